This is an optimization exercise on Yosys and OpenROAD, whose aim is small area and a short achievable clock period, not a production implementation.
Function was checked by simulation only, so behaviour that the tests miss may differ from the original.
Order is by start time. A run may have started before the one above it ended, and the first run may already hold edits.
Not every run is shown, and edits may drop behaviour that the tests do not exercise.
Power is estimated from default activity; no workload was simulated.

<file path="flow/config.mk">
export PLATFORM = sky130hd
export DESIGN_NAME = riscvPipe
export DESIGN_NICKNAME = riscvPipe
export VERILOG_FILES = /design/flow/design.v
export SDC_FILE = /design/flow/constraint.sdc
export NUM_CORES = 4
export LEC_CHECK = 0
export CAP_MARGIN = 20
export CORE_MARGIN = 2
export CORE_UTILIZATION = 30
export SLEW_MARGIN = 30
</file>
<file path="flow/design.v">
package riscvPkg;
    typedef enum logic [6:0] {
        opR   = 7'b0110011,  
        opImm = 7'b0010011   
    } opcode_e;
    typedef enum logic [3:0] {
        aluAnd = 4'b0000,
        aluOr  = 4'b0001,
        aluAdd = 4'b0010,
        aluSub = 4'b0110,
        aluSll = 4'b0111
    } aluOp_e;
endpackage
`timescale 1ns/1ns
module instrDecoder (
    input  logic                   clk,
    input  logic                   reset,
    input  logic [32-1:0]    instr,
    output logic [5-1:0] rs1,
    output logic [5-1:0] rs2,
    output riscvPkg::aluOp_e       aluOperation,
    output logic                   useImm,
    output logic                   regWrite,
    output logic [64-1:0]       immediate,
    output logic [5-1:0] destReg
);
    logic [32-1:0]    ifIdInstr;    
    logic [6:0]             opcode;
    logic [5-1:0] rd;
    logic [2:0]             funct3;
    logic [3:0]             functKey;     
    riscvPkg::aluOp_e                 decOp;
    logic                   decUseImm;
    logic                   decWrite;
    logic [64-1:0]       decImm;
    always_ff @(posedge clk or posedge reset) begin
        if (reset) begin
            ifIdInstr <= '0;  
        end else begin
            ifIdInstr <= instr;
        end
    end
    assign opcode   = ifIdInstr[6:0];
    assign rd       = ifIdInstr[11:7];
    assign funct3   = ifIdInstr[14:12];
    assign rs1      = ifIdInstr[19:15];
    assign rs2      = ifIdInstr[24:20];
    assign functKey = {ifIdInstr[30], funct3};
    assign decImm = {{(64-12){ifIdInstr[31]}}, ifIdInstr[31:20]};
    always_comb begin
        decOp     = riscvPkg::aluAdd;  
        decUseImm = 1'b0;
        decWrite  = 1'b0;
        case (opcode)
            riscvPkg::opR: begin
                decWrite = 1'b1;
                case (functKey)
                    4'b0000: decOp = riscvPkg::aluAdd;
                    4'b1000: decOp = riscvPkg::aluSub;
                    4'b0111: decOp = riscvPkg::aluAnd;
                    4'b0110: decOp = riscvPkg::aluOr;
                    4'b0001: decOp = riscvPkg::aluSll;
                    default: decWrite = 1'b0;  
                endcase
            end
            riscvPkg::opImm: begin
                decUseImm = 1'b1;
                decWrite  = (funct3 == 3'b000);  
            end
            default: begin
                decWrite = 1'b0;
            end
        endcase
    end
    always_ff @(posedge clk or posedge reset) begin
        if (reset) begin
            aluOperation <= riscvPkg::aluAdd;
            useImm       <= 1'b0;
            regWrite     <= 1'b0;
            immediate    <= '0;
            destReg      <= '0;
        end else begin
            aluOperation <= decOp;
            useImm       <= decUseImm;
            regWrite     <= decWrite && (rd != '0);
            immediate    <= decImm;
            destReg      <= rd;
        end
    end
endmodule
`timescale 1ns/1ns
module operandUnit (
    input  logic                   clk,
    input  logic                   reset,
    input  logic [5-1:0] rs1,
    input  logic [5-1:0] rs2,
    input  logic [5-1:0] exMemRd,
    input  logic                   exMemRegWrite,
    input  logic [64-1:0]       exMemResult,
    input  logic                   retireValid,
    input  logic [5-1:0] retireRd,
    input  logic [64-1:0]       retireData,
    output logic [64-1:0]       operandA,
    output logic [64-1:0]       operandB
);
    logic [64-1:0]       regs [32];
    logic [64-1:0]       readData1;
    logic [64-1:0]       readData2;
    logic [64-1:0]       idExData1;    
    logic [64-1:0]       idExData2;
    logic [5-1:0] idExRs1;      
    logic [5-1:0] idExRs2;
    always_ff @(posedge clk or posedge reset) begin
        if (reset) begin
            for (int i = 0; i < 32; i++) begin
                regs[i] <= '0;
            end
        end else if (retireValid) begin
            regs[retireRd] <= retireData;
        end
    end
    assign readData1 = (retireValid && (retireRd == rs1)) ? retireData : regs[rs1];
    assign readData2 = (retireValid && (retireRd == rs2)) ? retireData : regs[rs2];
    always_ff @(posedge clk or posedge reset) begin
        if (reset) begin
            idExData1 <= '0;
            idExData2 <= '0;
            idExRs1   <= '0;
            idExRs2   <= '0;
        end else begin
            idExData1 <= readData1;
            idExData2 <= readData2;
            idExRs1   <= rs1;
            idExRs2   <= rs2;
        end
    end
    always_comb begin
        if (exMemRegWrite && (exMemRd == idExRs1)) begin
            operandA = exMemResult;
        end else if (retireValid && (retireRd == idExRs1)) begin
            operandA = retireData;
        end else begin
            operandA = idExData1;
        end
        if (exMemRegWrite && (exMemRd == idExRs2)) begin
            operandB = exMemResult;
        end else if (retireValid && (retireRd == idExRs2)) begin
            operandB = retireData;
        end else begin
            operandB = idExData2;
        end
    end
endmodule
`timescale 1ns/1ns
module executeUnit (
    input  logic                   clk,
    input  logic                   reset,
    input  logic [64-1:0]       operandA,
    input  logic [64-1:0]       operandB,
    input  riscvPkg::aluOp_e       aluOperation,
    input  logic                   useImm,
    input  logic                   regWrite,
    input  logic [64-1:0]       immediate,
    input  logic [5-1:0] destReg,
    output logic [5-1:0] exMemRd,
    output logic                   exMemRegWrite,
    output logic [64-1:0]       exMemResult,
    output logic                   retireValid,
    output logic [5-1:0] retireRd,
    output logic [64-1:0]       retireData
);
    logic [64-1:0] aluB;
    logic [64-1:0] aluResult;
    assign aluB = useImm ? immediate : operandB;  
    always_comb begin
        case (aluOperation)
            riscvPkg::aluAnd:  aluResult = operandA & aluB;
            riscvPkg::aluOr:   aluResult = operandA | aluB;
            riscvPkg::aluAdd:  aluResult = operandA + aluB;
            riscvPkg::aluSub:  aluResult = operandA - aluB;
            riscvPkg::aluSll:  aluResult = operandA << aluB[5:0];  
            default: aluResult = '0;
        endcase
    end
    always_ff @(posedge clk or posedge reset) begin
        if (reset) begin
            exMemRd       <= '0;
            exMemRegWrite <= 1'b0;
            exMemResult   <= '0;
            retireValid   <= 1'b0;
            retireRd      <= '0;
            retireData    <= '0;
        end else begin
            exMemRd       <= destReg;
            exMemRegWrite <= regWrite;
            exMemResult   <= aluResult;
            retireValid   <= exMemRegWrite;
            retireRd      <= exMemRd;
            retireData    <= exMemResult;
        end
    end
endmodule
`timescale 1ns/1ns
module riscvPipe (
    input  logic                   clk,
    input  logic                   reset,
    input  logic [32-1:0]    instr,
    output logic                   retireValid,
    output logic [5-1:0] retireRd,
    output logic [64-1:0]       retireData
);
    logic [5-1:0] rs1;
    logic [5-1:0] rs2;
    riscvPkg::aluOp_e                 aluOperation;
    logic                   useImm;
    logic                   regWrite;
    logic [64-1:0]       immediate;
    logic [5-1:0] destReg;
    logic [64-1:0]       operandA;
    logic [64-1:0]       operandB;
    logic [5-1:0] exMemRd;
    logic                   exMemRegWrite;
    logic [64-1:0]       exMemResult;
    instrDecoder decoder_i (
        .clk          (clk),
        .reset        (reset),
        .instr        (instr),
        .rs1          (rs1),
        .rs2          (rs2),
        .aluOperation (aluOperation),
        .useImm       (useImm),
        .regWrite     (regWrite),
        .immediate    (immediate),
        .destReg      (destReg)
    );
    operandUnit operands_i (
        .clk           (clk),
        .reset         (reset),
        .rs1           (rs1),
        .rs2           (rs2),
        .exMemRd       (exMemRd),
        .exMemRegWrite (exMemRegWrite),
        .exMemResult   (exMemResult),
        .retireValid   (retireValid),
        .retireRd      (retireRd),
        .retireData    (retireData),
        .operandA      (operandA),
        .operandB      (operandB)
    );
    executeUnit execute_i (
        .clk           (clk),
        .reset         (reset),
        .operandA      (operandA),
        .operandB      (operandB),
        .aluOperation  (aluOperation),
        .useImm        (useImm),
        .regWrite      (regWrite),
        .immediate     (immediate),
        .destReg       (destReg),
        .exMemRd       (exMemRd),
        .exMemRegWrite (exMemRegWrite),
        .exMemResult   (exMemResult),
        .retireValid   (retireValid),
        .retireRd      (retireRd),
        .retireData    (retireData)
    );
endmodule
</file>
<file path="flow/constraint.sdc">
create_clock -name core_clock -period 8.0 [get_ports {clk}]
set_input_delay 1.6000 -clock core_clock [delete_from_list [all_inputs] [get_ports {clk}]]
set_output_delay 1.6000 -clock core_clock [all_outputs]
set_load 0.01 [all_outputs]
</file>
<file path="flow/run.sh">
#!/bin/bash
# synth_recipe.tcl (not shown) runs the flow's synth.tcl, then flattens the netlist and writes it again
# the make line also repeats each setting of config.mk as NAME=value (left out here)
make -C /OpenROAD-flow-scripts/flow DESIGN_CONFIG=/design/flow/config.mk WORK_HOME=/design/flow/orfs CLKGATE_MAP_FILE= SYNTH_SCRIPT=/design/flow/synth_recipe.tcl finish
</file>
==> run notes, run 1 <==
* Final GP Congestion at 1.013
* Core region area at 0.4061 mm2
* Initial antenna violation count at 51
* Grt met3 use at 13.37%
* Nets at 10360
* Clock Latency Late Sink at 1.02 ns
* Critical path required time at 8.78 ns
* Most frequent cells in the layout: dfrtp_1, mux2_2, a22oi_1
* Max Clk Rate at 0.1318 GHz
* DR vias/cell at 7.038
* Critical Path AT at 8.37 ns
* Wirelength per Cell at 41.13 um
* Fin worst setup slack at 0.4120 ns
* Max cap viols at 0
* Die Area at 0.4127 mm2
* Fin crit share at 94.85%
* Layer with the highest usage: met2
* Sw frac at 29.05%
* Crit Path Class: register to register
* Site Rows at 234
* Yosys top cell area share at 48.59%
* Final ANT Viol Nets at 0
* Max_slew headroom at 16.79%
* Layout fillers at 40350
* DP Cell Count at 15430
* Wirelength, routed at 654500 um
* Port Buffers at 103
* CTS Buf Count at 241
* Met2 Use GR at 41.79%
* Post-route insts no fill at 15910
* Internal power at 19.96 mW
* Nature of the critical path startpoint: register
* Max clock buf depth at 4
* Worst vdd ir at 0.1891 mV
* Syn Inst Count at 10560
* First-pass GRT wire length at 886500 um
* # hold bufs at CTS at 0
* FF+latch count, synth at 2375
* Met1 Use GR at 37.79%
* Die span in x at 642.4 um
* I/O pin cnt at 104
* Setup tns final at 0 ns
* Status: complete, no violations
* # DRC at 0
* FF/Latch Area at 0.05944 mm2
* Post-Syn Nets at 10660
* First-pass DRT Iterations at 11
* Top post-synthesis cells by area: dfrtp_1, mux2_2, a221oi_1, a22o_1, a22oi_1
* Initial Utilization at 30.11%
* Worst-path clk slew at 0.07 ns
* Critical Path Fanout Max at 19
* Layout area overhead at 14.38%
* Pre-CTS setup slack at 0.2533 ns
* Switch Pwr at 8.174 mW
* Share of the yosys chip area belonging to registers at 48.61%
* Final Hold Viols at 0
* Share of cells above drive strength 1 at 29.79%
* CTS Root Cell: clkbuf_16
* Count of different cell masters after synthesis at 81
* Starting DRT DRC Count at 22810
* Yosys top cell by area: dfrtp_1
* DR vias at 112000
* DP HPWL at 377200 um
* GRT Total Usage at 30.31%
* Clock power share at 43.6%
* Final Instance Area at 0.1399 mm2
* Fin crit period at 7.588 ns
* Most common cell after layout, fill and taps aside: dfrtp_1
* # setup viols final at 0
* Hold Crit Class: register to register
* Seq pwr share at 44.5%
* Fin. max-slew vios at 0
* Largest net degree at the start of global routing at 181
* Worst Setup End Kind: register
* EDFF count, synth at 0
* Post-synth ARST share at 100.0%
* GRT overflow at 0
* Synth Flop Type: dfrtp_1
* Chip Height at 642.4 um
* Synth warn at 4
* Static Leakage at 62.73 nW
* Comb pwr share at 11.9%
* # H-tree levels at 4
* RSZ-0062 raised after global routing: no
* Clock sink total at 2375
* Avg Cell Area, Syn at 11.58 um2
* Area of the multi-input gates at 0.05943 mm2
* Number of global-route vias before repair at 103700
* Measured slew at the worst slew-check pin at 1.248 ns
* Pwr/cell area at 201.2 mW/mm2
* CTS tree: built
* Cell Area, Placed at 0.1312 mm2
* Clock Skew at 0.1326 ns
* Post-Syn Area at 0.1223 mm2
-- cell usage after synthesis, types with 51 or more instances --
cell type	count
dfrtp_1	2374
mux2_2	2066
nand2_1	319
o32ai_1	128
a21oi_1	250
nand3_1	273
maj3_1	51
buf_1	131
clkbuf_1	911
a22oi_1	666
o21ai_0	369
a221oi_1	660
ha_1	67
xnor2_1	97
a22o_1	642
nor3_1	142
mux2i_1	195
nor2_1	253
nand4_1	282
a31oi_1	103
-- power groups by stage --
stage	combinational [mW]	sequential (mW)	clock (mW)
global route	3.39	12.5	12.7
detailed placement	3.15	12.7	0
CTS	3.16	12.5	12.2
finish	3.34	12.5	12.3
floorplan	1.61	12.7	0
global placement	3.17	12.7	0
-- critical path: stages (launching register included) --
cell and delay [ns]:
dfrtp_1 0.42, xnor2_1 0.39, nand2_2 0.34, o21ai_0 0.47, a21oi_1 0.13, nor3_1 0.57, nand4_2 0.26, or4_1 0.99
nor2_1 0.36, a21oi_1 0.12, xnor2_1 0.17, ha_1 0.45, and4_1 0.30, nand2_1 0.12, o22ai_1 0.09, a2111oi_0 0.43
buf_4 0.21, o21a_1 0.13, and3_1 0.28, nor4_1 0.09, nor4_1 0.34, buf_4 0.23, xnor2_1 0.09, a221oi_1 0.31
o21ai_0 0.15
-- cell type report --
class	instances	area share (%)
Clock inverter	99	0.9072
Sequential cell	2375	42.50
Antenna cell	36	0.06442
Inverter	41	0.1127
Timing Repair Buffer	552	4.013
Multi-Input combinational cell	7043	42.50
Tap cell	5428	4.856
Clock buffer	339	5.050
-- through the flow --
step / power [mW] / hold slack, ns / util, %
floorplan: 14.33 / 0.3312 / -
global placement: 15.89 / 0.3342 / 32.26
detailed placement: 15.86 / 0.3363 / 32.32
CTS: 27.88 / 0.3510 / 34.37
global route: 28.63 / 0.3611 / 34.42
finish: 28.14 / 0.3499 / 34.44
-- final timing paths --
kind	depth (start not counted)	from	end	slack, ns
max	24	operands_i.idExRs2[1]	execute_i.exMemResult[52]	0.41
min	0	decoder_i.destReg[0]	execute_i.exMemRd[0]	0.35
max reg2reg	24	operands_i.idExRs2[1]	execute_i.exMemResult[52]	0.41
min reg2reg	0	decoder_i.destReg[0]	execute_i.exMemRd[0]	0.35
max in group asynchronous	5	reset	operands_i.regs[11][57]	4.89
min in group asynchronous	2	reset	decoder_i.ifIdInstr[24]	0.98
-- sequential cells by signal (all words and copies together), names as in the netlist, 3 cells and up --
signal,flops
decoder_i.aluOperation,3
decoder_i.destReg,5
decoder_i.ifIdInstr,32
decoder_i.immediate,8
execute_i.exMemRd,5
execute_i.exMemResult,64
execute_i.retireData,64
execute_i.retireRd,5
operands_i.idExData1,64
operands_i.idExData2,64
operands_i.idExRs1,5
operands_i.idExRs2,4
operands_i.regs,2048
-- kinds of logic after synthesis --
group                      count (synthesis)  synth area share, %
AOI/OAI and AO/OA                       3050                18.97
DFF                                     2375                48.61
muxes                                   2262                20.64
and+or+nand+nor                         1466                6.024
buffers and inverters                   1137                3.592
xor gates and xnor gates                 146                1.046
adders and majority gates                119                1.119
-- routing by layer --
layer  wire, um  share of wire (%)
met1     233800                 36
met2     257800                 39
met3     105300                 16
met4      56900                8.7
met5        652               0.10
-- timing repair --
item / in CTS / in global routing
gates resized for setup: 0 / 5
setup buffers: 0 / 1
endpoints found under the setup margin: 0 / 10
==> run 2: changes to the inputs <==
==> flow/design.v (replaced) <==
package riscvPkg;
    typedef enum logic [6:0] {
        opR   = 7'b0110011,  
        opImm = 7'b0010011   
    } opcode_e;
    typedef enum logic [3:0] {
        aluAnd = 4'b0000,
        aluOr  = 4'b0001,
        aluAdd = 4'b0010,
        aluSub = 4'b0110,
        aluSll = 4'b0111
    } aluOp_e;
endpackage
`timescale 1ns/1ns
module instrDecoder (
    input  logic                   clk,
    input  logic                   reset,
    input  logic [32-1:0]    instr,
    input  logic                   exWrite,      
    input  logic [5-1:0] exRd,
    output logic [32-1:1]  rs1Sel,       
    output logic [32-1:1]  rs2Sel,       
    output logic                   bypassA,      
    output logic                   bypassB,
    output logic                   regWrite,
    output logic [5-1:0] destReg,
    output logic                   useImm,
    output logic                   opSub,
    output logic                   opAnd,
    output logic                   opOr,
    output logic                   opSll,
    output logic [11:0]            imm
);
    logic [6:0]             opcode;
    logic [2:0]             funct3;
    logic [3:0]             functKey;
    logic [5-1:0] rd;
    logic [5-1:0] rs1;
    logic [5-1:0] rs2;
    logic                   isR;
    logic                   isI;
    logic                   decWrite;
    assign opcode   = instr[6:0];
    assign rd       = instr[11:7];
    assign funct3   = instr[14:12];
    assign rs1      = instr[19:15];
    assign rs2      = instr[24:20];
    assign functKey = {instr[30], funct3};
    assign isR      = (opcode == riscvPkg::opR);
    assign isI      = (opcode == riscvPkg::opImm);
    always_comb begin
        decWrite = 1'b0;
        if (isR) begin
            case (functKey)
                4'b0000, 4'b1000, 4'b0111, 4'b0110, 4'b0001: decWrite = 1'b1;
                default: decWrite = 1'b0;
            endcase
        end else if (isI) begin
            decWrite = (funct3 == 3'b000);
        end
    end
    always_ff @(posedge clk or posedge reset) begin
        if (reset) begin
            regWrite <= 1'b0;
            bypassA  <= 1'b0;
            bypassB  <= 1'b0;
        end else begin
            regWrite <= decWrite && (rd != '0);
            bypassA  <= exWrite && (exRd == rs1);
            bypassB  <= exWrite && (exRd == rs2) && !isI;
        end
    end
    always_ff @(posedge clk) begin
        for (int i = 1; i < 32; i++) begin
            rs1Sel[i] <= (rs1 == i);
            rs2Sel[i] <= (rs2 == i) && !isI;
        end
        destReg <= rd;
        useImm  <= isI;
        opSub   <= isR && (functKey == 4'b1000);
        opAnd   <= isR && (functKey == 4'b0111);
        opOr    <= isR && (functKey == 4'b0110);
        opSll   <= isR && (functKey == 4'b0001);
        imm     <= instr[31:20];
    end
endmodule
`timescale 1ns/1ns
module operandUnit (
    input  logic                   clk,
    input  logic                   reset,
    input  logic [32-1:1]  rs1Sel,
    input  logic [32-1:1]  rs2Sel,
    input  logic                   bypassA,
    input  logic                   bypassB,
    input  logic                   useImm,
    input  logic [11:0]            imm,
    input  logic                   wbValid,
    input  logic [5-1:0] wbRd,
    input  logic [64-1:0]       wbData,
    output logic [64-1:0]       idExA,
    output logic [64-1:0]       idExB
);
    logic [64-1:0]      regs [32-1:1];
    logic [32-1:1] regValid;
    logic [32-1:1] selA;
    logic [32-1:1] selB;
    logic [64-1:0]      readA;
    logic [64-1:0]      readB;
    always_ff @(posedge clk or posedge reset) begin
        if (reset) begin
            regValid <= '0;
        end else if (wbValid) begin
            regValid[wbRd] <= 1'b1;
        end
    end
    always_ff @(posedge clk) begin
        for (int i = 1; i < 32; i++) begin
            if (wbValid && (wbRd == i)) regs[i] <= wbData;
        end
    end
    assign selA = rs1Sel & regValid & {(32-1){!bypassA}};
    assign selB = rs2Sel & regValid & {(32-1){!bypassB}};
    always_comb begin
        readA = bypassA ? wbData : '0;
        readB = bypassB ? wbData : '0;
        for (int i = 1; i < 32; i++) begin
            readA = readA | ({64{selA[i]}} & regs[i]);
            readB = readB | ({64{selB[i]}} & regs[i]);
        end
        if (useImm) readB = {{(64-12){imm[11]}}, imm};
    end
    always_ff @(posedge clk) begin
        idExA <= readA;
        idExB <= readB;
    end
endmodule
`timescale 1ns/1ns
module executeUnit (
    input  logic                   clk,
    input  logic                   reset,
    input  logic [64-1:0]       idExA,
    input  logic [64-1:0]       idExB,
    input  logic                   fwdA,
    input  logic                   fwdB,
    input  logic                   opSub,
    input  logic                   opAnd,
    input  logic                   opOr,
    input  logic                   opSll,
    input  logic                   regWrite,
    input  logic [5-1:0] destReg,
    output logic                   retireValid,
    output logic [5-1:0] retireRd,
    output logic [64-1:0]       retireData
);
    logic [64-1:0] a;
    logic [64-1:0] b;
    logic [64:0]   sum;
    logic [64-1:0] aluResult;
    assign a = fwdA ? retireData : idExA;
    assign b = fwdB ? retireData : idExB;
    assign sum = {a, 1'b1} + {b ^ {64{opSub}}, opSub};
    always_comb begin
        if (opAnd)      aluResult = a & b;
        else if (opOr)  aluResult = a | b;
        else if (opSll) aluResult = a << b[5:0];  
        else            aluResult = sum[64:1];
    end
    always_ff @(posedge clk or posedge reset) begin
        if (reset) begin
            retireValid <= 1'b0;
        end else begin
            retireValid <= regWrite;
        end
    end
    always_ff @(posedge clk) begin
        retireRd   <= destReg;
        retireData <= aluResult;
    end
endmodule
`timescale 1ns/1ns
module riscvPipe (
    input  logic                   clk,
    input  logic                   reset,
    input  logic [32-1:0]    instr,
    output logic                   retireValid,
    output logic [5-1:0] retireRd,
    output logic [64-1:0]       retireData
);
    logic [32-1:1]  rs1Sel;
    logic [32-1:1]  rs2Sel;
    logic                   bypassA;
    logic                   bypassB;
    logic                   idWrite;
    logic [5-1:0] idRd;
    logic                   idUseImm;
    logic                   idSub;
    logic                   idAnd;
    logic                   idOr;
    logic                   idSll;
    logic [11:0]            idImm;
    logic [64-1:0]       exA;
    logic [64-1:0]       exB;
    logic                   exFwdA;
    logic                   exFwdB;
    logic                   exWrite;
    logic [5-1:0] exRd;
    logic                   exSub;
    logic                   exAnd;
    logic                   exOr;
    logic                   exSll;
    instrDecoder decoder_i (
        .clk      (clk),
        .reset    (reset),
        .instr    (instr),
        .exWrite  (exWrite),
        .exRd     (exRd),
        .rs1Sel   (rs1Sel),
        .rs2Sel   (rs2Sel),
        .bypassA  (bypassA),
        .bypassB  (bypassB),
        .regWrite (idWrite),
        .destReg  (idRd),
        .useImm   (idUseImm),
        .opSub    (idSub),
        .opAnd    (idAnd),
        .opOr     (idOr),
        .opSll    (idSll),
        .imm      (idImm)
    );
    operandUnit operands_i (
        .clk     (clk),
        .reset   (reset),
        .rs1Sel  (rs1Sel),
        .rs2Sel  (rs2Sel),
        .bypassA (bypassA),
        .bypassB (bypassB),
        .useImm  (idUseImm),
        .imm     (idImm),
        .wbValid (retireValid),
        .wbRd    (retireRd),
        .wbData  (retireData),
        .idExA   (exA),
        .idExB   (exB)
    );
    logic [32-1:1]  exRdSel;
    always_comb begin
        for (int i = 1; i < 32; i++) exRdSel[i] = (exRd == i);
    end
    always_ff @(posedge clk or posedge reset) begin
        if (reset) begin
            exWrite <= 1'b0;
            exFwdA  <= 1'b0;
            exFwdB  <= 1'b0;
        end else begin
            exWrite <= idWrite;
            exFwdA  <= exWrite && |(rs1Sel & exRdSel);
            exFwdB  <= exWrite && |(rs2Sel & exRdSel);
        end
    end
    always_ff @(posedge clk) begin
        exRd  <= idRd;
        exSub <= idSub;
        exAnd <= idAnd;
        exOr  <= idOr;
        exSll <= idSll;
    end
    executeUnit execute_i (
        .clk         (clk),
        .reset       (reset),
        .idExA       (exA),
        .idExB       (exB),
        .fwdA        (exFwdA),
        .fwdB        (exFwdB),
        .opSub       (exSub),
        .opAnd       (exAnd),
        .opOr        (exOr),
        .opSll       (exSll),
        .regWrite    (exWrite),
        .destReg     (exRd),
        .retireValid (retireValid),
        .retireRd    (retireRd),
        .retireData  (retireData)
    );
endmodule
==> run 2 against run 1 <==
Maximum frequency up 32%. Worst hold slack got worse by 0.024 ns. Setup slack improved by 1.9 ns. Largest cell class unchanged. Highest routed layer unchanged.
==> run notes, run 2 <==
* Yosys top cell by area: edfxtp_1
* Syn Inst Count at 7710
* Initial Utilization at 30.11%
* DR vias at 89300
* Core region area at 0.3392 mm2
* Clock Skew at 0.1156 ns
* Post-CTS Setup Bufs at 0
* Clock sink total at 2312
* Fin crit share at 71.66%
* GRT overflow at 0
* Wirelength, routed at 548400 um
* Die Area at 0.3452 mm2
* Worst Setup End Kind: register
* DP HPWL at 293200 um
* Critical Path Fanout Max at 56
* Synth warn at 5
* Max Clk Rate at 0.1744 GHz
* # H-tree levels at 4
* Final GP Congestion at 0.9700
* Crit path buf inv count at 1
* Max reg flops at 1984
* Avg Cell Area, Syn at 13.25 um2
* Crit-path max cell delay at 0.99 ns
* Min-delay src: decoder_i.opSll
* Max cap viols at 0
* Max clock buf depth at 4
* Post-synth ARST share at 1.644%
* Nets at 7772
* Hold Path End: exSll
* Final Hold Viols at 0
* Layout area overhead at 15.16%
* Chip Height at 587.5 um
* Die span in x at 587.5 um
* Hold Crit Class: register to register
* Port Buffers at 103
* Largest net degree at the start of global routing at 65
* Clock Latency Late Sink at 0.97 ns
* Worst-path clk slew at 0.07 ns
* Starting DRT DRC Count at 23190
* Share of cells above drive strength 1 at 10.37%
* Fin crit period at 5.732 ns
* Reg2reg path depth at 15
* Max_slew headroom at 17.27%
* Final ANT Viol Nets at 0
* Setup slack, reg-to-reg at 2.27 ns
* Count of different cell masters after synthesis at 80
* Nature of the critical path startpoint: register
* # setup viols final at 0
* Number of global-route vias before repair at 82360
* I/O pin cnt at 104
* RR Endpoint: execute_i.retireData[51]
* PostCTS Resize Cnt at 0
* # DRC at 0
* Critical path required time at 8.81 ns
* Yosys top cell area share at 58.32%
* Worst-path cell chain: mux2i_4 -> buf_4 -> xnor2_1 -> ha_1 -> a21oi_1 -> o21ai_0 -> a21oi_2 -> o311ai_1 -> a31oi_1 -> o21ai_2 -> a211oi_2 -> o21ai_0 -> xnor2_1 -> nand2_1 -> a221oi_1
* Most frequent cell after synthesis: edfxtp_1
* Critical Path AT at 6.54 ns
* Wirelength per Cell at 44.21 um
* Fin. max-slew vios at 0
* Share of the yosys chip area belonging to registers at 64.93%
* Synth Flop Type: edfxtp_1
* CTS Root Cell: clkbuf_16
* RSZ-0062 raised after global routing: no
* Crit Path Class: register to register
* Site Rows at 214
* Top reg by flops: operands_i.regs
* EDFF count, synth at 1984
* Status: complete, no violations
* Most common cell after layout, fill and taps aside: edfxtp_1
* Top post-synthesis cells by area: edfxtp_1, a22oi_1, dfxtp_1, a221oi_1, a22o_1
* Worst R2R Start: exFwdB
* GRT Total Usage at 30.19%
* FF+latch count, synth at 2312
* Slowest CP cell: dfrtp_4
* First-pass DRT Iterations at 13
* Post-Syn Nets at 7819
* CTS Buf Count at 233
* Post-Syn Area at 0.1022 mm2
* CTS tree: built
* Post-synth top cells: edfxtp_1, a22oi_1, clkbuf_1
* Measured slew at the worst slew-check pin at 1.241 ns
* # hold bufs at CTS at 0
* First-pass GRT wire length at 723500 um
* Most frequent cells in the layout: edfxtp_1, a22oi_1, a221oi_1
* Delay-heaviest family, CP: compound AO/OA/AOI/OAI gates
* Initial antenna violation count at 39
* Setup tns final at 0 ns
* DR vias/cell at 7.198
* Hold path depth at 0
==> run 2: final cells by class <==
| type | count | area (um2) |
|---|---|---|
| diodes | 17 | 42.54 |
| clock buffers | 289 | 6202 |
| clock inverters | 136 | 1426 |
| fillers | 32680 | 221600 |
| inverters | 87 | 326.6 |
| multi-input cells | 4672 | 33700 |
| flip-flops and latches | 2312 | 66360 |
| well taps | 4536 | 5675 |
| repair buffers | 357 | 3904 |
==> run 2: worst max path at each step <==
stage	start	slack, ns	cells after the start	to
finish	exFwdB	2.27	15	execute_i.retireData[51]
global route	exFwdB	2.01	15	execute_i.retireData[51]
CTS	exFwdB	2.38	15	execute_i.retireData[51]
detailed placement	exFwdB	2.40	15	execute_i.retireData[51]
global placement	exFwdB	2.19	15	execute_i.retireData[51]
floorplan	exFwdB	3.10	18	execute_i.retireData[63]
==> run 2: layer usage <==
layer	track usage [%]	share of wire (%)	wire length (um)
met1	37.90	34	188300
met2	41.36	39	214100
met3	15.13	19	103400
met4	17.61	7.7	42490
met5	0.2189	0.039	216
==> run 2: cell families after synthesis <==
kind of cell | Yosys count | share of synthesized area [%]
muxes | 255 | 2.610
AOI/OAI and AO/OA | 2747 | 20.17
adders and majority gates | 75 | 0.9186
DFF | 2312 | 64.93
xor gates and xnor gates | 139 | 1.192
and+or+nand+nor | 1456 | 7.485
buffers and inverters | 726 | 2.688
==> run 2: per-stage QoR <==
stage / area (um2) / utilization (%) / hold WS [ns] / instances / worst slack [ns]
final: 117600 / 34.68 / 0.3261 / 12410 / 2.268
after global routing: 117600 / 34.67 / 0.3285 / 12390 / 2.014
after CTS: 117500 / 34.64 / 0.3277 / 12390 / 2.379
after detailed placement: 109900 / 32.39 / 0.3144 / 11960 / 2.401
after global placement: 109700 / 32.34 / 0.3110 / 11960 / 2.187
after floorplan: 102200 / - / 0.3096 / 7710 / 3.104
Power of run 2 is not shown: the default activity estimate is doubtful for this run.
==> run 3: changes to the inputs <==
==> flow/design.v (replaced) <==
package riscvPkg;
    typedef enum logic [6:0] {
        opR   = 7'b0110011,  
        opImm = 7'b0010011   
    } opcode_e;
    typedef enum logic [3:0] {
        aluAnd = 4'b0000,
        aluOr  = 4'b0001,
        aluAdd = 4'b0010,
        aluSub = 4'b0110,
        aluSll = 4'b0111
    } aluOp_e;
endpackage
`timescale 1ns/1ns
module instrDecoder (
    input  logic                   clk,
    input  logic                   reset,
    input  logic [32-1:0]    instr,
    input  logic                   exWrite,      
    input  logic [5-1:0] exRd,
    input  logic [32-1:1]  validNext,    
    output logic [32-1:1]  rs1Sel,       
    output logic [32-1:1]  rs2Sel,       
    output logic                   bypassA,      
    output logic                   bypassB,
    output logic                   fwdA,         
    output logic                   fwdB,
    output logic                   regWrite,
    output logic [5-1:0] destReg,
    output logic                   useImm,
    output logic                   opSub,
    output logic                   opAnd,
    output logic                   opOr,
    output logic                   opSll,
    output logic [11:0]            imm
);
    logic [6:0]             opcode;
    logic [2:0]             funct3;
    logic [3:0]             functKey;
    logic [5-1:0] rd;
    logic [5-1:0] rs1;
    logic [5-1:0] rs2;
    logic                   isR;
    logic                   isI;
    logic                   decWrite;
    assign opcode   = instr[6:0];
    assign rd       = instr[11:7];
    assign funct3   = instr[14:12];
    assign rs1      = instr[19:15];
    assign rs2      = instr[24:20];
    assign functKey = {instr[30], funct3};
    assign isR      = (opcode == riscvPkg::opR);
    assign isI      = (opcode == riscvPkg::opImm);
    always_comb begin
        decWrite = 1'b0;
        if (isR) begin
            case (functKey)
                4'b0000, 4'b1000, 4'b0111, 4'b0110, 4'b0001: decWrite = 1'b1;
                default: decWrite = 1'b0;
            endcase
        end else if (isI) begin
            decWrite = (funct3 == 3'b000);
        end
    end
    always_ff @(posedge clk or posedge reset) begin
        if (reset) begin
            regWrite <= 1'b0;
            bypassA  <= 1'b0;
            bypassB  <= 1'b0;
            fwdA     <= 1'b0;
            fwdB     <= 1'b0;
        end else begin
            regWrite <= decWrite && (rd != '0);
            bypassA  <= exWrite && (exRd == rs1);
            bypassB  <= exWrite && (exRd == rs2) && !isI;
            fwdA     <= regWrite && (destReg == rs1);
            fwdB     <= regWrite && (destReg == rs2) && !isI;
        end
    end
    always_ff @(posedge clk) begin
        for (int i = 1; i < 32; i++) begin
            rs1Sel[i] <= (rs1 == i) && validNext[i];
            rs2Sel[i] <= (rs2 == i) && validNext[i] && !isI;
        end
        destReg <= rd;
        useImm  <= isI;
        opSub   <= isR && (functKey == 4'b1000);
        opAnd   <= isR && (functKey == 4'b0111);
        opOr    <= isR && (functKey == 4'b0110);
        opSll   <= isR && (functKey == 4'b0001);
        imm     <= instr[31:20];
    end
endmodule
`timescale 1ns/1ns
module operandUnit (
    input  logic                   clk,
    input  logic                   reset,
    input  logic [32-1:1]  rs1Sel,
    input  logic [32-1:1]  rs2Sel,
    input  logic                   bypassA,
    input  logic                   bypassB,
    input  logic                   useImm,
    input  logic [11:0]            imm,
    input  logic [32-1:1]  wbSel,        
    input  logic [64-1:0]       wbData,
    output logic [32-1:1]  validNext,
    output logic [64-1:0]       readA,
    output logic [64-1:0]       readB
);
    logic [64-1:0]      regs [32-1:1];
    logic [32-1:1] regValid;
    logic [64-1:0]      rfA;
    logic [64-1:0]      rfB;
    always_ff @(posedge clk or posedge reset) begin
        if (reset) begin
            regValid <= '0;
        end else begin
            regValid <= validNext;
        end
    end
    always_ff @(posedge clk) begin
        for (int i = 1; i < 32; i++) begin
            if (wbSel[i]) regs[i] <= wbData;
        end
    end
    assign validNext = regValid | wbSel;
    always_comb begin
        rfA = '0;
        rfB = '0;
        for (int i = 1; i < 32; i++) begin
            rfA = rfA | ({64{rs1Sel[i]}} & regs[i]);
            rfB = rfB | ({64{rs2Sel[i]}} & regs[i]);
        end
        readA = bypassA ? wbData : rfA;
        readB = bypassB ? wbData : rfB;
        if (useImm) readB = {{(64-12){imm[11]}}, imm};
    end
endmodule
`timescale 1ns/1ns
module executeUnit (
    input  logic                   clk,
    input  logic                   reset,
    input  logic [64-1:0]       readA,        
    input  logic [64-1:0]       readB,
    input  logic                   fwdA,         
    input  logic                   fwdB,
    input  logic                   idSub,
    input  logic                   idAnd,
    input  logic                   idOr,
    input  logic                   idSll,
    input  logic                   idWrite,
    input  logic [5-1:0] idRd,
    output logic                   exWrite,
    output logic [5-1:0] exRd,
    output logic [32-1:1]  wbSel,
    output logic                   retireValid,
    output logic [5-1:0] retireRd,
    output logic [64-1:0]       retireData
);
    localparam int N = 64;
    logic [N-1:0] a;
    logic [N-1:0] b;
    logic [7:0]   shLo;          
    logic [7:0]   shHi;          
    logic         sub;
    logic         opAdd;
    logic         opAnd;
    logic         opOr;
    logic         opSll;
    logic [N-1:0] x;
    logic [N-1:0] other;         
    logic [N-1:0] shByte;
    logic [N-1:0] shl;
    logic [N-1:0] res0;          
    logic [N-1:0] res1;          
    logic [N-1:0] g [0:6];
    logic [N-1:0] t [0:6];
    logic [N-1:0] carry;
    always_comb begin
        g[0] = a & b;
        t[0] = a | b;
        for (int l = 0; l < 6; l++) begin
            for (int i = 0; i < N; i++) begin
                if (i >= (1 << l)) begin
                    g[l+1][i] = g[l][i] | (t[l][i] & g[l][i-(1<<l)]);
                    t[l+1][i] = t[l][i] & t[l][i-(1<<l)];
                end else begin
                    g[l+1][i] = g[l][i];
                    t[l+1][i] = t[l][i];
                end
            end
        end
        carry = {g[6][N-2:0], 1'b0};
    end
    always_comb begin
        shByte = '0;
        shl    = '0;
        for (int k = 0; k < 8; k++) begin
            shByte = shByte | ({N{shLo[k]}} & (a << k));
        end
        for (int k = 0; k < 8; k++) begin
            shl = shl | ({N{shHi[k]}} & (shByte << (8 * k)));
        end
    end
    assign x     = a ^ b ^ {N{sub}};
    assign other = ({N{opAnd}} & (a & b))
                 | ({N{opOr}}  & (a | b))
                 | ({N{opSll}} & shl);
    assign res0  = ({N{opAdd}} & x)  | other;
    assign res1  = ({N{opAdd}} & ~x) | other;
    logic [N-1:0] nextA0, nextA1, nextB0, nextB1;
    logic [5:0]   nextSh;
    always_comb begin
        nextA0 = (fwdA ? res0 : readA) ^ {N{idSub}};
        nextA1 = (fwdA ? res1 : readA) ^ {N{idSub}};
        nextB0 = fwdB ? res0 : readB;
        nextB1 = fwdB ? res1 : readB;
        for (int i = 0; i < 6; i++) nextSh[i] = carry[i] ? nextB1[i] : nextB0[i];
    end
    always_ff @(posedge clk) begin
        for (int i = 0; i < N; i++) begin
            a[i] <= carry[i] ? nextA1[i] : nextA0[i];
            b[i] <= carry[i] ? nextB1[i] : nextB0[i];
        end
        for (int k = 0; k < 8; k++) begin
            shLo[k] <= (nextSh[2:0] == k);
            shHi[k] <= (nextSh[5:3] == k);
        end
        sub   <= idSub;
        opAdd <= !(idAnd || idOr || idSll);
        opAnd <= idAnd;
        opOr  <= idOr;
        opSll <= idSll;
        exRd  <= idRd;
    end
    always_ff @(posedge clk or posedge reset) begin
        if (reset) begin
            exWrite     <= 1'b0;
            retireValid <= 1'b0;
            wbSel       <= '0;
        end else begin
            exWrite     <= idWrite;
            retireValid <= exWrite;
            for (int i = 1; i < 32; i++) wbSel[i] <= exWrite && (exRd == i);
        end
    end
    always_ff @(posedge clk) begin
        retireRd   <= exRd;
        for (int i = 0; i < N; i++) retireData[i] <= carry[i] ? res1[i] : res0[i];
    end
endmodule
`timescale 1ns/1ns
module riscvPipe (
    input  logic                   clk,
    input  logic                   reset,
    input  logic [32-1:0]    instr,
    output logic                   retireValid,
    output logic [5-1:0] retireRd,
    output logic [64-1:0]       retireData
);
    logic [32-1:1]  rs1Sel;
    logic [32-1:1]  rs2Sel;
    logic                   bypassA;
    logic                   bypassB;
    logic                   idWrite;
    logic [5-1:0] idRd;
    logic                   idUseImm;
    logic                   idSub;
    logic                   idAnd;
    logic                   idOr;
    logic                   idSll;
    logic [11:0]            idImm;
    logic [64-1:0]       readA;
    logic [64-1:0]       readB;
    logic                   fwdA;
    logic                   fwdB;
    logic                   exWrite;
    logic [5-1:0] exRd;
    logic [32-1:1]  wbSel;
    logic [32-1:1]  validNext;
    instrDecoder decoder_i (
        .clk      (clk),
        .reset    (reset),
        .instr    (instr),
        .exWrite  (exWrite),
        .exRd     (exRd),
        .validNext(validNext),
        .rs1Sel   (rs1Sel),
        .rs2Sel   (rs2Sel),
        .bypassA  (bypassA),
        .bypassB  (bypassB),
        .fwdA     (fwdA),
        .fwdB     (fwdB),
        .regWrite (idWrite),
        .destReg  (idRd),
        .useImm   (idUseImm),
        .opSub    (idSub),
        .opAnd    (idAnd),
        .opOr     (idOr),
        .opSll    (idSll),
        .imm      (idImm)
    );
    operandUnit operands_i (
        .clk     (clk),
        .reset   (reset),
        .rs1Sel  (rs1Sel),
        .rs2Sel  (rs2Sel),
        .bypassA (bypassA),
        .bypassB (bypassB),
        .useImm  (idUseImm),
        .imm     (idImm),
        .wbSel   (wbSel),
        .wbData  (retireData),
        .validNext(validNext),
        .readA   (readA),
        .readB   (readB)
    );
    executeUnit execute_i (
        .clk         (clk),
        .reset       (reset),
        .readA       (readA),
        .readB       (readB),
        .fwdA        (fwdA),
        .fwdB        (fwdB),
        .idSub       (idSub),
        .idAnd       (idAnd),
        .idOr        (idOr),
        .idSll       (idSll),
        .idWrite     (idWrite),
        .idRd        (idRd),
        .exWrite     (exWrite),
        .exRd        (exRd),
        .wbSel       (wbSel),
        .retireValid (retireValid),
        .retireRd    (retireRd),
        .retireData  (retireData)
    );
endmodule
--- a/flow/config.mk
+++ b/flow/config.mk
@@ -7,5 +7,7 @@
 export LEC_CHECK = 0
 export CAP_MARGIN = 20
 export CORE_MARGIN = 2
-export CORE_UTILIZATION = 30
+export CORE_UTILIZATION = 55
+export SETUP_SLACK_MARGIN = 4.6
 export SLEW_MARGIN = 30
+export TNS_END_PERCENT = 5
==> run 3 against run 2 <==
Still clean on timing, DRC and antenna. Die area decreased by 44%. Global-route usage rose by 27 points. Synthesized cell count grew 3.0%. First-iteration DRC count rose by 16%. Via count rose by 6.4%. Design area up 1.2%. Sequential cell count is 48 higher. Clock skew is 0.033 ns lower. Area after synthesis is 2.1% higher. Clock-buffer cell count increased by 9. Critical path depth is 7 lower. Critical path type unchanged. Largest cell class unchanged.
==> run notes, run 3 <==
* GRT overflow at 0
* Max cap viols at 0
* Hold Path End: execute_i.exRd[3]
* Measured slew at the worst slew-check pin at 1.231 ns
* DR vias/cell at 8.906
* RSZ-0062 raised after global routing: yes
* Worst R2R Start: decoder_i.rs1Sel[19]
* Initial antenna violation count at 56
* Largest net degree at the start of global routing at 78
* Post-synth top cells: edfxtp_1, a22oi_1, a221oi_1
* # DRC at 0
* CTS Buf Count at 229
* Critical Path AT at 4.59 ns
* Top post-synthesis cells by area: edfxtp_1, a22oi_1, dfxtp_1, a221oi_1, a22o_1
* Final GP Congestion at 1.040
* Hold path depth at 0
* Synth Flop Type: edfxtp_1
* Final Hold Viols at 0
* Max clock buf depth at 3
* Fin crit period at 3.918 ns
* # hold bufs at CTS at 0
* Max reg flops at 1984
* Most common cell after layout, fill and taps aside: edfxtp_1
* Clock Latency Late Sink at 0.92 ns
* Synth warn at 6
* Max_slew headroom at 17.94%
* GRT Total Usage at 56.90%
* Share of cells above drive strength 1 at 13.24%
* First-pass DRT Iterations at 17
* Post-Syn Nets at 8100
* Core region area at 0.1880 mm2
* Site Rows at 159
* Cell Area, Placed at 0.1091 mm2
* Fin. max-slew vios at 0
* First-pass GRT wire length at 743300 um
* Avg Cell Area, Syn at 13.14 um2
* Critical Path Fanout Max at 28
* Initial Utilization at 55.47%
* Fin crit share at 48.97%
* Chip Height at 439.5 um
* DP HPWL at 324300 um
* Area of the multi-input gates at 0.03410 mm2
* Number of global-route vias before repair at 86340
* Die Area at 0.1931 mm2
* I/O pin cnt at 104
* Layout area overhead at 14.12%
* Crit Path Class: register to register
* Final core occ at 63.31%
* FF+latch count, synth at 2360
* # setup viols final at 0
* Syn Inst Count at 7938
* Max Clk Rate at 0.2552 GHz
* Reg2reg path depth at 8
* Worst Setup End Kind: register
* Critical path required time at 8.67 ns
* Final ANT Viol Nets at 0
* Layout fillers at 14040
* Wirelength, routed at 566700 um
* Final Instance Area at 0.1190 mm2
* Port Buffers at 103
* Share of the yosys chip area belonging to registers at 64.68%
* Hold Crit Class: register to register
* Worst-path clk slew at 0.06 ns
* Status: complete, no violations
* CTS tree: built
* Yosys top cell by area: edfxtp_1
* Nets at 8098
* EDFF count, synth at 1984
* # H-tree levels at 4
* Die span in x at 439.5 um
* Clock sink total at 2360
* Most frequent cells in the layout: edfxtp_1, a22oi_1, a221oi_1
* Wirelength per Cell at 53.09 um
* Setup tns final at 0 ns
* Starting DRT DRC Count at 26830
* RR Endpoint: execute_i.a[2]
* Clock Skew at 0.08235 ns
* Yosys top cell area share at 57.13%
* Count of different cell masters after synthesis at 94
* Setup slack, reg-to-reg at 4.08 ns
* Slowest CP cell: buf_4
* Top reg by flops: operands_i.regs
* FF/Latch Area at 0.06798 mm2
* CTS Root Cell: clkbuf_16
* Min-delay src: decoder_i.destReg[3]
* Post-Syn Area at 0.1043 mm2
* Crit-path max cell delay at 0.81 ns
* DR vias at 95060
* Nature of the critical path startpoint: register
* Worst-path cell chain: buf_4 -> buf_6 -> a22oi_1 -> nand4_1 -> o32ai_1 -> nor2_1 -> a21oi_1 -> xnor2_1
* Post-synth ARST share at 2.924%
* Most frequent cell after synthesis: edfxtp_1
-- run 3: cell families (layout without fill, tap and decap cells) --
kind of cell    Yosys count  count (layout)  share of synthesized area (%)
compound gates         3028            3028                          22.29
xor+xnor                201             201                          1.688
fa+ha+maj               128             128                          1.536
buf+inv                 964            1166                          3.474
flops                  2360            2360                          64.68
mux                       8               8                        0.07679
other cells               0              39                              0
simple gates           1249            1249                          6.263
-- run 3: final cells by class --
cell class                 count  area share, %
inverter                     265         0.8379
clock buffer                 298          5.295
tap                         2495          2.623
sequential                  2360          57.12
antenna                       39        0.08200
clock inverter               137          1.415
multi-input combinational   4614          28.65
timing repair buffer         466          3.975
-- run 3: worst max path at each step --
stage / start / end / slack, ns / cells past startpoint
after floorplan: reset / decoder_i.bypassA / 4.66 / 1
after global placement: execute_i.a[1] / execute_i.a[61] / 3.52 / 13
after detailed placement: execute_i.a[1] / execute_i.a[61] / 3.61 / 13
after CTS: execute_i.retireData[5] / retireData[5] / 4.32 / 2
after global routing: execute_i.a[1] / execute_i.a[57] / 4.30 / 14
final: decoder_i.rs1Sel[19] / execute_i.a[2] / 4.08 / 8
-- run 3: metrics by stage --
stage	std cells	setup WS, ns	hold slack, ns
floorplan	7938	4.660	0.3290
global placement	10130	3.519	0.3888
detailed placement	10150	3.610	0.3884
global route	10650	4.301	0.4101
finish	10670	4.082	0.3969
CTS	10600	4.324	0.4021
-- run 3: metal layers --
layer  part of all wire (%)  up-vias  track usage (%)
met1                     31    45040            68.46
met2                     38    12760            74.49
met3                     20     4302            30.91
li1                       -    32890                -
met4                     11       66            45.45
met5                   0.22        -            3.350
-- run 3: what timing repair did --
| action | in CTS | in global routing |
|---|---|---|
| gates cloned | 2 | 7 |
| setup buffers | 17 | 22 |
| pin swaps | 9 | 26 |
| resized for setup | 191 | 154 |
| setup endpoints to repair | 221 | 197 |
-- run 3: critical path: cells and delay by family (launching register included) --
| family | cells | cell delay, ns |
|---|---|---|
| simple gates | 2 | 0.38 |
| flops | 1 | 0.64 |
| xor+xnor | 1 | 0.59 |
| compound gates | 3 | 0.53 |
| buf+inv | 2 | 1.40 |
Power of run 3 is not shown: the default activity estimate is doubtful for this run.
==> run 4: changes to the inputs <==
--- a/flow/design.v
+++ b/flow/design.v
@@ -103,6 +103,7 @@
     input  logic [11:0]            imm,
     input  logic [32-1:1]  wbSel,        
     input  logic [64-1:0]       wbData,
+    input  logic [64-1:0]       bypassData,   
     output logic [32-1:1]  validNext,
     output logic [64-1:0]       readA,
     output logic [64-1:0]       readB
@@ -131,8 +132,8 @@
             rfA = rfA | ({64{rs1Sel[i]}} & regs[i]);
             rfB = rfB | ({64{rs2Sel[i]}} & regs[i]);
         end
-        readA = bypassA ? wbData : rfA;
-        readB = bypassB ? wbData : rfB;
+        readA = bypassA ? bypassData : rfA;
+        readB = bypassB ? bypassData : rfB;
         if (useImm) readB = {{(64-12){imm[11]}}, imm};
     end
 endmodule
@@ -153,6 +154,7 @@
     output logic                   exWrite,
     output logic [5-1:0] exRd,
     output logic [32-1:1]  wbSel,
+    output logic [64-1:0]       wbData,       
     output logic                   retireValid,
     output logic [5-1:0] retireRd,
     output logic [64-1:0]       retireData
@@ -246,7 +248,10 @@
     end
     always_ff @(posedge clk) begin
         retireRd   <= exRd;
-        for (int i = 0; i < N; i++) retireData[i] <= carry[i] ? res1[i] : res0[i];
+        for (int i = 0; i < N; i++) begin
+            retireData[i] <= carry[i] ? res1[i] : res0[i];
+            if (exWrite) wbData[i] <= carry[i] ? res1[i] : res0[i];
+        end
     end
 endmodule
 `timescale 1ns/1ns
@@ -277,6 +282,7 @@
     logic                   exWrite;
     logic [5-1:0] exRd;
     logic [32-1:1]  wbSel;
+    logic [64-1:0]       wbData;
     logic [32-1:1]  validNext;
     instrDecoder decoder_i (
         .clk      (clk),
@@ -310,7 +316,8 @@
         .useImm  (idUseImm),
         .imm     (idImm),
         .wbSel   (wbSel),
-        .wbData  (retireData),
+        .wbData  (wbData),
+        .bypassData(retireData),
         .validNext(validNext),
         .readA   (readA),
         .readB   (readB)
@@ -331,6 +338,7 @@
         .exWrite     (exWrite),
         .exRd        (exRd),
         .wbSel       (wbSel),
+        .wbData      (wbData),
         .retireValid (retireValid),
         .retireRd    (retireRd),
         .retireData  (retireData)
--- a/flow/config.mk
+++ b/flow/config.mk
@@ -8,6 +8,7 @@
 export CAP_MARGIN = 20
 export CORE_MARGIN = 2
 export CORE_UTILIZATION = 55
-export SETUP_SLACK_MARGIN = 4.6
+export PLACE_DENSITY = 0.65
+export SETUP_SLACK_MARGIN = 5
 export SLEW_MARGIN = 30
-export TNS_END_PERCENT = 5
+export TNS_END_PERCENT = 100
==> run 4 against run 3 <==
Clock skew fell by 0.028 ns. Critical path depth did not move. Critical path type unchanged. Design area rose by 4.4%. Highest routed layer unchanged. Critical endpoint is now execute_i.a[42]. Utilization rose by 1.3 points.
==> run notes, run 4 <==
* Status: complete, no violations
* Yosys top cell by area: edfxtp_1
* Post-synth ARST share at 2.847%
* Setup slack, reg-to-reg at 4.43 ns
* Die Area at 0.1966 mm2
* Clock sink total at 2424
* FF+latch count, synth at 2424
* Initial Utilization at 55.27%
* Post-Syn Area at 0.1062 mm2
* Hold path depth at 0
* Wirelength per Cell at 51.79 um
* Final Hold Viols at 0
* RSZ-0062 raised after global routing: yes
* Max cap viols at 0
* Max_slew headroom at 15.14%
* Nature of the critical path startpoint: register
* CTS tree: built
* # H-tree levels at 4
* Crit Path Class: register to register
* DR vias at 97530
* Layer with the highest usage: met2
* CTS Root Cell: clkbuf_16
* Synth Flop Type: edfxtp_1
* I/O pin cnt at 104
* Nets at 8299
* Most common cell after layout, fill and taps aside: edfxtp_1
* Number of global-route vias before repair at 87730
* Avg Cell Area, Syn at 13.27 um2
* First-pass GRT wire length at 741400 um
* Initial antenna violation count at 42
* Critical Path AT at 4.34 ns
* Setup tns final at 0 ns
* Most frequent cells in the layout: edfxtp_1, a22oi_1, a221oi_1
* Site Rows at 161
* Met2 Use GR at 70.86%
* Worst-path clk slew at 0.06 ns
* Reg2reg path depth at 8
* Count of different cell masters after synthesis at 94
* GRT overflow at 0
* # setup viols final at 0
* Max clock buf depth at 3
* Port Buffers at 103
* Starting DRT DRC Count at 26800
* Worst Setup End Kind: register
* Wirelength, routed at 566000 um
* EDFF count, synth at 2048
* Fin crit share at 44.65%
* Final ANT Viol Nets at 0
* Grt met3 use at 33.96%
* Final GP Congestion at 1.063
* Yosys top cell area share at 57.90%
* Measured slew at the worst slew-check pin at 1.260 ns
* Syn Inst Count at 8002
* Largest net degree at the start of global routing at 68
* CTS Buf Count at 237
* Clock Skew at 0.05415 ns
* Share of the yosys chip area belonging to registers at 65.31%
* Met1 Use GR at 66.83%
* GRT Total Usage at 55.36%
* # DRC at 0
* Clock Latency Late Sink at 0.93 ns
* Top post-synthesis cells by area: edfxtp_1, a22oi_1, dfxtp_1, a221oi_1, a22o_1
* Most frequent cell after synthesis: edfxtp_1
* Hold Crit Class: register to register
* DR vias/cell at 8.925
* First-pass DRT Iterations at 21
* Max Clk Rate at 0.2800 GHz
* Fin. max-slew vios at 0
* Core region area at 0.1922 mm2
* Critical Path Fanout Max at 28
* Die span in x at 443.4 um
* DP HPWL at 313300 um
* Post-synth top cells: edfxtp_1, a22oi_1, a221oi_1
* Top reg by flops: operands_i.regs
* Post-Syn Nets at 8164
* Synth warn at 6
* Share of cells above drive strength 1 at 19.07%
* Chip Height at 443.4 um
* Max reg flops at 1984
* Fin crit period at 3.572 ns
* Layout area overhead at 16.98%
* Critical path required time at 8.77 ns
[run 4: path summary, 6_finish.rpt]
check	start	to
worst max-delay path	decoder_i.rs1Sel[13]	execute_i.a[42]
worst min-delay path	decoder_i.destReg[2]	execute_i.exRd[2]
worst max register to register	decoder_i.rs1Sel[13]	execute_i.a[42]
worst min register to register	decoder_i.destReg[2]	execute_i.exRd[2]
max in group asynchronous	reset	execute_i.wbSel[6]
min in group asynchronous	reset	execute_i.retireValid
[run 4: layout make-up]
| cell class | count | area (um2) |
|---|---|---|
| clock inverter | 173 | 2028 |
| multi-input combinational | 4614 | 35520 |
| clock buffer | 277 | 6255 |
| timing repair buffer | 595 | 5981 |
| tap | 2526 | 3161 |
| antenna | 54 | 135.1 |
| fill | 14240 | 67930 |
| sequential | 2424 | 70130 |
| inverter | 265 | 1033 |
[run 4: kinds of logic after synthesis]
| logic type | share of synthesized area [%] |
|---|---|
| flip-flops | 65.31 |
| buffers and inverters | 3.412 |
| adder cells (fa/ha/maj) | 1.508 |
| AO/OA/AOI/OAI | 21.88 |
| XOR/XNOR | 1.657 |
| multiplexers | 0.07540 |
| AND/OR/NAND/NOR | 6.149 |
[run 4: metrics by stage]
| stage | setup WS [ns] | utilization (%) | instance area [um2] | hold WS (ns) | std cells |
|---|---|---|---|---|---|
| 5_1_grt | 4.417 | 64.59 | 124100 | 0.4021 | 10880 |
| 3_3_place_gp | 3.983 | 57.23 | 110000 | 0.3797 | 10170 |
| 4_1_cts | 4.510 | 63.53 | 122100 | 0.3756 | 10780 |
| 2_1_floorplan | 5.001 | - | 106200 | 0.3290 | 8002 |
| 3_5_place_dp | 4.013 | 57.38 | 110300 | 0.3798 | 10180 |
| 6_report | 4.428 | 64.65 | 124200 | 0.3900 | 10930 |
[run 4: routing by layer]
| layer | up-vias | wire [um] | part of all wire [%] |
|---|---|---|---|
| met5 | - | 1863 | 0.33 |
| met4 | 60 | 60550 | 11 |
| met3 | 4229 | 119100 | 21 |
| met2 | 13530 | 208700 | 37 |
| met1 | 46270 | 175700 | 31 |
| li1 | 33450 | - | - |
[run 4: worst max-delay path: stages, from the launching register on]
cell,delay [ns]
dfxtp_4,0.48
buf_4,0.46
a221oi_1,0.52
nand4_1,0.19
nor3_2,0.81
a21oi_1,0.40
nor2_1,0.23
a21oi_1,0.07
xor2_1,0.18
[run 4: timing repair]
action	in CTS	in global routing
gates resized for setup	956	214
setup buffers	142	78
endpoints found under the setup margin	310	280
pin swaps	103	108
hold buffers	0	0
Power of run 4 is not shown: the default activity estimate is doubtful for this run.
==> run 5: changes to the inputs <==
--- a/flow/config.mk
+++ b/flow/config.mk
@@ -7,8 +7,10 @@
 export LEC_CHECK = 0
 export CAP_MARGIN = 20
 export CORE_MARGIN = 2
-export CORE_UTILIZATION = 55
-export PLACE_DENSITY = 0.65
+export CORE_UTILIZATION = 60
+export CTS_CLUSTER_DIAMETER = 80
+export CTS_CLUSTER_SIZE = 30
+export PLACE_DENSITY = 0.7
 export SETUP_SLACK_MARGIN = 5
 export SLEW_MARGIN = 30
 export TNS_END_PERCENT = 100
==> run 5 against run 4 <==
Wire length fell by 0.30%. Largest cell class unchanged. Area after synthesis unchanged. First-iteration DRC count rose by 5.2%. Register-to-register slack is essentially flat. Still clean. Synthesized cell count is the same.
==> run notes, run 5 <==
* Yosys top cell area share at 57.90%
* Xor/xnor cell area share of the yosys netlist at 1.657%
* Wirelength, routed at 564300 um
* Worst Setup End Kind: register
* # H-tree levels at 3
* Status: complete, no violations
* Syn Inst Count at 8002
* Starting DRT DRC Count at 28190
* Worst-path clk slew at 0.11 ns
* Core region area at 0.1759 mm2
* Nets at 8157
* Fin. max-slew vios at 0
* CTS Root Cell: clkbuf_16
* Crit Path Class: register to register
* DR vias at 97710
* Yosys top cell by area: edfxtp_1
* Most frequent cells in the layout: edfxtp_1, a22oi_1, a221oi_1
* WL met1 at 167600 um
* Max clock buf depth at 3
* # hold bufs at CTS at 0
* Chip Height at 424.7 um
* Site Rows at 154
* Hold Crit Class: register to register
* Synth warn at 6
* Avg Cell Area, Syn at 13.27 um2
* Critical Path AT at 4.28 ns
* Final Hold Viols at 0
* Count of different cell masters after synthesis at 94
* Max reg flops at 1984
* Max cap viols at 0
* Final ANT Viol Nets at 0
* Max Clk Rate at 0.2803 GHz
* I/O pin cnt at 104
* Area of the multi-input gates at 0.03504 mm2
* FF/Latch Area at 0.07008 mm2
* Met2 Wirelength at 207000 um
* Area fraction in compound gates after synthesis at 21.88%
* FF+latch count, synth at 2424
* Fin crit period at 3.568 ns
* Layout fillers at 12390
* Minimum hold slack at 0.3996 ns
* Nature of the critical path startpoint: register
* DR vias/cell at 9.288
* Initial antenna violation count at 55
* GRT overflow at 0
* CTS Buf Count at 117
* Most common cell after layout, fill and taps aside: edfxtp_1
* Post-Syn Area at 0.1062 mm2
* Initial Utilization at 60.37%
* First-pass DRT Iterations at 17
* Fin worst setup slack at 4.432 ns
* Max_slew headroom at 9.818%
* Final core occ at 67.68%
* Post-synth top cells: edfxtp_1, a22oi_1, a221oi_1
* Wirelength per Cell at 53.64 um
* Number of global-route vias before repair at 88250
* DP HPWL at 313700 um
* Measured slew at the worst slew-check pin at 1.340 ns
* RSZ-0062 raised after global routing: yes
* Critical Path Fanout Max at 34
* Port Buffers at 103
* Setup tns final at 0 ns
* Reg2reg path depth at 9
* Met3 WL at 121300 um
* Post-Syn Nets at 8164
* Post-synthesis simple-gate area fraction at 6.149%
* Pre-CTS setup slack at 3.819 ns
* Top reg by flops: operands_i.regs
* Synth Flop Type: edfxtp_1
* Layout area overhead at 12.10%
* Fin crit share at 44.60%
* Post-synthesis mux area share at 0.07539%
* GRT Total Usage at 60.66%
* Most frequent cell after synthesis: edfxtp_1
* Top post-synthesis cells by area: edfxtp_1, a22oi_1, dfxtp_1, a221oi_1, a22o_1
* Hold path depth at 0
* Largest net degree at the start of global routing at 70
* Critical path required time at 8.71 ns
* Share of the yosys chip area belonging to registers at 65.31%
* CTS tree: built
* Adder-cell share of the synthesized area at 1.508%
* Largest family of logic cells by synthesized area: compound AO/OA/AOI/OAI gates
* Clock Latency Late Sink at 0.90 ns
* # setup viols final at 0
* Clock sink total at 2424
* First-pass GRT wire length at 742600 um
* Share of cells above drive strength 1 at 15.63%
* Final GP Congestion at 1.121
* # DRC at 0
* Die Area at 0.1804 mm2
* Top Metal Used: met5
* Die span in x at 424.7 um
* Clock Skew at 0.07786 ns
* EDFF count, synth at 2048
* Post-synth ARST share at 2.847%
run 5: cell counts after synthesis:
Identical to the previous run, type by type.
run 5: logic make-up (layout without fill, tap and decap cells):
logic type,count (synthesis),after routing
muxes,8,8
other,0,81
adders and majority gates,128,128
buffers and inverters,964,1061
AOI/OAI and AO/OA,3028,3028
and+or+nand+nor,1249,1249
DFF,2424,2424
xor gates and xnor gates,201,201
run 5: metrics by stage:
stage,instances,cell area [um2]
3_5_place_dp,9991,110100
6_report,10520,119100
2_1_floorplan,8002,106200
5_1_grt,10460,118900
4_1_cts,10350,117100
3_3_place_gp,9967,109600
run 5: final timing paths:
kind / to / startpoint / slack (ns)
setup / recovery: execute_i.a[15] / decoder_i.rs1Sel[8] / 4.43
hold / removal: execute_i.exRd[4] / decoder_i.destReg[4] / 0.40
max in group asynchronous: execute_i.wbSel[1] / reset / 6.21
hold reg to reg: execute_i.exRd[4] / decoder_i.destReg[4] / 0.40
min in group asynchronous: operands_i.regValid[7] / reset / 1.25
setup reg to reg: execute_i.a[15] / decoder_i.rs1Sel[8] / 4.43
run 5: metal layers:
| layer | up-vias | track usage, % |
|---|---|---|
| met3 | 4817 | 40.79 |
| met2 | 13820 | 77.00 |
| met1 | 45930 | 70.65 |
| met4 | 90 | 46.11 |
| met5 | - | 6.772 |
| li1 | 33060 | - |
run 5: worst max-delay path, stage by stage (launching register included):
cell and delay [ns]:
dfxtp_4 0.61, buf_6 0.46, a22o_1 0.30, a221oi_1 0.32, nand4_1 0.22, nor3_4 0.53, a21oi_1 0.12, nor2_1 0.48
a21oi_1 0.10, xor2_1 0.21
run 5: what timing repair did:
item	in CTS	in global routing
setup buffers	133	75
pin swaps	84	79
endpoints found under the setup margin	315	248
gates resized for setup	812	182
run 5: final cells by class:
type,instances,share of cell area (%)
Clock inverter,86,0.9122
Timing Repair Buffer,573,4.743
Tap cell,2340,2.459
Inverter,265,0.8460
Sequential cell,2424,58.87
Multi-Input combinational cell,4614,29.43
Clock buffer,137,2.569
Antenna cell,81,0.1702
Power of run 5 is not shown: the default activity estimate is doubtful for this run.
==> run 6: changes to the inputs <==
==> flow/flow/run.sh (new file) <==
#!/bin/bash
set -euo pipefail
cd "$(dirname "${BASH_SOURCE[0]}")/.."
bash standard.sh \
  "CTS_ARGS=-sink_clustering_enable -repair_clock_nets -dont_use_dummy_load -sink_clustering_size 30 -sink_clustering_max_diameter 80" \
  finish > flow_make.log 2>&1
==> flow/standard.sh (new file) <==
#!/bin/bash
# synth_recipe.tcl (not shown) runs the flow's synth.tcl, then flattens the netlist and writes it again
# the make line also repeats each setting of config.mk as NAME=value (left out here)
make -C /OpenROAD-flow-scripts/flow DESIGN_CONFIG=/design/flow/config.mk WORK_HOME=/design/flow/orfs CLKGATE_MAP_FILE= SYNTH_SCRIPT=/design/flow/synth_recipe.tcl "${@:-finish}"
--- a/flow/config.mk
+++ b/flow/config.mk
@@ -7,10 +7,10 @@
 export LEC_CHECK = 0
 export CAP_MARGIN = 20
 export CORE_MARGIN = 2
-export CORE_UTILIZATION = 60
+export CORE_UTILIZATION = 55
 export CTS_CLUSTER_DIAMETER = 80
 export CTS_CLUSTER_SIZE = 30
-export PLACE_DENSITY = 0.7
+export PLACE_DENSITY = 0.65
 export SETUP_SLACK_MARGIN = 5
 export SLEW_MARGIN = 30
 export TNS_END_PERCENT = 100
removed: flow/run.sh
==> run 6 against run 5 <==
Critical path depth decreased by 1. Maximum frequency down 4.2%. Largest cell class unchanged. Register-to-register slack lost 0.16 ns. Area after synthesis did not move. Design area up 0.11%. Via count down 0.59%. Non-clock buffer count grew 23. Critical endpoint is now execute_i.a[58]. Utilization down 5.7 points. Cell count grew 0.99%. Setup slack got worse by 0.16 ns. Sequential share of layout area shrank 0.051 points. Still clean on timing, DRC and antenna.
==> run notes, run 6 <==
* Critical path required time at 8.66 ns
* Most frequent cells in the layout: edfxtp_1, a22oi_1, a221oi_1
* Crit Path Class: register to register
* Wirelength, routed at 565400 um
* Final GP Congestion at 1.063
* Post-Syn Area at 0.1062 mm2
* Status: complete, no violations
* Most frequent cell after synthesis: edfxtp_1
* Max reg flops at 1984
* Number of global-route vias before repair at 86190
* DR vias/cell at 9.143
* GRT overflow at 0
* Measured slew at the worst slew-check pin at 1.226 ns
* Delay-heaviest family, CP: simple AND/OR/NAND/NOR gates
* Initial antenna violation count at 50
* Most common cell after layout, fill and taps aside: edfxtp_1
* RSZ-0062 raised after global routing: yes
* Critical Path Fanout Max at 41
* Largest net degree at the start of global routing at 68
* Chip Height at 443.4 um
* Yosys top cell area share at 57.90%
* # DRC at 0
* Setup tns final at 0 ns
* Syn Inst Count at 8002
* # H-tree levels at 3
* Area of the multi-input gates at 0.03573 mm2
* DR vias at 97130
* EDFF count, synth at 2048
* CTS Buf Count at 121
* Critical Path AT at 4.38 ns
* Max cap viols at 0
* Max clock buf depth at 3
* Initial Utilization at 55.27%
* Synth Flop Type: edfxtp_1
* Share of cells above drive strength 1 at 16.47%
* Top reg by flops: operands_i.regs
* Slowest CP cell: nor3_2
* Share of the yosys chip area belonging to registers at 65.31%
* Core region area at 0.1922 mm2
* # setup viols final at 0
* Worst-path clk slew at 0.11 ns
* FF/Latch Area at 0.07010 mm2
* First-pass DRT Iterations at 12
* Max Clk Rate at 0.2684 GHz
* CTS Root Cell: clkbuf_16
* Wirelength per Cell at 53.22 um
* Hold Crit Class: register to register
* Minimum hold slack at 0.3928 ns
* Worst Setup End Kind: register
* Yosys top cell by area: edfxtp_1
* Site Rows at 161
* DP HPWL at 313300 um
* First-pass GRT wire length at 739800 um
* Final core occ at 62.02%
* Final ANT Viol Nets at 0
* Fin. max-slew vios at 0
* GRT Total Usage at 55.23%
* Crit-path max cell delay at 0.88 ns
* Post-synth top cells: edfxtp_1, a22oi_1, a221oi_1
* Layout area overhead at 12.22%
* Starting DRT DRC Count at 26940
* Fin crit period at 3.725 ns
* Avg Cell Area, Syn at 13.27 um2
* Post-synth ARST share at 2.847%
* Layout fillers at 14770
* FF+latch count, synth at 2424
* Die span in x at 443.4 um
* DP Cell Count at 10180
* Nature of the critical path startpoint: register
* Worst-path cell chain: buf_4 -> a21oi_1 -> nand4_1 -> nor3_2 -> a21oi_1 -> nor2_1 -> a21oi_2 -> xor2_1
* Synth warn at 6
* Post-Syn Nets at 8164
* Top post-synthesis cells by area: edfxtp_1, a22oi_1, dfxtp_1, a221oi_1, a22o_1
* I/O pin cnt at 104
* Post-route insts no fill at 10620
* Clock Skew at 0.1171 ns
* Clock sink total at 2424
* CTS tree: built
* Crit path buf inv count at 1
* CP dominant cell by count: a21oi_1
* Port Buffers at 103
* Clock Latency Late Sink at 0.87 ns
* Final Hold Viols at 0
* Fin crit share at 46.57%
* Nets at 8184
* Die Area at 0.1966 mm2
* Count of different cell masters after synthesis at 94
* Max_slew headroom at 18.24%
run 6: cell types whose count changed in the layout (fill, tap and decap cells not counted), moves of 16 or more:
cell / previous run / this run
clkbuf_1: 16 / 0
buf_4: 314 / 288
buf_6: 123 / 159
inv_6: 19 / 2
a21oi_1: 307 / 261
a21oi_2: 48 / 80
run 6: metal layers:
layer  vias to the layer above  part of all wire [%]  global-route usage (%)
met3                      4256                    21                   33.26
met5                         -                  0.40                   4.249
met1                     46360                    31                   67.17
li1                      32970                     -                       -
met2                     13470                    37                   71.06
met4                        80                    11                   39.55
run 6: repair_timing:
action	CTS	global route
hold buffers	0	0
setup endpoints to repair	313	233
pin swaps	117	138
setup buffers	167	54
resized for setup	936	251
run 6: worst paths after layout:
kind | slack, ns | cells after the start | startpoint | end
worst max-delay path | 4.27 | 8 | decoder_i.bypassA | execute_i.a[58]
worst min-delay path | 0.39 | 0 | decoder_i.destReg[2] | execute_i.exRd[2]
worst max register to register | 4.27 | 8 | decoder_i.bypassA | execute_i.a[58]
worst min register to register | 0.39 | 0 | decoder_i.destReg[2] | execute_i.exRd[2]
max in group asynchronous | 6.12 | 4 | reset | execute_i.wbSel[6]
min in group asynchronous | 1.17 | 3 | reset | execute_i.retireValid
run 6: through the flow:
| stage | cell area (um2) | setup slack, ns |
|---|---|---|
| after global routing | 119000 | 4.398 |
| after floorplan | 106200 | 5.001 |
| after global placement | 110000 | 3.983 |
| final | 119200 | 4.275 |
| after detailed placement | 110300 | 4.013 |
| after CTS | 117000 | 4.511 |
run 6: cell families after synthesis:
group | share of synthesized area (%)
compound gates | 21.88
buf+inv | 3.412
simple gates | 6.149
mux | 0.07540
flops | 65.31
fa+ha+maj | 1.508
xor+xnor | 1.657
run 6: cell type report:
| type | instances | share of cell area [%] |
|---|---|---|
| Tap cell | 2526 | 2.652 |
| Sequential cell | 2424 | 58.81 |
| Inverter | 265 | 0.8734 |
| Antenna cell | 78 | 0.1638 |
| Timing Repair Buffer | 596 | 4.979 |
| Clock buffer | 121 | 2.540 |
| Multi-Input combinational cell | 4614 | 29.98 |
Power of run 6 is not shown: the default activity estimate is doubtful for this run.
==> run 7: changes to the inputs <==
--- a/flow/design.v
+++ b/flow/design.v
@@ -162,6 +162,7 @@
     localparam int N = 64;
     logic [N-1:0] a;
     logic [N-1:0] b;
+    logic [N-1:0] aShN;          
     logic [7:0]   shLo;          
     logic [7:0]   shHi;          
     logic         sub;
@@ -198,7 +199,7 @@
         shByte = '0;
         shl    = '0;
         for (int k = 0; k < 8; k++) begin
-            shByte = shByte | ({N{shLo[k]}} & (a << k));
+            shByte = shByte | ({N{shLo[k]}} & ((~aShN) << k));
         end
         for (int k = 0; k < 8; k++) begin
             shl = shl | ({N{shHi[k]}} & (shByte << (8 * k)));
@@ -221,7 +222,8 @@
     end
     always_ff @(posedge clk) begin
         for (int i = 0; i < N; i++) begin
-            a[i] <= carry[i] ? nextA1[i] : nextA0[i];
+            a[i]    <= carry[i] ? nextA1[i] : nextA0[i];
+            aShN[i] <= !(carry[i] ? nextA1[i] : nextA0[i]);
             b[i] <= carry[i] ? nextB1[i] : nextB0[i];
         end
         for (int k = 0; k < 8; k++) begin
==> flow/run.sh (new file) <==
#!/bin/bash
# synth_recipe.tcl (not shown) runs the flow's synth.tcl, then flattens the netlist and writes it again
# the make line also repeats each setting of config.mk as NAME=value (left out here)
make -C /OpenROAD-flow-scripts/flow DESIGN_CONFIG=/design/flow/config.mk WORK_HOME=/design/flow/orfs CLKGATE_MAP_FILE= SYNTH_SCRIPT=/design/flow/synth_recipe.tcl finish
removed: flow/flow/run.sh
removed: flow/standard.sh
==> run 7 against run 6 <==
Maximum frequency up 8.5%. Area after synthesis rose by 1.9%. Critical path depth rose by 1. Setup slack better by 0.29 ns. Sequential share of layout area is 1.8 points lower. Utilization rose by 2.1 points. Critical path type unchanged. Critical endpoint is now execute_i.aShN[33].
==> run notes, run 7 <==
* Status: complete, no violations
* Setup tns final at 0 ns
* CTS tree: built
* Worst R2R Start: decoder_i.rs1Sel[11]
* Fin crit share at 42.94%
* Post-synthesis mux area share at 0.1167%
* Most common cell after layout, fill and taps aside: edfxtp_1
* Initial antenna violation count at 54
* FF+latch count, synth at 2488
* Max clock buf depth at 3
* Fin. max-slew vios at 0
* Wirelength per Cell at 52.20 um
* Adder-cell share of the synthesized area at 1.479%
* DR vias/cell at 8.939
* Met2 Use GR at 71.24%
* # H-tree levels at 3
* Worst-path cell chain: buf_12 -> a22o_1 -> a221oi_1 -> nand4_1 -> o32ai_4 -> nor2_1 -> a21oi_2 -> buf_6 -> xor2_4
* Clock sink total at 2488
* Post-Syn Area at 0.1083 mm2
* Post-synth ARST share at 2.773%
* Port Buffers at 103
* Post-Syn Nets at 8302
* Clock Skew at 0.07160 ns
* Critical Path AT at 4.14 ns
* Clock Latency Late Sink at 0.90 ns
* DP HPWL at 317100 um
* Avg Cell Area, Syn at 13.30 um2
* CTS Root Cell: clkbuf_16
* Max_slew headroom at 16.01%
* Chip Height at 447.7 um
* Nature of the critical path startpoint: register
* Crit Path Class: register to register
* Most frequent cell after synthesis: edfxtp_1
* Critical path required time at 8.70 ns
* Number of global-route vias before repair at 88480
* Hold Crit Class: register to register
* Final GP Congestion at 1.075
* Die Area at 0.2004 mm2
* Area fraction in compound gates after synthesis at 21.63%
* Min-delay src: decoder_i.opAnd
* Grt met3 use at 34.02%
* Post-synth top cells: edfxtp_1, a22oi_1, a221oi_1
* First-pass GRT wire length at 750100 um
* Synth Flop Type: edfxtp_1
* Layout fillers at 14360
* Fin crit period at 3.435 ns
* Post-route insts no fill at 11080
* # setup viols final at 0
* Worst-path clk slew at 0.12 ns
* I/O pin cnt at 104
* Share of cells above drive strength 1 at 19.89%
* Met1 Use GR at 67.77%
* Hold path depth at 0
* Critical path startpoint: decoder_i.rs1Sel[11]
* # DRC at 0
* Die span in x at 447.7 um
* Top reg by flops: operands_i.regs
* DR vias at 99000
* Top post-synthesis cells by area: edfxtp_1, a22oi_1, dfxtp_1, a221oi_1, a22o_1
* First-pass DRT Iterations at 12
* Largest net degree at the start of global routing at 81
* Max Clk Rate at 0.2911 GHz
* RSZ-0062 raised after global routing: yes
* Layer with the highest usage: met2
* GRT overflow at 0
* Starting DRT DRC Count at 27650
* Post-synthesis simple-gate area fraction at 5.989%
* Worst Setup End Kind: register
* Measured slew at the worst slew-check pin at 1.260 ns
* Final ANT Viol Nets at 0
* Final Hold Viols at 0
* Layout area overhead at 15.68%
* Core region area at 0.1952 mm2
* Max reg flops at 1984
* Nets at 8428
* GRT Total Usage at 55.35%
* Initial Utilization at 55.47%
* Most frequent cells in the layout: edfxtp_1, a22oi_1, a22o_1
* Xor/xnor cell area share of the yosys netlist at 1.901%
* DP Cell Count at 10400
* Largest family of logic cells by synthesized area: compound AO/OA/AOI/OAI gates
* Yosys top cell by area: edfxtp_1
* Max cap viols at 0
* Synth warn at 6
* Syn Inst Count at 8140
* Count of different cell masters after synthesis at 95
* Reg2reg path depth at 9
* Share of the yosys chip area belonging to registers at 65.25%
* EDFF count, synth at 2048
* Slowest CP cell: o32ai_4
* Wirelength, routed at 578200 um
* Site Rows at 162
* CTS Buf Count at 121
* # hold bufs at CTS at 0
* Yosys top cell area share at 56.80%
* Crit-path max cell delay at 0.72 ns
* Critical Path Fanout Max at 51
-- run 7: layer usage --
metal  share of wire (%)  vias to the layer above
met5                0.25                        -
met4                  10                       87
met3                  21                     4376
met2                  37                    13540
met1                  31                    47160
li1                    -                    33840
-- run 7: worst paths after layout --
check / endpoint / slack [ns]
max: execute_i.aShN[33] / 4.57
max reg2reg: execute_i.aShN[33] / 4.57
max in group asynchronous: execute_i.wbSel[16] / 5.79
min in group asynchronous: execute_i.retireValid / 0.98
min: execute_i.opAnd / 0.35
min reg2reg: execute_i.opAnd / 0.35
-- run 7: layout make-up --
class                      count  area, um2  share of cell area, %
clock buffer                 148       3254                  2.598
sequential                  2488      71360                  56.98
antenna                       77      192.7                 0.1538
multi-input combinational   4650      37190                  29.70
timing repair inverter         3      21.27                0.01698
inverter                     291       1185                 0.9460
timing repair buffer         711       7651                  6.109
tap                         2624       3283                  2.621
clock inverter                84       1104                 0.8811
-- run 7: what timing repair did --
item / in CTS / in global routing
setup buffers: 161 / 172
pin swaps: 99 / 182
resized for setup: 1004 / 468
setup endpoints to repair: 379 / 295
gates cloned: 17 / 8
-- run 7: kinds of logic after synthesis --
logic type | count (synthesis)
muxes | 12
xor gates and xnor gates | 235
adders and majority gates | 128
DFF | 2488
and+or+nand+nor | 1214
AOI/OAI and AO/OA | 3061
buffers and inverters | 1002
-- run 7: per-stage QoR --
step	area, um2	util, %	hold WS, ns	setup WS [ns]
after detailed placement	112200	57.51	0.3390	3.374
after CTS	121000	62.01	0.3537	4.732
after floorplan	108300	-	0.3290	5.115
after global routing	125100	64.08	0.3575	4.608
final	125200	64.17	0.3545	4.565
after global placement	112000	57.36	0.3352	3.350
-- run 7: worst max-delay path, delay by kind of cell (launching register included) --
family / cells / cell delay [ns]
XOR/XNOR: 1 / 0.38
buffers and inverters: 2 / 0.48
AND/OR/NAND/NOR: 2 / 0.32
flip-flops: 1 / 0.52
AO/OA/AOI/OAI: 4 / 1.42
Power of run 7 is not shown: the default activity estimate is doubtful for this run.

port drivers added, routing unchanged:
Ports are ideal in the flow. The routed layouts listed here were re-timed in OpenROAD.
Step 1 assumes that a clkbuf_16 drives the clock port and a buf_2 every other input.
Step 2 times the ports against the registers' clock, not the clock port: input delays grow and output delays shrink by t, the midpoint of the rising clock arrivals with the driver on.
a / b / c = ideal ports / drivers / drivers and shift; a / b = the first two.
run | t, ns | setup WS [ns] | worst data-port slew with drivers (ns)
run 1 | 1.073 | 0.412 / 0.412 / 0.412 | 0.08
run 2 | 1.026 | 2.268 / 2.268 / 2.268 | 0.09
run 3 | 0.991 | 4.082 / 4.082 / 4.048 | 0.05
run 4 | 1.006 | 4.428 / 4.428 / 4.218 | 0.07
run 5 | 0.976 | 4.432 / 4.432 / 4.347 | 0.06
run 6 | 0.922 | 4.275 / 4.275 / 4.250 | 0.07
run 7 | 0.959 | 4.565 / 4.565 / 4.148 | 0.05
After both steps every run listed still meets setup and hold. For run 7, which loses most, drivers alone change the setup slack by 0.000 ns; drivers and shift together by -0.417 ns.
